This design comes from an exercise in tuning for small area on the open sky130 flow, not from production work. In this exercise RTL edits were held to simulation tests only and were not proved equivalent to the original. Order is by start time. A run may have started before the one above it ended, and the first run may already hold edits. The series may have gaps, and a smaller design here may also do less where the tests do not look. No driver is modelled on the clock port, so clocking that relies on it looks cheaper here than on a real chip. No activity file was given, so power comes from the tool's default toggle rates.

[design.v]
module packet_fifo_sf #(
    parameter int DATA_W = 8,
    parameter int ADDR_W = 7,
    parameter int CNT_W  = 16
) (
    input  logic              clk,
    input  logic              rst,
    input  logic              wr_en,
    input  logic              wr_first,
    input  logic              wr_last,
    input  logic              wr_abort,
    input  logic [DATA_W-1:0] wr_data,
    input  logic              rd_ready,
    output logic              rd_valid,
    output logic [DATA_W-1:0] rd_data,
    output logic              rd_first,
    output logic              rd_last,
    output logic              empty,
    output logic              full,
    output logic [ADDR_W:0]   level,
    output logic [ADDR_W:0]   pkt_count,
    output logic [CNT_W-1:0]  drop_count
);
    localparam int              DEPTH   = 1 << ADDR_W;
    localparam logic [ADDR_W:0] DEPTH_L = (ADDR_W+1)'(DEPTH);
    typedef enum logic [1:0] {IDLE, IN_PKT, DROP} wr_state_t;
    wr_state_t         state, state_nxt;
    logic [ADDR_W:0]   rd_ptr, commit_ptr, wr_ptr, wr_ptr_nxt;
    logic [ADDR_W:0]   base_ptr, base_level;
    logic [DATA_W+1:0] mem [DEPTH];
    logic              frame_err, accept, space_ok;
    logic              mem_we, commit, rd_load, rd_take_last;
    logic [1:0]        drop_add;
    logic [CNT_W:0]    drop_sum;
    assign base_ptr   = wr_first ? commit_ptr : wr_ptr;
    assign base_level = base_ptr - rd_ptr;
    assign space_ok   = (base_level != DEPTH_L);
    assign frame_err  = (state == IN_PKT) && wr_first;
    assign accept     = (state == IN_PKT) || wr_first;
    always_ff @(posedge clk or posedge rst) begin
        if (rst) state <= IDLE;
        else     state <= state_nxt;
    end
    always_comb begin
        state_nxt = state;
        if (wr_abort) begin
            state_nxt = IDLE;
        end else if (wr_en) begin
            if (accept)
                state_nxt = wr_last ? IDLE : (space_ok ? IN_PKT : DROP);
            else if (wr_last)
                state_nxt = IDLE;
        end
    end
    always_comb begin
        mem_we     = 1'b0;
        wr_ptr_nxt = wr_ptr;
        commit     = 1'b0;
        drop_add   = 2'd0;
        if (wr_abort) begin
            if (state == IN_PKT) begin
                wr_ptr_nxt = commit_ptr;
                drop_add   = 2'd1;
            end
        end else if (wr_en) begin
            if (!accept) begin
                drop_add = {1'b0, state == IDLE};
            end else if (!space_ok) begin
                wr_ptr_nxt = commit_ptr;
                drop_add   = frame_err ? 2'd2 : 2'd1;
            end else begin
                mem_we     = 1'b1;
                wr_ptr_nxt = base_ptr + 1'b1;
                commit     = wr_last;
                drop_add   = {1'b0, frame_err};
            end
        end
    end
    always_ff @(posedge clk) begin
        if (mem_we)
            mem[base_ptr[ADDR_W-1:0]] <= {wr_first, wr_last, wr_data};
    end
    assign rd_load      = (!rd_valid || rd_ready) && (rd_ptr != commit_ptr);
    assign rd_take_last = rd_valid && rd_ready && rd_last;
    assign drop_sum     = {1'b0, drop_count} + (CNT_W+1)'(drop_add);
    always_ff @(posedge clk or posedge rst) begin
        if (rst) begin
            wr_ptr     <= '0;
            commit_ptr <= '0;
            rd_ptr     <= '0;
            rd_valid   <= 1'b0;
            rd_first   <= 1'b0;
            rd_last    <= 1'b0;
            rd_data    <= '0;
            pkt_count  <= '0;
            drop_count <= '0;
        end else begin
            wr_ptr <= wr_ptr_nxt;
            if (commit)
                commit_ptr <= wr_ptr_nxt;
            if (rd_load) begin
                {rd_first, rd_last, rd_data} <= mem[rd_ptr[ADDR_W-1:0]];
                rd_valid <= 1'b1;
                rd_ptr   <= rd_ptr + 1'b1;
            end else if (rd_ready) begin
                rd_valid <= 1'b0;
            end
            case ({commit, rd_take_last})
                2'b10:   pkt_count <= pkt_count + 1'b1;
                2'b01:   pkt_count <= pkt_count - 1'b1;
                default: pkt_count <= pkt_count;
            endcase
            drop_count <= drop_sum[CNT_W] ? {CNT_W{1'b1}} : drop_sum[CNT_W-1:0];
        end
    end
    assign level = wr_ptr - rd_ptr;
    assign full  = (level == DEPTH_L);
    assign empty = (rd_ptr == commit_ptr) && !rd_valid;
endmodule
[run.sh]
#!/bin/bash
# synth_recipe.tcl (not shown) runs the flow's synth.tcl, then flattens the netlist and writes it again
# the make line also repeats each setting of config.mk as NAME=value (left out here)
make -C /OpenROAD-flow-scripts/flow DESIGN_CONFIG=/design/flow/config.mk WORK_HOME=/design/flow/orfs CLKGATE_MAP_FILE= SYNTH_SCRIPT=/design/flow/synth_recipe.tcl finish
[config.mk]
export PLATFORM = sky130hd
export DESIGN_NAME = packet_fifo_sf
export DESIGN_NICKNAME = packet_fifo_sf
export VERILOG_FILES = /design/flow/design.v
export SDC_FILE = /design/flow/constraint.sdc
export NUM_CORES = 4
export LEC_CHECK = 0
export CAP_MARGIN = 20
export CORE_MARGIN = 2
export CORE_UTILIZATION = 40
export SLEW_MARGIN = 20
[constraint.sdc]
create_clock -name core_clock -period 7.0 [get_ports {clk}]
set_input_delay 1.4000 -clock core_clock [delete_from_list [all_inputs] [get_ports {clk}]]
set_output_delay 1.4000 -clock core_clock [all_outputs]
set_load 0.01 [all_outputs]
==> results of run 1 <==
==> state kept, by name, indices dropped and copies added, names as in the netlist <==
register    flops
mem          1280
wr_ptr          8
rd_first        1
rd_data         8
state           2
rd_last         1
commit_ptr      8
rd_valid        1
rd_ptr          8
pkt_count       8
drop_count     16
==> layer usage <==
layer	routed length (µm)	share of wire, %
met2	61400	47
met4	3710	2.8
met5	41	0.031
met3	11100	8.5
met1	54300	42
==> path summary, 6_finish.rpt <==
kind                             endpoint  slack (ps)  cells after the start
max in group asynchronous       rd_ptr[1]        5150                      3
min in group asynchronous    pkt_count[6]        1210                      3
setup reg to reg           drop_count[11]        1590                     20
hold reg to reg              pkt_count[7]         480                      1
setup / recovery           drop_count[11]        1070                     22
hold / removal               pkt_count[7]         480                      1
==> worst max-delay path, delay by kind of cell <==
| family | cells | cell delay (ps) |
|---|---|---|
| adders and majority gates | 4 | 1280 |
| AOI/OAI and AO/OA | 7 | 1320 |
| buffers and inverters | 3 | 560 |
| muxes | 1 | 400 |
| and+or+nand+nor | 7 | 1570 |
==> metrics by stage <==
step	total power [µW]	instance area (µm²)	std cells	util, %
final	23100	59900	4593	45.5
after global routing	23900	59900	4589	45.5
after CTS	23200	59800	4587	45.4
after detailed placement	16200	55500	4345	42.2
after global placement	16100	55500	4345	42.2
after floorplan	13800	53200	2625	-
==> layout by cell type (no fill, tap or decap), types with 30 or more instances in the layout <==
master and count:
nor3_1 31, a21oi_1 38, buf_4 46, dfrtp_1 58, clkdlybuf4s50_1 49, nor2_1 162, xnor2_1 34, o22ai_1 33
clkbuf_16 140, a22oi_1 62, nand2_1 84, nand3_1 30, edfxtp_1 1280, mux4_2 317, mux2i_1 39
==> power by group <==
group          leakage, µW  internal, µW  switching [µW]  total [µW]
Combinational      0.00434          2820            3960        6780
Sequential          0.0122          8950             295        9250
Clock              0.00210          4090            2990        7070
Total               0.0187         15900            7240       23100
==> cell usage after synthesis (32+ instances only) <==
master / instances
edfxtp_1: 1280
mux4_2: 317
nor2_1: 174
nand2_1: 84
a22oi_1: 62
dfrtp_1: 61
mux2i_1: 39
a21oi_1: 38
buf_2: 38
clkbuf_1: 37
xnor2_1: 34
o22ai_1: 33
nor3_1: 32
==> cells by family (layout without fill, tap and decap cells) <==
group                    Yosys count  count (layout)  synth area share [%]
XOR/XNOR                          48              48                 0.791
flip-flops                      1341            1341                  75.2
other                              0               4                     0
multiplexers                     370             370                  14.5
buffers and inverters            158             367                  1.64
AO/OA/AOI/OAI                    277             277                  3.68
AND/OR/NAND/NOR                  400             400                  3.47
adder cells (fa/ha/maj)           31              31                 0.772
==> area by class of cell <==
cell class / count / area (µm²) / area share [%]
sequential: 1341 / 40000 / 66.8
multi-input combinational: 1126 / 12400 / 20.7
clock buffer: 169 / 3620 / 6.05
tap: 1755 / 2200 / 3.67
timing repair buffer: 100 / 927 / 1.55
clock inverter: 73 / 681 / 1.14
inverter: 25 / 93.8 / 0.157
antenna: 4 / 10.0 / 0.0167
==> flow_summary.yaml, run 1 <==
status:
  status: "finished clean"
timing:
  whs_ps: 479
  timing.fmax_mhz: 169
  slew_headroom_pct: 16.2
  tns_ps: 0
  final-setup-viol-count: 0
  worst_clock_skew_ps: 39.2
  timing.final.max_slew_violations: 0
  rsz0062_at_grt: "false"
  setup_ws_ps: 1070
  fin_crit_sh_pct: 84.8
  worstMarginPinSlew_ps: 1250
  hold_viol: 0
  min_period_ps: 5930
route:
  ant_nets: 0
  dr.pass1.iters: 6
  wl_um: 130000
  vias: 26600
  dr.first_iter.drc_count: 3136
  viasPerCell: 5.79
  drcViolationCount: 0
  wl_per_cell_um: 28.4
grt:
  met3_usage_pct: 4.16
  grt_first_pass_wirelength_um: 190000
  grt_max_degree: 119
  grt_overflow: 0
  globalRouteMet1Util_pct: 27.0
  busiest_layer: "met2"
  grtUsageMet2_pct: 30.2
  grt_pass1_vias: 26900
  antenna_found_initial: 4
  grtUsageTotal_pct: 19.2
synth:
  synth-main-ff-cell: "edfxtp_1"
  async_reset_ff_share_pct: 4.55
  synthDistinctLibCells: 72
  netlist.area_leader.share_pct: 72.3
  ys_seq_area_share_pct: 75.2
  synthTopCellsByArea: "edfxtp_1 (72%), mux4_2 (13%), dfrtp_1 (2.9%), nor2_1 (1.2%), a22oi_1 (0.88%)"
  synth_edf_count: 1280
  netlist.top_cell.by_area: "edfxtp_1"
  ys_ff_latch: 1341
  syn_avg_cell_area_um2: 20.2
  netlist_instances: 2625
  syn_area_um2: 53200
  ys.warnings.count: 1
die:
  row_count: 133
  initial_core_util_pct: 40.4
  die_height_um: 369
  dieWidth_um: 369
  fp.coreArea_um2: 132000
  io_pins: 60
  dieArea_um2: 136000
critical_path:
  crit_slowest_cell: "fa_1"
  cp-start-kind: "input pin"
  worst_setup_path_end_kind: "flop"
  path_class: "input pin to flop"
  r2r_start: "rd_ptr[1]"
  critPathArrivalTime_ps: 6570
  startpoint: "wr_first"
  crit_required_ps: 7640
  path_cells: "buf_4 -> mux2i_1 -> inv_1 -> ha_1 -> nor2b_1 -> o211a_1 -> o21a_1 -> o211ai_1 -> nor4_4 -> ha_1 -> a21o_1 -> a21oi_1 -> o21ai_0 -> ha_1 -> inv_1 -> fa_1 -> nor2_1 -> nand3_1 -> or2_2 -> nor2_1 -> nand3_1 -> o21ai_0"
  cpMostUsedCell: "ha_1"
  worstPathMaxFanout: 34
  critPathMaxStageDelay_ps: 430
clocking:
  clk_pin_slew_ps: 60
  hold_buffers: 0
  numCtsBuffers: 138
  cts-root-buf: "clkbuf_16"
  cts_max_path_buffers: 3
  cts_resized: 0
  cts_tree: "done"
  cts.sinks: 1341
  htree_levels: 4
  cts_setup_buffers: 0
  clk_latency_ps: 760
placement:
  place_congestion: 0.902
  pre_cts_slack_ps: 377
  post-dp-hpwl_um: 80000
  port_buffers: 59
power_and_ir_drop:
  leakage_uw: 0.0187
  powerDensity_nw_per_um2: 386
  peakVddDrop_v: 0.000277
hold_path:
  min_from: "pkt_count[7]"
  hold_path_class: "flop to flop"
finish:
  drive_above_1_share_pct: 21.2
  nFillCells: 10900
  nets: 2778
  syn2layout_area_growth_pct: 12.6
job:
  maxCapViolCount: 0
==> run 2: changes to the inputs <==
==> design.v (replaced) <==
module packet_fifo_sf #(
    parameter int DATA_W = 8,
    parameter int ADDR_W = 7,
    parameter int CNT_W  = 16
) (
    input  logic              clk,
    input  logic              rst,
    input  logic              wr_en,
    input  logic              wr_first,
    input  logic              wr_last,
    input  logic              wr_abort,
    input  logic [DATA_W-1:0] wr_data,
    input  logic              rd_ready,
    output logic              rd_valid,
    output logic [DATA_W-1:0] rd_data,
    output logic              rd_first,
    output logic              rd_last,
    output logic              empty,
    output logic              full,
    output logic [ADDR_W:0]   level,
    output logic [ADDR_W:0]   pkt_count,
    output logic [CNT_W-1:0]  drop_count
);
    localparam int DEPTH = 1 << ADDR_W;
    logic              in_pkt, in_drop;
    logic [ADDR_W:0]   rd_ptr, commit_ptr, wr_ptr, wr_ptr_nxt;
    logic [ADDR_W:0]   base_ptr;
    logic [DATA_W:0]   mem [DEPTH];    
    logic [DATA_W:0]   rd_word;
    logic              nxt_first;      
    logic              frame_err, accept, space_ok, stored;
    logic              mem_we, commit, rd_load, rd_take_last, rd_avail;
    logic [1:0]        drop_add;
    logic [CNT_W:0]    drop_sum;
    assign base_ptr  = wr_first ? commit_ptr : wr_ptr;
    assign space_ok  = !((base_ptr[ADDR_W-1:0] == rd_ptr[ADDR_W-1:0]) &&
                         (base_ptr[ADDR_W] != rd_ptr[ADDR_W]));
    assign frame_err = in_pkt && wr_first;
    assign accept    = in_pkt || wr_first;
    assign stored    = wr_en && !wr_abort && accept;
    assign mem_we     = stored && space_ok;
    assign commit     = mem_we && wr_last;
    assign wr_ptr_nxt = mem_we ? base_ptr + 1'b1 :
                        ((wr_abort && in_pkt) || stored) ? commit_ptr : wr_ptr;
    always_comb begin
        drop_add = 2'd0;
        if (wr_abort)
            drop_add = {1'b0, in_pkt};
        else if (wr_en) begin
            if (!accept)
                drop_add = {1'b0, !in_drop};
            else if (!space_ok)
                drop_add = frame_err ? 2'd2 : 2'd1;
            else
                drop_add = {1'b0, frame_err};
        end
    end
    always_ff @(posedge clk or posedge rst) begin
        if (rst) begin
            in_pkt  <= 1'b0;
            in_drop <= 1'b0;
        end else if (wr_abort) begin
            in_pkt  <= 1'b0;
            in_drop <= 1'b0;
        end else if (wr_en) begin
            if (accept) begin
                in_pkt  <= !wr_last && space_ok;
                in_drop <= !wr_last && !space_ok;
            end else if (wr_last) begin
                in_pkt  <= 1'b0;
                in_drop <= 1'b0;
            end
        end
    end
    always_ff @(posedge clk) begin
        if (mem_we)
            mem[base_ptr[ADDR_W-1:0]] <= {wr_last, wr_data};
    end
    always_comb begin
        rd_word = '0;
        for (int i = 0; i < DEPTH; i++)
            rd_word = rd_word | (mem[i] & {(DATA_W+1){rd_ptr[ADDR_W-1:0] == ADDR_W'(i)}});
    end
    assign rd_avail     = (rd_ptr != commit_ptr);
    assign rd_load      = (!rd_valid || rd_ready) && rd_avail;
    assign rd_take_last = rd_valid && rd_ready && rd_last;
    assign drop_sum     = {1'b0, drop_count} + (CNT_W+1)'(drop_add);
    always_ff @(posedge clk or posedge rst) begin
        if (rst) begin
            wr_ptr     <= '0;
            commit_ptr <= '0;
            rd_ptr     <= '0;
            rd_valid   <= 1'b0;
            rd_first   <= 1'b0;
            rd_last    <= 1'b0;
            rd_data    <= '0;
            nxt_first  <= 1'b1;
            pkt_count  <= '0;
            drop_count <= '0;
        end else begin
            wr_ptr <= wr_ptr_nxt;
            if (commit)
                commit_ptr <= wr_ptr_nxt;
            if (rd_load) begin
                {rd_last, rd_data} <= rd_word;
                rd_first  <= nxt_first;
                nxt_first <= rd_word[DATA_W];
                rd_valid  <= 1'b1;
                rd_ptr    <= rd_ptr + 1'b1;
            end else if (rd_ready) begin
                rd_valid <= 1'b0;
            end
            case ({commit, rd_take_last})
                2'b10:   pkt_count <= pkt_count + 1'b1;
                2'b01:   pkt_count <= pkt_count - 1'b1;
                default: pkt_count <= pkt_count;
            endcase
            drop_count <= drop_sum[CNT_W] ? {CNT_W{1'b1}} : drop_sum[CNT_W-1:0];
        end
    end
    assign level = wr_ptr - rd_ptr;
    assign full  = (wr_ptr ^ rd_ptr) == {1'b1, {ADDR_W{1'b0}}};
    assign empty = !rd_avail && !rd_valid;
endmodule
==> run 2 against run 1 <==
- still clean on timing, DRC and antenna
- cell count up 5.9%
- final area down 8.2%
- power down 19%
- wire length up 79%
- synthesized cell count up 7.0%
- clock skew up 4.8 ps
- critical path type unchanged
- critical endpoint is now mem[52][1]
- largest cell class unchanged
==> flow_summary.yaml, run 2 <==
critical_path:
  path_class: "input pin to flop"
  worstPathMaxFanout: 15
  cp-start-kind: "input pin"
  rrSetupSlack_ps: 1920
  r2r_start: "rd_ptr[2]"
  startpoint: "wr_first"
  worst_setup_path_end_kind: "flop"
  critPathCapture: "mem[52][1]"
  critPathMaxStageDelay_ps: 950
  worst-path-stages: 9
  reg2reg_to: "rd_data[0]"
  critPathTopFamily: "buffers and inverters"
  path_cells: "clkdlybuf4s50_1 -> mux2i_1 -> xnor2_1 -> nor4_1 -> a21boi_2 -> nand3_1 -> buf_4 -> nor2_1 -> buf_4"
  critPathArrivalTime_ps: 5990
  cpMostUsedCell: "buf_4"
  crit_required_ps: 7450
  crit_slowest_cell: "nand3_1"
  crit_buf_inv: 3
  reg2regPathDepth: 9
timing:
  tns_ps: 0
  slew_headroom_pct: 8.62
  fin_crit_sh_pct: 79.1
  worstMarginPinSlew_ps: 1360
  rsz0062_at_grt: "false"
  whs_ps: 469
  hold_viol: 0
  timing.fmax_mhz: 181
  timing.final.max_slew_violations: 0
  min_period_ps: 5540
  worst_clock_skew_ps: 44.0
  final-setup-viol-count: 0
route:
  dr.pass1.iters: 6
  wl_per_cell_um: 48.0
  drcViolationCount: 0
  wl_um: 234000
  vias: 33500
  dr.first_iter.drc_count: 7158
  viasPerCell: 6.89
  ant_nets: 0
synth:
  synthDistinctLibCells: 62
  netlist_instances: 2810
  syn_area_um2: 46200
  synth-main-ff-cell: "edfxtp_1"
  yosysMostFrequentCell: "edfxtp_1"
  ys.warnings.count: 1
  ys_seq_area_share_pct: 78.2
  synthTopCellsByArea: "edfxtp_1 (75%), a22oi_1 (7.7%), dfrtp_1 (3.3%), nor2_1 (2.4%), nand2_1 (1.3%)"
  async_reset_ff_share_pct: 5.11
  syn_avg_cell_area_um2: 16.4
  synth_edf_count: 1152
  netlist.top_cell.by_area: "edfxtp_1"
  netlist.area_leader.share_pct: 74.9
  synth_top_cells_by_count: "edfxtp_1 (1,152), a22oi_1 (475), nor2_1 (292), nand2_1 (163), nand4_1 (80)"
  ys_ff_latch: 1214
die:
  dieArea_um2: 118000
  io_pins: 60
  fp.coreArea_um2: 115000
  dieWidth_um: 344
  initial_core_util_pct: 40.4
  die_height_um: 344
  row_count: 124
placement:
  post-dp-hpwl_um: 158000
  place_area_um2: 50700
  port_buffers: 59
  place_congestion: 1.07
  dp.cells: 4609
finish:
  largest_register_ffs: 1152
  nFillCells: 9823
  drive_above_1_share_pct: 17.0
  final_cell_mix: "edfxtp_1 (1,152), a22oi_1 (474), buf_4 (301)"
  finalNonFillerCells: 4863
  nets: 3273
  stdcell_area_um2: 54900
  multiInputGateArea_um2: 9780
  syn2layout_area_growth_pct: 18.9
  layout.cells.most_common: "edfxtp_1"
  ff_latch_area_um2: 36100
clocking:
  numCtsBuffers: 131
  cts_tree: "done"
  hold_buffers: 0
  cts.sinks: 1214
  clk_latency_ps: 780
  cts_resized: 0
  htree_levels: 4
  cts_max_path_buffers: 3
  cts-root-buf: "clkbuf_16"
  clk_pin_slew_ps: 60
  cts_setup_buffers: 0
grt:
  grt_max_degree: 85
  grt_pass1_vias: 30100
  antenna_found_initial: 18
  grt_first_pass_wirelength_um: 299000
  grtUsageTotal_pct: 39.3
  grt_overflow: 0
power_and_ir_drop:
  leakage_uw: 0.0185
  powerDensity_nw_per_um2: 339
  peakVddDrop_v: 0.000223
hold_path:
  hold_path_class: "flop to flop"
job:
  maxCapViolCount: 0
status:
  status: "finished clean"
[run 2: cell count changes after synthesis, moves of 33 or more]
cell	delta
edfxtp_1	-128
nor2_1	+118
nand2_1	+79
a22oi_1	+413
and3_1	+44
nand4_1	+71
mux4_2	-317
o22ai_1	-33
[run 2: worst register-to-register path, stage by stage (launching register included)]
cell and delay, ps:
dfrtp_1 700, or2_2 780, buf_4 470, nor2_1 280, buf_4 240, a22oi_1 180
nand2_1 400, nor4_1 850, nand4_1 580, o32a_1 510
[run 2: how the worst min path moves through the flow]
stage	start	to	slack, ps	cells after the start
4_1_cts	pkt_count[7]	pkt_count[7]	470	1
3_5_place_dp	pkt_count[7]	pkt_count[7]	460	1
3_3_place_gp	pkt_count[7]	pkt_count[7]	460	1
6_report	pkt_count[7]	pkt_count[7]	470	1
2_1_floorplan	nxt_first	nxt_first	480	2
5_1_grt	pkt_count[7]	pkt_count[7]	490	1
[run 2: area by class of cell]
class,count,area share (%)
antenna,16,0.0729
clock buffer,179,6.54
clock inverter,56,1.02
inverter,32,0.219
multi-input combinational,1500,17.8
sequential,1214,65.8
tap,1512,3.44
timing repair buffer,354,5.12
[run 2: per-layer routing]
layer  vias to the layer above  track usage (%)  share of wire (%)
li1                      12300                -                  -
met1                     16800             48.8                 34
met2                      3508             54.4                 41
met3                       834             18.2                 17
met4                        20             27.5                8.9
met5                         -                0              0.056
[run 2: power breakdown]
| part | switching [µW] | internal (µW) |
|---|---|---|
| combinational | 2380 | 1010 |
| clock | 2980 | 3910 |
| sequential | 218 | 8120 |
| total | 5580 | 13000 |
[run 2: metrics by stage]
| stage | utilization, % | total power, µW | setup slack (ps) |
|---|---|---|---|
| after detailed placement | 44.3 | 11600 | 746 |
| after global routing | 48.0 | 18900 | 1000 |
| after CTS | 47.9 | 18400 | 1550 |
| final | 48.0 | 18600 | 1460 |
| after global placement | 44.2 | 11600 | 715 |
| after floorplan | - | 9880 | 2020 |
[run 2: logic make-up (layout without fill, tap and decap cells)]
group / count (synthesis) / in the layout / share of synthesized area [%]
AO/OA/AOI/OAI: 622 / 622 / 10.2
other: 0 / 16 / 0
flip-flops: 1214 / 1214 / 78.2
multiplexers: 21 / 21 / 0.482
AND/OR/NAND/NOR: 779 / 779 / 8.34
XOR/XNOR: 53 / 53 / 1.00
adder cells (fa/ha/maj): 25 / 25 / 0.726
buffers and inverters: 96 / 621 / 1.06
==> run 3: changes to the inputs <==
==> flow/run.sh (new file) <==
#!/bin/bash
# Layout flow:
# - synthesis: the standard synthesis script, with an area-oriented ABC
#   mapping (registers are the standard synthesis's);
# - placement: the storage flip-flops placed as a regular array (array.tcl)
#   before global placement, which then places the rest around them;
# - repair: no buffer larger than buf_2 and small port buffers;
# - clock tree: clkbuf_8 clusters of 30 sinks, no dummy loads.
# Each tool's output is in flow_*.log here and in orfs/logs.
set -euo pipefail
export LEAN_WORK=$PWD
export LEAN_FLOW=$PWD/flow
export LEAN_ABC_SCRIPT=$LEAN_FLOW/abc_area.script
bash standard.sh SYNTH_SCRIPT=$LEAN_FLOW/synth.tcl synth > flow_synth.log 2>&1

# the platform's own dont_use list (ORFS sky130hd config.mk), plus larger buffers
plat_du="sky130_fd_sc_hd__probe_p_8 sky130_fd_sc_hd__probec_p_8 sky130_fd_sc_hd__lpflow_bleeder_1 sky130_fd_sc_hd__lpflow_clkbufkapwr_1 sky130_fd_sc_hd__lpflow_clkbufkapwr_16 sky130_fd_sc_hd__lpflow_clkbufkapwr_2 sky130_fd_sc_hd__lpflow_clkbufkapwr_4 sky130_fd_sc_hd__lpflow_clkbufkapwr_8 sky130_fd_sc_hd__lpflow_clkinvkapwr_1 sky130_fd_sc_hd__lpflow_clkinvkapwr_16 sky130_fd_sc_hd__lpflow_clkinvkapwr_2 sky130_fd_sc_hd__lpflow_clkinvkapwr_4 sky130_fd_sc_hd__lpflow_clkinvkapwr_8 sky130_fd_sc_hd__lpflow_decapkapwr_12 sky130_fd_sc_hd__lpflow_decapkapwr_3 sky130_fd_sc_hd__lpflow_decapkapwr_4 sky130_fd_sc_hd__lpflow_decapkapwr_6 sky130_fd_sc_hd__lpflow_decapkapwr_8 sky130_fd_sc_hd__lpflow_inputiso0n_1 sky130_fd_sc_hd__lpflow_inputiso0p_1 sky130_fd_sc_hd__lpflow_inputiso1n_1 sky130_fd_sc_hd__lpflow_inputiso1p_1 sky130_fd_sc_hd__lpflow_inputisolatch_1 sky130_fd_sc_hd__lpflow_isobufsrc_1 sky130_fd_sc_hd__lpflow_isobufsrc_16 sky130_fd_sc_hd__lpflow_isobufsrc_2 sky130_fd_sc_hd__lpflow_isobufsrc_4 sky130_fd_sc_hd__lpflow_isobufsrc_8 sky130_fd_sc_hd__lpflow_isobufsrckapwr_16 sky130_fd_sc_hd__lpflow_lsbuf_lh_hl_isowell_tap_1 sky130_fd_sc_hd__lpflow_lsbuf_lh_hl_isowell_tap_2 sky130_fd_sc_hd__lpflow_lsbuf_lh_hl_isowell_tap_4 sky130_fd_sc_hd__lpflow_lsbuf_lh_isowell_4 sky130_fd_sc_hd__lpflow_lsbuf_lh_isowell_tap_1 sky130_fd_sc_hd__lpflow_lsbuf_lh_isowell_tap_2 sky130_fd_sc_hd__lpflow_lsbuf_lh_isowell_tap_4"
extra_du="sky130_fd_sc_hd__buf_4 sky130_fd_sc_hd__buf_6 sky130_fd_sc_hd__buf_8 sky130_fd_sc_hd__buf_12 sky130_fd_sc_hd__buf_16 sky130_fd_sc_hd__bufbuf_8 sky130_fd_sc_hd__bufbuf_16 sky130_fd_sc_hd__clkbuf_4 sky130_fd_sc_hd__clkbuf_8 sky130_fd_sc_hd__clkbuf_16"

export BUFFER_PORTS_ARGS="-buffer_cell sky130_fd_sc_hd__buf_2"
export CTS_ARGS="-sink_clustering_enable -repair_clock_nets -buf_list sky130_fd_sc_hd__clkbuf_8 -sink_clustering_size 30 -sink_clustering_max_diameter 100 -dont_use_dummy_load"
export PRE_GLOBAL_PLACE_SKIP_IO_TCL=$LEAN_FLOW/pre_gp.tcl
export POST_GLOBAL_PLACE_SKIP_IO_TCL=$LEAN_FLOW/post_gp.tcl
export PRE_GLOBAL_PLACE_TCL=$LEAN_FLOW/pre_gp.tcl
export POST_GLOBAL_PLACE_TCL=$LEAN_FLOW/post_gp.tcl
bash standard.sh SYNTH_SCRIPT=$LEAN_FLOW/synth.tcl "DONT_USE_CELLS=$plat_du $extra_du" finish > flow_layout.log 2>&1
==> flow/abc_area.script (new file) <==
&get -n
&st
&dch
&nf -a
&st
&dch
&nf -a
&st
&dch
&nf -a
&put
==> flow/array.tcl (new file) <==
# Place the buffer's storage flip-flops as a regular array before global
# placement: entry e sits in column (e mod COLS) of band (e div COLS), and bit b
# of that entry in row b of the band. An entry's write-enable and read-select
# nets then stay inside one short column, and a bit's nets run along rows.
# The flip-flops are held fixed during global placement and released after it,
# so detailed placement can still legalize them.
proc array_place {} {
  set block [ord::get_db_block]
  set core [$block getCoreArea]
  set rows [$block getRows]
  set nrows [llength $rows]
  set cols [expr {([$core xMax] - [$core xMin]) / (30 * 460)}]
  set site 460
  set colw [expr {30 * $site}]
  set x0 [$core xMin]
  set nbits 9
  set nbands [expr {(128 + $cols - 1) / $cols}]
  set r0 [expr {($nrows - $nbands * $nbits) / 2}]
  set n 0
  foreach inst [$block getInsts] {
    if {![regexp {^mem\\\[(\d+)\\\]\\\[(\d+)\\\]} [$inst getName] -> e b]} { continue }
    set band [expr {$e / $cols}]
    set col [expr {$e % $cols}]
    set row [lindex $rows [expr {$r0 + $band * $nbits + $b}]]
    set y [lindex [$row getOrigin] 1]
    set x [expr {$x0 + $col * $colw + $site}]
    $inst setOrient [$row getOrient]
    $inst setLocation $x $y
    $inst setPlacementStatus FIRM
    incr n
  }
  puts "array_place: placed $n flip-flops in $nbands bands of $cols columns from row $r0"
}

proc array_release {} {
  foreach inst [[ord::get_db_block] getInsts] {
    if {[$inst getPlacementStatus] eq "FIRM"} { $inst setPlacementStatus PLACED }
  }
}
==> flow/post_gp.tcl (new file) <==
source $::env(LEAN_FLOW)/array.tcl
array_release
==> flow/pre_gp.tcl (new file) <==
source $::env(LEAN_FLOW)/array.tcl
array_place
==> flow/synth.tcl (new file) <==
# The standard synthesis script, with the final ABC mapping run from an
# area-oriented script instead of ORFS's speed script. Registers are untouched.
proc abc {args} {
  set i [lsearch $args -script]
  if {$i >= 0} { lset args [expr {$i + 1}] $::env(LEAN_ABC_SCRIPT) }
  yosys abc {*}$args
}
source $::env(LEAN_WORK)/synth_recipe.tcl
==> standard.sh (new file) <==
#!/bin/bash
# synth_recipe.tcl (not shown) runs the flow's synth.tcl, then flattens the netlist and writes it again
# the make line also repeats each setting of config.mk as NAME=value (left out here)
make -C /OpenROAD-flow-scripts/flow DESIGN_CONFIG=/design/flow/config.mk WORK_HOME=/design/flow/orfs CLKGATE_MAP_FILE= SYNTH_SCRIPT=/design/flow/synth_recipe.tcl "${@:-finish}"
--- a/config.mk
+++ b/config.mk
@@ -9,3 +9,9 @@
 export CORE_MARGIN = 2
-export CORE_UTILIZATION = 40
+export CORE_UTILIZATION = 60
+export CTS_BUF_LIST = sky130_fd_sc_hd__clkbuf_8
+export CTS_CLUSTER_DIAMETER = 100
+export CTS_CLUSTER_SIZE = 30
+export GPL_ROUTABILITY_DRIVEN = 0
+export GPL_TIMING_DRIVEN = 0
+export PLACE_DENSITY = 0.7
 export SLEW_MARGIN = 20
removed: run.sh
==> run 3 against run 2 <==
- the run now fails in global routing (5_1_grt)
- area after synthesis down 3.1%
- synthesized cell count shrank 8.4%
==> flow_summary.yaml, run 3 <==
synth:
  ys_seq_area_share_pct: 80.7
  synthTopCellsByArea: "edfxtp_1 (77%), a22oi_1 (4.0%), a222oi_1 (3.9%), dfrtp_1 (3.4%), nor2_1 (2.6%)"
  async_reset_ff_share_pct: 5.11
  synth_edf_count: 1152
  synth-main-ff-cell: "edfxtp_1"
  netlist_instances: 2575
  synth_top_cells_by_count: "edfxtp_1 (1,152), nor2_1 (306), a22oi_1 (236), a222oi_1 (175), nand2_1 (156)"
  yosysMostFrequentCell: "edfxtp_1"
  ys_ff_latch: 1214
  syn_area_um2: 44800
  synthDistinctLibCells: 43
  syn_avg_cell_area_um2: 17.4
  ys.warnings.count: 1
  netlist.area_leader.share_pct: 77.3
  netlist.top_cell.by_area: "edfxtp_1"
grt:
  grtUsageTotal_pct: 87.0
  grt_first_pass_wirelength_um: 437000
  grt_max_degree: 39
  grt_pass1_vias: 38600
  grt_overflow: 1693
status:
  lastStage: "global routing (5_1_grt)"
  first-error: "[ERROR GRT-0116] Global routing finished with congestion. Check the congestion regions in the DRC Viewer."
  status: "did not finish"
clocking:
  cts-root-buf: "clkbuf_8"
  cts_setup_buffers: 0
  hold_buffers: 0
  numCtsBuffers: 47
  cts.sinks: 1214
  htree_levels: 2
  cts_max_path_buffers: 3
  cts_resized: 0
die:
  row_count: 100
  die_height_um: 277
  initial_core_util_pct: 60.3
  dieWidth_um: 277
  io_pins: 60
placement:
  port_buffers: 59
  dp.cells: 3701
  place_area_um2: 47100
  post-dp-hpwl_um: 203000
run 3: cell count changes after synthesis, moves of 26 or more:
cell and change:
a221oi_1 -29, clkinv_1 +26, a222oi_1 +175, and3_1 -38, inv_1 -32, a22oi_1 -239
run 3: logic make-up after synthesis:
| group | count (synthesis) | synth area share [%] |
|---|---|---|
| flip-flops | 1214 | 80.7 |
| AND/OR/NAND/NOR | 719 | 7.36 |
| AO/OA/AOI/OAI | 532 | 9.71 |
| XOR/XNOR | 40 | 0.782 |
| buffers and inverters | 26 | 0.218 |
| adder cells (fa/ha/maj) | 25 | 0.749 |
| multiplexers | 19 | 0.447 |
run 3: worst max path at each step:
| stage | start | end | slack (ps) | cells past startpoint |
|---|---|---|---|---|
| 2_1_floorplan | wr_first | drop_count[11] | 2020 | 20 |
| 3_3_place_gp | wr_first | mem[38][8] | 250 | 10 |
| 3_5_place_dp | wr_first | mem[32][8] | 620 | 10 |
| 4_1_cts | wr_first | mem[37][6] | 1420 | 10 |
run 3: power by group through the flow:
stage / Sequential [µW] / Combinational [µW] / Clock [µW]
after global placement: 8520 / 2740 / 0
after CTS: 8350 / 2910 / 2460
after detailed placement: 8510 / 2890 / 0
after floorplan: 8450 / 1360 / 0
run 3: per-layer routing:
layer / GRT usage (%) / GRT overflow
met1: 86.3 / 259
met2: 94.1 / 853
met3: 83.1 / 145
met4: 82.6 / 411
met5: 73.9 / 25
run 3: stage by stage:
step | hold slack [ps] | utilization, % | worst slack, ps | power (µW)
CTS | 488 | 64.4 | 1420 | 13700
detailed placement | 464 | 63.5 | 615 | 11400
global placement | 456 | 62.4 | 247 | 11300
floorplan | 469 | - | 2020 | 9820
==> run 4: changes to the inputs <==
--- a/flow/run.sh
+++ b/flow/run.sh
@@ -4,6 +4,4 @@
 #   mapping (registers are the standard synthesis's);
-# - placement: the storage flip-flops placed as a regular array (array.tcl)
-#   before global placement, which then places the rest around them;
 # - repair: no buffer larger than buf_2 and small port buffers;
-# - clock tree: clkbuf_8 clusters of 30 sinks, no dummy loads.
+# - clock tree: clkbuf_16 clusters of up to 25 sinks, no dummy loads.
 # Each tool's output is in flow_*.log here and in orfs/logs.
@@ -20,7 +18,3 @@
 export BUFFER_PORTS_ARGS="-buffer_cell sky130_fd_sc_hd__buf_2"
-export CTS_ARGS="-sink_clustering_enable -repair_clock_nets -buf_list sky130_fd_sc_hd__clkbuf_8 -sink_clustering_size 30 -sink_clustering_max_diameter 100 -dont_use_dummy_load"
-export PRE_GLOBAL_PLACE_SKIP_IO_TCL=$LEAN_FLOW/pre_gp.tcl
-export POST_GLOBAL_PLACE_SKIP_IO_TCL=$LEAN_FLOW/post_gp.tcl
-export PRE_GLOBAL_PLACE_TCL=$LEAN_FLOW/pre_gp.tcl
-export POST_GLOBAL_PLACE_TCL=$LEAN_FLOW/post_gp.tcl
+export CTS_ARGS="-sink_clustering_enable -repair_clock_nets -buf_list sky130_fd_sc_hd__clkbuf_16 -sink_clustering_size 25 -sink_clustering_max_diameter 60 -dont_use_dummy_load"
 bash standard.sh SYNTH_SCRIPT=$LEAN_FLOW/synth.tcl "DONT_USE_CELLS=$plat_du $extra_du" finish > flow_layout.log 2>&1
==> config.mk (replaced) <==
export PLATFORM = sky130hd
export DESIGN_NAME = packet_fifo_sf
export DESIGN_NICKNAME = packet_fifo_sf
export VERILOG_FILES = /design/flow/design.v
export SDC_FILE = /design/flow/constraint.sdc
export NUM_CORES = 4
export LEC_CHECK = 0
export CAP_MARGIN = 20
export CORE_MARGIN = 2
export CORE_UTILIZATION = 55
export GPL_TIMING_DRIVEN = 0
export PLACE_DENSITY = 0.75
export SLEW_MARGIN = 20
removed: flow/array.tcl
removed: flow/post_gp.tcl
removed: flow/pre_gp.tcl
==> run 4 against run 3 <==
- now clean on timing, DRC and antenna
- area after synthesis unchanged
- synthesized cell count unchanged
==> flow_summary.yaml, run 4 <==
synth:
  netlist_instances: 2575
  syn_area_um2: 44800
  synth_comb_area_leader: "compound AO/OA/AOI/OAI gates"
  synth-xor-area-share_pct: 0.782
  async_reset_ff_share_pct: 5.11
  netlist.area_leader.share_pct: 77.3
  netlist.top_cell.by_area: "edfxtp_1"
  synth_mux_area_share_pct: 0.447
  synth_top_cells_by_count: "edfxtp_1 (1,152), nor2_1 (306), a22oi_1 (236), a222oi_1 (175), nand2_1 (156)"
  syn_avg_cell_area_um2: 17.4
  synth-main-ff-cell: "edfxtp_1"
  synthSimpleGateAreaFrac_pct: 7.36
  synthDistinctLibCells: 43
  ys.warnings.count: 1
  synth_edf_count: 1152
  synth_compound_area_share_pct: 9.71
  synthTopCellsByArea: "edfxtp_1 (77%), a22oi_1 (4.0%), a222oi_1 (3.9%), dfrtp_1 (3.4%), nor2_1 (2.6%)"
  yosys.area_share.adder_pct: 0.749
  ys_seq_area_share_pct: 80.7
  ys_ff_latch: 1214
  yosysMostFrequentCell: "edfxtp_1"
critical_path:
  worst_setup_path_end_kind: "flop"
  critPathCapture: "mem[97][4]"
  cp-start-kind: "input pin"
  critPathMaxStageDelay_ps: 970
  reg2regPathDepth: 10
  crit_buf_inv: 2
  cpMostUsedCell: "buf_2"
  crit_required_ps: 7290
  critPathArrivalTime_ps: 6290
  critPathTopFamily: "simple AND/OR/NAND/NOR gates"
  crit_slowest_cell: "nand3_1"
  path_cells: "buf_2 -> mux2i_1 -> xnor2_1 -> nor4_1 -> nand2_1 -> and2_1 -> nand3_1 -> nor2_4 -> buf_2"
  path_class: "input pin to flop"
  worst-path-stages: 9
  rrSetupSlack_ps: 1340
  worstPathMaxFanout: 31
  startpoint: "wr_first"
  r2r_start: "rd_ptr[1]"
  reg2reg_to: "rd_data[5]"
timing:
  fin_crit_sh_pct: 85.6
  tns_ps: 0
  worst_clock_skew_ps: 91.8
  slew_headroom_pct: 10.0
  worstMarginPinSlew_ps: 1350
  final-setup-viol-count: 0
  timing.fmax_mhz: 167
  rsz0062_at_grt: "false"
  hold_viol: 0
  min_period_ps: 5990
  timing.final.max_slew_violations: 0
die:
  initial_core_util_pct: 55.6
  io_pins: 60
  row_count: 104
  fp.coreArea_um2: 80500
  dieArea_um2: 83700
  die_height_um: 289
  dieWidth_um: 289
grt:
  grt_pass1_vias: 28400
  grt_max_degree: 45
  grt_first_pass_wirelength_um: 277000
  antenna_found_initial: 22
  grtUsageTotal_pct: 52.5
  grt_overflow: 0
power_and_ir_drop:
  clkPwrFrac_pct: 26.4
  seq_power_share_pct: 52.8
  internal_power_uw: 10800
  leakage_uw: 0.0159
  switching_share_pct: 31.4
  powerDensity_nw_per_um2: 313
  peakVddDrop_v: 0.000262
  combPwrFrac_pct: 20.8
  power.net_switching_uw: 4970
  power_uw: 15800
clocking:
  htree_levels: 3
  cts-root-buf: "clkbuf_16"
  numCtsBuffers: 74
  hold_buffers: 0
  cts_max_path_buffers: 3
  clk_pin_slew_ps: 70
  cts_setup_buffers: 0
  clk_latency_ps: 700
  cts_resized: 0
  cts.sinks: 1214
  cts_tree: "done"
route:
  viasPerCell: 8.12
  dr.first_iter.drc_count: 7736
  ant_nets: 0
  wl_per_cell_um: 55.0
  vias: 32400
  wl_um: 219000
  dr.pass1.iters: 10
  drcViolationCount: 0
finish:
  layout.cells.most_common: "edfxtp_1"
  nets: 2948
  nFillCells: 5883
  largest_register_ffs: 1152
  final_core_util_pct: 62.6
  syn2layout_area_growth_pct: 12.6
  final_cell_mix: "edfxtp_1 (1,152), buf_2 (256), a22oi_1 (236)"
  drive_above_1_share_pct: 20.5
hold_path:
  hold_path_class: "flop to flop"
job:
  maxCapViolCount: 0
placement:
  port_buffers: 59
  post-dp-hpwl_um: 158000
  place_congestion: 1.08
status:
  status: "finished clean"
==> run 4: cell counts after synthesis <==
Identical to the previous run, type by type.
==> run 4: layer usage <==
metal	wire length (µm)	GRT usage, %	share of wire (%)
met1	65400	60.4	30
met2	86400	70.2	39
met3	43000	31.0	20
met4	23900	42.2	11
met5	645	3.52	0.29
==> run 4: area by class of cell <==
type / count / area, µm² / area share, %
repair buffers: 257 / 1290 / 2.55
clock buffers: 74 / 1850 / 3.67
flip-flops and latches: 1214 / 36100 / 71.7
diodes: 23 / 57.6 / 0.114
well taps: 1060 / 1330 / 2.63
multi-input cells: 1335 / 9630 / 19.1
inverters: 26 / 103 / 0.204
==> run 4: power by group through the flow <==
| stage | clock network (µW) | logic [µW] | registers (µW) |
|---|---|---|---|
| 5_1_grt | 4320 | 3300 | 8360 |
| 2_1_floorplan | 0 | 1360 | 8450 |
| 3_3_place_gp | 0 | 2750 | 8500 |
| 3_5_place_dp | 0 | 3060 | 8500 |
| 4_1_cts | 4090 | 3070 | 8340 |
| 6_report | 4170 | 3280 | 8340 |
==> run 4: cell families after synthesis <==
family,after synthesis
fa+ha+maj,25
compound gates,532
flops,1214
xor+xnor,40
mux,19
simple gates,719
buf+inv,26
==> run 4: stage by stage <==
stage / hold slack, ps / cell area, µm² / setup slack [ps] / instances
after global routing: 493 / 50300 / 773 / 3968
final: 465 / 50400 / 1010 / 3989
after global placement: 459 / 46400 / -970 / 3694
after CTS: 465 / 50300 / 1170 / 3965
after detailed placement: 466 / 48500 / 541 / 3891
after floorplan: 469 / 44800 / 2020 / 2575
==> run 4: tightest hold or removal path, stage by stage (launching register included) <==
cell and delay, ps:
dfstp_2 360, nand2_1 50, nand2_1 40
==> run 4: how the worst min path moves through the flow <==
stage	start	end	slack (ps)	cells past startpoint
after floorplan	nxt_first	rd_first	470	2
after global placement	pkt_count[7]	pkt_count[7]	460	1
after detailed placement	rd_first	rd_first	470	2
after CTS	nxt_first	rd_first	460	2
after global routing	nxt_first	rd_first	490	2
final	nxt_first	rd_first	460	2
==> run 5: changes to the inputs <==
--- a/design.v
+++ b/design.v
@@ -78,6 +78,43 @@
     end
+    localparam int NG3 = DEPTH / 3;              
+    localparam int NG  = (DEPTH + 2) / 3;        
+    localparam int NQ  = (NG + 3) / 4;           
+    logic [DEPTH-1:0]  rd_sel;
+    logic [DATA_W:0]   grp_n [NG];
+    logic [DATA_W:0]   quad  [NQ];
+    always_comb
+        for (int i = 0; i < DEPTH; i++)
+            rd_sel[i] = (rd_ptr[ADDR_W-1:0] == ADDR_W'(i));
+    for (genvar g = 0; g < NG3; g++) begin : g_rd3
+        packet_fifo_sf_rd3 u_rd3 (
+            .sel(rd_sel[3*g +: 3]), .d0(mem[3*g]), .d1(mem[3*g+1]), .d2(mem[3*g+2]),
+            .y_n(grp_n[g]));
+    end
+    if (DEPTH % 3 == 2) begin : g_rd2
+        packet_fifo_sf_rd2 u_rd2 (
+            .sel(rd_sel[3*NG3 +: 2]), .d0(mem[3*NG3]), .d1(mem[3*NG3+1]),
+            .y_n(grp_n[NG3]));
+    end
+    if (DEPTH % 3 == 1) begin : g_rd1
+        assign grp_n[NG3] = ~(mem[3*NG3] & {(DATA_W+1){rd_sel[3*NG3]}});
+    end
+    for (genvar q = 0; q < NG / 4; q++) begin : g_quad
+        packet_fifo_sf_nand4 u_quad (
+            .a(grp_n[4*q]), .b(grp_n[4*q+1]), .c(grp_n[4*q+2]), .d(grp_n[4*q+3]),
+            .y(quad[q]));
+    end
+    if (NG % 4 == 3) begin : g_tri
+        packet_fifo_sf_nand3 u_tri (
+            .a(grp_n[NG-3]), .b(grp_n[NG-2]), .c(grp_n[NG-1]), .y(quad[NQ-1]));
+    end
+    if (NG % 4 == 2) begin : g_duo
+        assign quad[NQ-1] = ~(grp_n[NG-2] & grp_n[NG-1]);
+    end
+    if (NG % 4 == 1) begin : g_uno
+        assign quad[NQ-1] = ~grp_n[NG-1];
+    end
     always_comb begin
         rd_word = '0;
-        for (int i = 0; i < DEPTH; i++)
-            rd_word = rd_word | (mem[i] & {(DATA_W+1){rd_ptr[ADDR_W-1:0] == ADDR_W'(i)}});
+        for (int q = 0; q < NQ; q++)
+            rd_word = rd_word | quad[q];
     end
@@ -124 +161,43 @@
 endmodule
+module packet_fifo_sf_rd3 #(
+    parameter int W = 9
+) (
+    input  logic [2:0]   sel,
+    input  logic [W-1:0] d0,
+    input  logic [W-1:0] d1,
+    input  logic [W-1:0] d2,
+    output logic [W-1:0] y_n
+);
+    assign y_n = ~(({W{sel[0]}} & d0) | ({W{sel[1]}} & d1) | ({W{sel[2]}} & d2));
+endmodule
+module packet_fifo_sf_rd2 #(
+    parameter int W = 9
+) (
+    input  logic [1:0]   sel,
+    input  logic [W-1:0] d0,
+    input  logic [W-1:0] d1,
+    output logic [W-1:0] y_n
+);
+    assign y_n = ~(({W{sel[0]}} & d0) | ({W{sel[1]}} & d1));
+endmodule
+module packet_fifo_sf_nand4 #(
+    parameter int W = 9
+) (
+    input  logic [W-1:0] a,
+    input  logic [W-1:0] b,
+    input  logic [W-1:0] c,
+    input  logic [W-1:0] d,
+    output logic [W-1:0] y
+);
+    assign y = ~(a & b & c & d);
+endmodule
+module packet_fifo_sf_nand3 #(
+    parameter int W = 9
+) (
+    input  logic [W-1:0] a,
+    input  logic [W-1:0] b,
+    input  logic [W-1:0] c,
+    output logic [W-1:0] y
+);
+    assign y = ~(a & b & c);
+endmodule
--- a/flow/run.sh
+++ b/flow/run.sh
@@ -3,5 +3,8 @@
 # - synthesis: the standard synthesis script, with an area-oriented ABC
-#   mapping (registers are the standard synthesis's);
+#   mapping, and the read-port group modules of the RTL kept whole through
+#   mapping (flattened at the end as usual; registers are the standard
+#   synthesis's);
 # - repair: no buffer larger than buf_2 and small port buffers;
-# - clock tree: clkbuf_16 clusters of up to 25 sinks, no dummy loads.
+# - clock tree: clkbuf_8 clusters of up to 25 sinks, no dummy loads, then
+#   clock buffers upsized where a register clock pin sees a slow edge.
 # Each tool's output is in flow_*.log here and in orfs/logs.
@@ -11,3 +14,4 @@
 export LEAN_ABC_SCRIPT=$LEAN_FLOW/abc_area.script
-bash standard.sh SYNTH_SCRIPT=$LEAN_FLOW/synth.tcl synth > flow_synth.log 2>&1
+keep="packet_fifo_sf_rd3 packet_fifo_sf_rd2 packet_fifo_sf_nand4 packet_fifo_sf_nand3"
+bash standard.sh SYNTH_SCRIPT=$LEAN_FLOW/synth.tcl "SYNTH_KEEP_MODULES=$keep" synth > flow_synth.log 2>&1
 
@@ -18,3 +22,4 @@
 export BUFFER_PORTS_ARGS="-buffer_cell sky130_fd_sc_hd__buf_2"
-export CTS_ARGS="-sink_clustering_enable -repair_clock_nets -buf_list sky130_fd_sc_hd__clkbuf_16 -sink_clustering_size 25 -sink_clustering_max_diameter 60 -dont_use_dummy_load"
-bash standard.sh SYNTH_SCRIPT=$LEAN_FLOW/synth.tcl "DONT_USE_CELLS=$plat_du $extra_du" finish > flow_layout.log 2>&1
+export CTS_ARGS="-sink_clustering_enable -repair_clock_nets -buf_list sky130_fd_sc_hd__clkbuf_8 -sink_clustering_size 25 -sink_clustering_max_diameter 70 -dont_use_dummy_load"
+export POST_CTS_TCL=$LEAN_FLOW/post_cts.tcl
+bash standard.sh SYNTH_SCRIPT=$LEAN_FLOW/synth.tcl "SYNTH_KEEP_MODULES=$keep" "DONT_USE_CELLS=$plat_du $extra_du" finish > flow_layout.log 2>&1
==> flow/clkfix.tcl (new file) <==
# After clock tree synthesis: upsize the clock buffers whose sinks see a slow
# clock edge, so every register clock pin keeps a fast transition.
proc clk_slew_fix {thr} {
  set total 0
  estimate_parasitics -placement
  for {set pass 0} {$pass < 3} {incr pass} {
    set bufs [dict create]
    foreach pin [get_pins -hierarchical */CLK] {
      if {[get_property $pin slew_max] <= $thr} { continue }
      set net [get_nets -of_objects $pin]
      foreach d [get_pins -of_objects $net -filter "direction == output"] {
        dict set bufs [get_name [get_cells -of_objects $d]] 1
      }
    }
    set n 0
    foreach b [dict keys $bufs] {
      set cell [get_cells $b]
      set ref [get_property $cell ref_name]
      if {$ref eq "sky130_fd_sc_hd__clkbuf_16"} {
        # drive is at its largest: strengthen the buffer above it instead
        set in [get_pins -of_objects $cell -filter "direction == input"]
        foreach d [get_pins -of_objects [get_nets -of_objects $in] -filter "direction == output"] {
          set up [get_cells -of_objects $d]
          if {[string match "*clkbuf*" [get_property $up ref_name]] && [get_property $up ref_name] ne "sky130_fd_sc_hd__clkbuf_16"} {
            replace_cell $up sky130_fd_sc_hd__clkbuf_16; incr n
          }
        }
        continue
      }
      if {[string match "*clkbuf*" $ref]} { replace_cell $cell sky130_fd_sc_hd__clkbuf_16; incr n }
    }
    set total [expr {$total + $n}]
    if {$n == 0} { break }
    estimate_parasitics -placement
  }
  puts "clk_slew_fix: upsized $total clock buffers"
  detailed_placement
  estimate_parasitics -placement
}
==> flow/post_cts.tcl (new file) <==
source $::env(LEAN_FLOW)/clkfix.tcl
clk_slew_fix 0.095
--- a/config.mk
+++ b/config.mk
@@ -11,3 +11,3 @@
 export GPL_TIMING_DRIVEN = 0
-export PLACE_DENSITY = 0.75
+export PLACE_DENSITY = 0.7
 export SLEW_MARGIN = 20
==> run 5 against run 4 <==
- still clean on timing, DRC and antenna
- final area shrank 6.3%
- sequential share of layout area grew 4.8 points
- area after synthesis decreased by 1.6%
- maximum frequency up 5.1%
- synthesized cell count is 8.6% lower
- via count is 22% lower
- critical path depth up 9
- register-to-register slack better by 380 ps
- critical endpoint is now drop_count[8]
==> flow_summary.yaml, run 5 <==
die:
  io_pins: 60
  dieArea_um2: 82300
  die_height_um: 287
  fp.coreArea_um2: 79100
  dieWidth_um: 287
  initial_core_util_pct: 55.6
  row_count: 103
clocking:
  clk_latency_ps: 770
  cts.sinks: 1214
  cts_tree: "done"
  clk_pin_slew_ps: 80
placement:
  port_buffers: 59
  place_area_um2: 45800
  place_congestion: 0.874
  post-dp-hpwl_um: 73700
  dp.cells: 3492
timing:
  whs_ps: 466
  timing.fmax_mhz: 175
  final-setup-viol-count: 0
  timing.final.max_slew_violations: 0
  worstMarginPinSlew_ps: 1210
  fin_crit_sh_pct: 81.4
  rsz0062_at_grt: "false"
  min_period_ps: 5700
  slew_headroom_pct: 18.9
  worst_clock_skew_ps: 96.7
  hold_viol: 0
synth:
  synthDistinctLibCells: 39
  async_reset_ff_share_pct: 5.11
  ys_ff_latch: 1214
  netlist.area_leader.share_pct: 78.6
  netlist.top_cell.by_area: "edfxtp_1"
  syn_avg_cell_area_um2: 18.7
  synth_edf_count: 1152
  yosysMostFrequentCell: "edfxtp_1"
  synthTopCellsByArea: "edfxtp_1 (79%), a222oi_1 (8.6%), dfrtp_1 (3.5%), nor2_1 (2.5%), nand4_1 (1.4%)"
  syn_area_um2: 44000
  netlist_instances: 2354
  ys_seq_area_share_pct: 82.1
  synth-main-ff-cell: "edfxtp_1"
  ys.warnings.count: 3
  synth_top_cells_by_count: "edfxtp_1 (1,152), a222oi_1 (378), nor2_1 (298), nand4_1 (96), nand2_1 (75)"
critical_path:
  cp-start-kind: "input pin"
  startpoint: "wr_first"
  critPathArrivalTime_ps: 6290
  reg2reg_to: "rd_last"
  worstPathMaxFanout: 14
  worst_setup_path_end_kind: "flop"
  r2r_start: "rd_ptr[1]"
  reg2regPathDepth: 10
  path_class: "input pin to flop"
  crit_required_ps: 7590
  critPathCapture: "drop_count[8]"
  rrSetupSlack_ps: 1720
route:
  dr.pass1.iters: 11
  ant_nets: 0
  viasPerCell: 7.09
  wl_per_cell_um: 31.6
  vias: 25200
  dr.first_iter.drc_count: 5183
  drcViolationCount: 0
  wl_um: 112000
hold_path:
  hold_path_class: "flop to flop"
finish:
  finalNonFillerCells: 3550
  largest_register_ffs: 1152
  layout.cells.most_common: "edfxtp_1"
  stdcell_area_um2: 47200
  syn2layout_area_growth_pct: 7.26
  drive_above_1_share_pct: 6.20
  final_cell_mix: "edfxtp_1 (1,152), a222oi_1 (378), nor2_1 (298)"
  nets: 2540
power_and_ir_drop:
  peakVddDrop_v: 0.000218
  powerDensity_nw_per_um2: 298
  leakage_uw: 0.0145
job:
  maxCapViolCount: 0
grt:
  antenna_found_initial: 2
  grt_pass1_vias: 24300
  grtUsageTotal_pct: 27.0
  grt_first_pass_wirelength_um: 161000
  grt_max_degree: 46
  grt_overflow: 0
status:
  status: "finished clean"
run 5: cell types whose count changed after synthesis, moves of 7 or more:
cell	previous run	this run
a2111oi_0	9	0
nand3_1	60	36
or4_1	7	0
a41oi_1	0	8
a22oi_1	236	11
nand2_1	156	75
a22o_1	21	1
a21oi_1	37	25
a222oi_1	175	378
and3_1	17	7
nor2_1	306	298
nand3b_1	10	0
xnor2_1	21	32
run 5: cell type report:
type | count | area (µm²)
diodes | 1 | 2.50
clock buffers | 57 | 1380
fillers | 5704 | 31900
inverters | 23 | 87.6
multi-input cells | 1117 | 7860
flip-flops and latches | 1214 | 36100
well taps | 1050 | 1310
repair buffers | 88 | 440
run 5: logic make-up (layout without fill, tap and decap cells):
logic type	count (synthesis)	count (layout)	synth area share [%]
flip-flops	1214	1214	82.1
AND/OR/NAND/NOR	564	564	5.77
AO/OA/AOI/OAI	462	462	9.80
XOR/XNOR	46	46	0.915
adder cells (fa/ha/maj)	24	24	0.733
buffers and inverters	23	168	0.196
multiplexers	21	21	0.506
other	0	1	0
run 5: worst min-delay path by stage:
stage / startpoint / endpoint / slack [ps] / cells past startpoint
after detailed placement: pkt_count[7] / pkt_count[7] / 460 / 1
final: pkt_count[7] / pkt_count[7] / 470 / 1
after global placement: pkt_count[7] / pkt_count[7] / 450 / 1
after global routing: pkt_count[7] / pkt_count[7] / 500 / 1
after floorplan: in_drop / in_drop / 460 / 1
run 5: through the flow:
| step | setup TNS [ps] | setup WS (ps) | total power (µW) | util [%] |
|---|---|---|---|---|
| after floorplan | 0 | 1380 | 9570 | - |
| after global placement | -982 | -291 | 10700 | 57.7 |
| after detailed placement | 0 | 647 | 10800 | 57.9 |
| after global routing | 0 | 1010 | 14500 | 59.7 |
| final | 0 | 1300 | 14100 | 59.7 |
run 5: report_power, final:
| group | switching, µW | leakage (µW) | internal [µW] |
|---|---|---|---|
| logic | 1730 | 0.00270 | 659 |
| clock network | 2020 | 0.000682 | 1400 |
| registers | 188 | 0.0111 | 8100 |
run 5: metal layers:
layer	track usage (%)	vias to the layer above	wire [µm]
li1	-	10500	-
met1	37.6	12800	41500
met2	43.5	1614	53900
met3	4.23	232	12100
met4	10.5	0	4750
met5	0	-	0
run 5: worst max-delay path: stages:
cell      delay, ps
buf_2           300
mux2i_1         640
xnor2_1         130
nor4_1          840
nand2_1         260
xnor2_1         200
nand2_1          70
o21a_1          110
ha_1            170
clkinv_1         90
fa_1            430
and4b_1         330
and3_1          220
and3_1          220
nand4_1         230
nor2_1          160
nand2_1         300
o21ai_0         180
run 5: modules after synthesis (local to each module, per instance):
module | area, µm² | cells | times used
packet_fifo_sf_nand4 | 56.3 | 9 | 10
packet_fifo_sf | 39600 | 1868 | 1
packet_fifo_sf_rd2 | 67.6 | 9 | 1
packet_fifo_sf_nand3 | 45.0 | 9 | 1
packet_fifo_sf_rd3 | 90.1 | 9 | 42
==> run 6: changes to the inputs <==
--- a/flow/run.sh
+++ b/flow/run.sh
@@ -6,4 +6,5 @@
 #   synthesis's);
-# - repair: no buffer larger than buf_2 and small port buffers;
-# - clock tree: clkbuf_8 clusters of up to 25 sinks, no dummy loads, then
+# - ports: buf_2 on each input and buf_1 on each output (pre_gp.tcl);
+# - repair: no buffer larger than buf_2;
+# - clock tree: clkbuf_8 clusters of up to 30 sinks, no dummy loads, then
 #   clock buffers upsized where a register clock pin sees a slow edge.
@@ -21,5 +22,5 @@
 
-export BUFFER_PORTS_ARGS="-buffer_cell sky130_fd_sc_hd__buf_2"
-export CTS_ARGS="-sink_clustering_enable -repair_clock_nets -buf_list sky130_fd_sc_hd__clkbuf_8 -sink_clustering_size 25 -sink_clustering_max_diameter 70 -dont_use_dummy_load"
+export PRE_GLOBAL_PLACE_TCL=$LEAN_FLOW/pre_gp.tcl
+export CTS_ARGS="-sink_clustering_enable -repair_clock_nets -buf_list sky130_fd_sc_hd__clkbuf_8 -sink_clustering_size 30 -sink_clustering_max_diameter 80 -dont_use_dummy_load"
 export POST_CTS_TCL=$LEAN_FLOW/post_cts.tcl
-bash standard.sh SYNTH_SCRIPT=$LEAN_FLOW/synth.tcl "SYNTH_KEEP_MODULES=$keep" "DONT_USE_CELLS=$plat_du $extra_du" finish > flow_layout.log 2>&1
+bash standard.sh SYNTH_SCRIPT=$LEAN_FLOW/synth.tcl "SYNTH_KEEP_MODULES=$keep" "DONT_USE_CELLS=$plat_du $extra_du" DONT_BUFFER_PORTS=1 finish > flow_layout.log 2>&1
==> flow/post_cts.tcl (replaced) <==
source $::env(LEAN_FLOW)/clkfix.tcl
clk_slew_fix 0.11
==> flow/pre_gp.tcl (new file) <==
# Port buffers: buf_2 on the inputs, buf_1 on the outputs (each output drives
# only its port's load).
buffer_ports -inputs -buffer_cell sky130_fd_sc_hd__buf_2
buffer_ports -outputs -buffer_cell sky130_fd_sc_hd__buf_1
--- a/config.mk
+++ b/config.mk
@@ -9,5 +9,5 @@
 export CORE_MARGIN = 2
-export CORE_UTILIZATION = 55
+export CORE_UTILIZATION = 62
 export GPL_TIMING_DRIVEN = 0
-export PLACE_DENSITY = 0.7
+export PLACE_DENSITY = 0.8
 export SLEW_MARGIN = 20
==> run 6 against run 5 <==
- still clean
- core utilization increased by 7.0 points
- via count is 2.5% higher
- hold slack improved by 8.9 ps
- maximum frequency decreased by 2.8%
- combinational power about the same
- final area shrank 1.0%
- global-route usage rose by 3.1 points
- area after synthesis unchanged
- first-iteration DRC count increased by 14%
- largest power group unchanged
- highest routed layer unchanged
==> flow_summary.yaml, run 6 <==
power_and_ir_drop:
  powerDensity_nw_per_um2: 294
  clkPwrFrac_pct: 22.5
  switching_share_pct: 28.4
  seq_power_share_pct: 60.3
  peakVddDrop_v: 0.000191
  leakage_uw: 0.0142
  power.net_switching_uw: 3910
  internal_power_uw: 9850
  combPwrFrac_pct: 17.2
critical_path:
  critPathArrivalTime_ps: 6530
  worstPathMaxFanout: 14
  path_class: "input pin to flop"
  rrSetupSlack_ps: 1810
  cp-start-kind: "input pin"
  reg2reg_to: "drop_count[4]"
  startpoint: "wr_first"
  crit_required_ps: 7670
  reg2regPathDepth: 17
  r2r_start: "commit_ptr[4]"
  worst_setup_path_end_kind: "flop"
route:
  vias: 25800
  viasPerCell: 7.52
  dr.pass1.iters: 13
  wl_um: 112000
  drcViolationCount: 0
  dr.first_iter.drc_count: 5926
  wl_per_cell_um: 32.6
  ant_nets: 0
finish:
  largest_register_ffs: 1152
  drive_above_1_share_pct: 3.90
  nets: 2530
  final_cell_mix: "edfxtp_1 (1,152), a222oi_1 (378), nor2_1 (298)"
  syn2layout_area_growth_pct: 6.19
  layout.cells.most_common: "edfxtp_1"
timing:
  timing.final.max_slew_violations: 0
  final-setup-viol-count: 0
  setup_ws_ps: 1140
  timing.fmax_mhz: 171
  worst_clock_skew_ps: 70.1
  worstMarginPinSlew_ps: 1180
  whs_ps: 475
  slew_headroom_pct: 20.9
  min_period_ps: 5860
  rsz0062_at_grt: "false"
  hold_viol: 0
  fin_crit_sh_pct: 83.8
synth:
  synthTopCellsByArea: "edfxtp_1 (79%), a222oi_1 (8.6%), dfrtp_1 (3.5%), nor2_1 (2.5%), nand4_1 (1.4%)"
  synth_top_cells_by_count: "edfxtp_1 (1,152), a222oi_1 (378), nor2_1 (298), nand4_1 (96), nand2_1 (75)"
  syn_avg_cell_area_um2: 18.7
  yosysMostFrequentCell: "edfxtp_1"
  netlist.top_cell.by_area: "edfxtp_1"
  synth_edf_count: 1152
  synthDistinctLibCells: 39
  async_reset_ff_share_pct: 5.11
  syn_area_um2: 44000
  netlist.area_leader.share_pct: 78.6
  synth-main-ff-cell: "edfxtp_1"
  netlist_instances: 2354
  ys.warnings.count: 3
  ys_ff_latch: 1214
  ys_seq_area_share_pct: 82.1
die:
  row_count: 97
  fp.coreArea_um2: 70100
  die_height_um: 271
  dieWidth_um: 271
  io_pins: 60
  initial_core_util_pct: 62.8
  dieArea_um2: 73200
grt:
  antenna_found_initial: 2
  grt_pass1_vias: 24600
  grt_max_degree: 47
  grt_first_pass_wirelength_um: 161000
  grt_overflow: 0
  grtUsageTotal_pct: 30.2
clocking:
  cts.sinks: 1214
  clk_latency_ps: 770
  clk_pin_slew_ps: 110
  cts_tree: "done"
hold_path:
  min_from: "pkt_count[7]"
  holdPathEnd: "pkt_count[7]"
  hold_depth: 1
  hold_path_class: "flop to flop"
placement:
  pre_cts_slack_ps: 458
  post-dp-hpwl_um: 73800
  place_congestion: 0.917
  port_buffers: 59
status:
  status: "finished clean"
job:
  maxCapViolCount: 0
-- run 6: cell type report --
type,instances,area [µm²]
sequential,1214,36100
fill,4475,23400
multi-input combinational,1117,7840
antenna,3,7.51
tap,940,1180
timing repair buffer,87,379
inverter,23,87.6
clock buffer,48,1120
-- run 6: power by group through the flow --
stage	clock network (µW)	logic (µW)	registers, µW
6_report	3100	2370	8290
5_1_grt	3320	2440	8310
3_5_place_dp	0	2260	8450
3_3_place_gp	0	2180	8440
2_1_floorplan	0	1160	8410
-- run 6: per-layer routing --
layer	part of all wire, %	global-route usage (%)	vias to the layer above
li1	-	-	10500
met1	34	41.4	12800
met2	47	47.7	2231
met3	14	6.57	300
met4	4.7	12.6	0
met5	0	0	-
-- run 6: worst max-delay path by stage --
stage,end,slack [ps]
2_1_floorplan,pkt_count[7],1380
3_3_place_gp,pkt_count[7],-300
5_1_grt,drop_count[4],970
6_report,drop_count[4],1140
3_5_place_dp,drop_count[4],460
-- run 6: Yosys stat by module, one instance, submodules excluded --
| module | cells | copies in the design | flip-flops and latches |
|---|---|---|---|
| packet_fifo_sf_nand4 | 9 | 10 | 0 |
| packet_fifo_sf_rd3 | 9 | 42 | 0 |
| packet_fifo_sf_rd2 | 9 | 1 | 0 |
| packet_fifo_sf_nand3 | 9 | 1 | 0 |
| packet_fifo_sf | 1868 | 1 | 1214 |
-- run 6: critical path, cell delays in order --
cell and delay, ps:
buf_2 350, mux2i_1 650, xnor2_1 150, nor4_1 790
nand2_1 260, xnor2_1 210, nand2_1 80, o21a_1 200
ha_1 210, clkinv_1 80, fa_1 430, and4b_1 320
and3_1 200, and3_1 210, nand4_1 240, nor2_1 200
nand2_1 300, o21ai_0 220
-- run 6: cells by family (layout without fill, tap and decap cells) --
family          count (synthesis)  after routing  synth area share, %
compound gates                462            462                 9.80
xor+xnor                       46             46                0.915
fa+ha+maj                      24             24                0.733
buf+inv                        23            158                0.196
flops                        1214           1214                 82.1
mux                            21             21                0.506
other cells                     0              3                    0
simple gates                  564            564                 5.77
-- run 6: stage by stage --
| stage | std cells | util, % | power, µW | instance area, µm² | setup TNS [ps] |
|---|---|---|---|---|---|
| detailed placement | 3381 | 65.0 | 10700 | 45600 | 0 |
| finish | 3432 | 66.7 | 13800 | 46800 | 0 |
| global placement | 3353 | 64.8 | 10600 | 45400 | -643 |
| global route | 3429 | 66.6 | 14100 | 46800 | 0 |
| floorplan | 2354 | - | 9570 | 44000 | 0 |
==> run 7: changes to the inputs <==
--- a/design.v
+++ b/design.v
@@ -42,4 +42,4 @@
     assign commit     = mem_we && wr_last;
-    assign wr_ptr_nxt = mem_we ? base_ptr + 1'b1 :
-                        ((wr_abort && in_pkt) || stored) ? commit_ptr : wr_ptr;
+    assign wr_ptr_nxt = (((wr_abort && in_pkt) || (stored && (wr_first || !space_ok))) ?
+                         commit_ptr : wr_ptr) + (ADDR_W+1)'(mem_we);
     always_comb begin
@@ -145,3 +145,2 @@
                 rd_valid  <= 1'b1;
-                rd_ptr    <= rd_ptr + 1'b1;
             end else if (rd_ready) begin
@@ -149,7 +148,4 @@
             end
-            case ({commit, rd_take_last})
-                2'b10:   pkt_count <= pkt_count + 1'b1;
-                2'b01:   pkt_count <= pkt_count - 1'b1;
-                default: pkt_count <= pkt_count;
-            endcase
+            pkt_count <= pkt_count + {{ADDR_W{rd_take_last && !commit}}, commit ^ rd_take_last};
+            rd_ptr     <= rd_ptr + (ADDR_W+1)'(rd_load);
             drop_count <= drop_sum[CNT_W] ? {CNT_W{1'b1}} : drop_sum[CNT_W-1:0];
==> run 7 against run 6 <==
- still clean on timing, DRC and antenna
- final area decreased by 0.36%
- sequential power shrank 0.6%
- core utilization is 0.12 points lower
- register-to-register slack better by 150 ps
- area after synthesis decreased by 0.42%
- hold slack improved by 22 ps
- worst setup slack better by 270 ps
- sequential cell count unchanged
- cell count down 1.3%
- die area fell by 0.41%
- power decreased by 2.1%
- largest power group unchanged
==> flow_summary.yaml, run 7 <==
grt:
  grt_overflow: 0
  antenna_found_initial: 4
  grt_pass1_vias: 24400
  grt_first_pass_wirelength_um: 160000
  grtUsageTotal_pct: 29.8
  grt_max_degree: 48
die:
  fp.coreArea_um2: 70000
  die_height_um: 270
  io_pins: 60
  dieWidth_um: 270
  row_count: 97
  initial_core_util_pct: 62.6
  dieArea_um2: 72900
finish:
  finalNonFillerCells: 3389
  nets: 2490
  final_cell_mix: "edfxtp_1 (1,152), a222oi_1 (378), nor2_1 (283)"
  layout.cells.most_common: "edfxtp_1"
  drive_above_1_share_pct: 4.41
  stdcell_area_um2: 46600
  syn2layout_area_growth_pct: 6.25
  largest_register_ffs: 1152
  nFillCells: 4440
synth:
  netlist.top_cell.by_area: "edfxtp_1"
  netlist.area_leader.share_pct: 78.9
  synth_edf_count: 1152
  syn_avg_cell_area_um2: 19.0
  yosysMostFrequentCell: "edfxtp_1"
  async_reset_ff_share_pct: 5.11
  ys.warnings.count: 3
  syn_area_um2: 43900
  synth-main-ff-cell: "edfxtp_1"
  synthTopCellsByArea: "edfxtp_1 (79%), a222oi_1 (8.6%), dfrtp_1 (3.5%), nor2_1 (2.4%), nand4_1 (1.4%)"
  ys_ff_latch: 1214
  netlist_instances: 2307
  synth_top_cells_by_count: "edfxtp_1 (1,152), a222oi_1 (378), nor2_1 (283), nand4_1 (96), dfrtp_1 (61)"
  synthDistinctLibCells: 37
  ys_seq_area_share_pct: 82.4
power_and_ir_drop:
  seq_power_share_pct: 61.2
  leakage_uw: 0.0141
  powerDensity_nw_per_um2: 289
  combPwrFrac_pct: 15.9
  switching_share_pct: 27.2
  clkPwrFrac_pct: 22.9
  internal_power_uw: 9800
  peakVddDrop_v: 0.000230
  power.net_switching_uw: 3670
route:
  viasPerCell: 7.48
  vias: 25300
  wl_per_cell_um: 32.4
  dr.first_iter.drc_count: 5674
  ant_nets: 0
  drcViolationCount: 0
  dr.pass1.iters: 10
  wl_um: 110000
clocking:
  cts.sinks: 1214
  clk_latency_ps: 780
  cts_tree: "done"
  clk_pin_slew_ps: 110
timing:
  whs_ps: 497
  min_period_ps: 5600
  timing.final.max_slew_violations: 0
  timing.fmax_mhz: 179
  slew_headroom_pct: 14.5
  rsz0062_at_grt: "false"
  hold_viol: 0
  worst_clock_skew_ps: 70.1
  tns_ps: 0
  fin_crit_sh_pct: 79.9
  worstMarginPinSlew_ps: 1280
  final-setup-viol-count: 0
status:
  status: "finished clean"
placement:
  place_area_um2: 45500
  place_congestion: 0.906
  dp.cells: 3341
  port_buffers: 59
  post-dp-hpwl_um: 72500
critical_path:
  path_class: "input pin to flop"
  critPathArrivalTime_ps: 6270
  worstPathMaxFanout: 14
  crit_required_ps: 7680
  worst_setup_path_end_kind: "flop"
  cp-start-kind: "input pin"
job:
  maxCapViolCount: 0
hold_path:
  hold_path_class: "flop to flop"
run 7: cell types whose count changed in the layout (fill, tap and decap cells not counted), moves of 6 or more:
| cell | delta |
|---|---|
| a21oi_1 | -6 |
| buf_2 | +7 |
| nand2_1 | -33 |
| nand2_2 | +8 |
| nand3_1 | -7 |
| nor2_1 | -15 |
| nor2b_1 | +7 |
run 7: per-module statistics from Yosys, one instance, submodules excluded:
| module | times used | cells inside |
|---|---|---|
| packet_fifo_sf | 1 | 1821 |
| packet_fifo_sf_rd3 | 42 | 9 |
| packet_fifo_sf_nand3 | 1 | 9 |
| packet_fifo_sf_rd2 | 1 | 9 |
| packet_fifo_sf_nand4 | 10 | 9 |
run 7: final cells by class:
class | count | area [µm²] | share of cell area, %
Timing Repair Buffer | 94 | 414 | 0.889
Multi-Input combinational cell | 1067 | 7640 | 16.4
Clock buffer | 47 | 1120 | 2.40
Tap cell | 940 | 1180 | 2.52
Inverter | 26 | 98.8 | 0.212
Antenna cell | 1 | 2.50 | 0.00537
Sequential cell | 1214 | 36100 | 77.6
run 7: final timing paths:
check / startpoint / end / slack, ps / cells past startpoint
setup / recovery: wr_first / drop_count[13] / 1400 / 21
hold / removal: nxt_first / nxt_first / 500 / 2
setup reg to reg: rd_ptr[1] / rd_last / 1960 / 9
hold reg to reg: nxt_first / nxt_first / 500 / 2
max in group asynchronous: rst / wr_ptr[4] / 5190 / 3
min in group asynchronous: rst / pkt_count[4] / 650 / 2
run 7: per-stage QoR:
stage / util, % / power [µW] / setup WS [ps]
6_report: 66.5 / 13500 / 1400
5_1_grt: 66.5 / 13800 / 1150
3_5_place_dp: 64.9 / 10500 / 895
3_3_place_gp: 64.6 / 10400 / 743
2_1_floorplan: - / 9430 / 2170
run 7: cell families (layout without fill, tap and decap cells):
family,after synthesis,after routing,synth area share [%]
fa+ha+maj,25,25,0.765
simple gates,524,524,5.47
mux,23,23,0.551
flops,1214,1214,82.4
buf+inv,26,167,0.223
other cells,0,1,0
xor+xnor,42,42,0.839
compound gates,453,453,9.72
run 7: layer usage:
| metal | routed length, µm | GRT usage, % |
|---|---|---|
| met1 | 37900 | 41.2 |
| met5 | 26 | 0 |
| met4 | 5080 | 11.3 |
| met2 | 51600 | 47.4 |
| met3 | 15200 | 6.34 |
run 7: power by group through the flow:
stage	sequential, µW	clock (µW)	combinational, µW
floorplan	8390	0	1040
global placement	8400	0	1970
detailed placement	8400	0	2050
global route	8260	3300	2210
finish	8240	3080	2140
run 7: critical path, stage by stage:
cell	delay (ps)
buf_2	300
mux2i_1	690
xnor2_1	240
nor4_1	430
nand3_1	190
clkinv_1	140
ha_1	150
o211ai_1	100
nand2_1	80
ha_1	160
clkinv_1	80
fa_1	410
clkinv_1	80
and4_1	240
and3_1	220
and3_1	230
nand4_1	230
nor2_1	190
nand3_1	380
a21boi_0	250
o21ai_0	80

-- afterwards: timing with drivers on the ports --
The flow's constraints put no driver on any port. The routed layouts listed below were extracted and timed again, unchanged, in two steps. Step 1 sets driving cells, clkbuf_16 on the clock port and buf_2 on the other inputs (assumed; they add their load-dependent delay and slew). Step 2 times the ports against the registers' clock, not the clock port: input delays grow and output delays shrink by t, the midpoint of the rising clock arrivals with the driver on. Three values: ideal, step 1, step 2; two values: the first two.
run | t (ns) | setup WS [ns] | slew at the worst register clock pin (ns)
run 1 | 0.818 | 1.066 / 0.871 / 0.053 | 0.07 / 0.07
run 2 | 0.832 | 1.461 / 1.494 / 0.662 | 0.07 / 0.07
run 4 | 0.724 | 1.007 / 1.058 / 0.334 | 0.10 / 0.10
run 5 | 0.783 | 1.299 / 1.323 / 0.539 | 0.10 / 0.10
run 6 | 0.795 | 1.135 / 1.142 / 0.347 | 0.12 / 0.12
run 7 | 0.808 | 1.404 / 1.425 / 0.617 | 0.11 / 0.11
After both steps setup and hold are still met in every run listed. For run 1, which loses most, drivers alone change the setup slack by -0.195 ns; drivers and shift together by -1.013 ns.
